Source: an optimization exercise on an open RTL-to-GDS flow (aim: small area and a short achievable clock period). Production flows keep margins and buffers that such runs may drop.
Function was checked by simulation only, so behaviour that the tests miss may differ from the original.
Order is by start time. A run may have started before the one above it ended, and the first run may already hold edits.
Some runs may be left out. An edit can pass the tests and still lose a function that they never use.
Power is estimated from default activity; no workload was simulated.

==> flow/design.v <==
package inst_queue_pkg;
    localparam int INST_W      = 32;
    localparam int PC_W        = 32;
    localparam int GROUP_W     = 128;
    localparam int FETCH_WIDTH = 4;
    function automatic int slot_lsb(input int slot);
        slot_lsb = GROUP_W - INST_W * (slot + 1);
    endfunction
    function automatic int slot_valid_bit(input int slot);
        slot_valid_bit = FETCH_WIDTH - 1 - slot;
    endfunction
    typedef struct packed {
        logic [PC_W-1:0]   pc;
        logic [INST_W-1:0] inst;
    } entry_t;
endpackage
import inst_queue_pkg::*;
module inst_compact
(
    input  logic [GROUP_W-1:0]     group,
    input  logic [FETCH_WIDTH-1:0] mask,
    input  logic [PC_W-1:0]        group_pc,
    output logic [FETCH_WIDTH-1:0][PC_W+INST_W-1:0] items,
    output logic [2:0]             n_items
);
    always_comb begin
        items   = '0;
        n_items = '0;
        for (int s = 0; s < FETCH_WIDTH; s++) begin
            if (mask[FETCH_WIDTH - 1 - s]) begin
                items[n_items[1:0]] = {group_pc + PC_W'(4 * s), group[GROUP_W - INST_W * (s + 1) +: INST_W]};
                n_items                  = n_items + 3'd1;
            end
        end
    end
endmodule
import inst_queue_pkg::*;
module inst_queue
#(
    parameter int DEPTH = 16,
    parameter int DEQ_W = 2
) (
    input  logic                  clk,
    input  logic                  rst,
    input  logic                  flush,
    input  logic [PC_W-1:0]       group_pc,
    input  logic [GROUP_W-1:0]    inst_group,
    input  logic [FETCH_WIDTH-1:0] inst_group_valid,
    input  logic                  pre_valid,
    output logic                  out_ready,
    output logic [DEQ_W*INST_W-1:0] deq_inst,
    output logic [DEQ_W*PC_W-1:0] deq_pc,
    output logic [DEQ_W-1:0]      deq_valid,
    input  logic                  next_ready
);
    localparam int PTR_W = $clog2(DEPTH);
    localparam int CNT_W = PTR_W + 1;
    localparam logic [PTR_W:0] ACCEPT_MAX = CNT_W'(DEPTH - FETCH_WIDTH);
    logic [PC_W+INST_W-1:0]   mem_q [DEPTH];   
    logic [PTR_W-1:0]         head_q, head_d;
    logic [PTR_W-1:0]         tail_q, tail_d;
    logic [PTR_W:0]           count_q, count_d;
    logic [FETCH_WIDTH-1:0][PC_W+INST_W-1:0] items;
    logic [2:0]               n_items;
    logic                     enq_fire;
    logic [PTR_W:0]           n_deq;
    inst_compact u_compact (
        .group    (inst_group),
        .mask     (inst_group_valid),
        .group_pc (group_pc),
        .items    (items),
        .n_items  (n_items)
    );
    assign out_ready = (count_q <= ACCEPT_MAX);
    assign enq_fire  = pre_valid && out_ready && !flush;
    always_comb begin
        deq_valid = '0;
        for (int k = 0; k < DEQ_W; k++) begin
            deq_valid[k]                = (count_q > CNT_W'(k));
            deq_inst[k*INST_W +: INST_W] = mem_q[head_q + PTR_W'(k)][INST_W-1:0];
            deq_pc[k*PC_W +: PC_W]       = mem_q[head_q + PTR_W'(k)][PC_W+INST_W-1:INST_W];
        end
    end
    always_comb begin
        n_deq = '0;
        if (next_ready) begin
            for (int k = 0; k < DEQ_W; k++) begin
                n_deq = n_deq + CNT_W'(deq_valid[k]);
            end
        end
        head_d  = head_q;
        tail_d  = tail_q;
        count_d = count_q;
        if (flush) begin
            head_d  = '0;
            tail_d  = '0;
            count_d = '0;
        end else begin
            head_d  = head_q + PTR_W'(n_deq);
            count_d = count_q - n_deq;
            if (enq_fire) begin
                tail_d  = tail_q + PTR_W'(n_items);
                count_d = count_d + CNT_W'(n_items);
            end
        end
    end
    always_ff @(posedge clk or negedge rst) begin
        if (!rst) begin
            head_q  <= '0;
            tail_q  <= '0;
            count_q <= '0;
        end else begin
            head_q  <= head_d;
            tail_q  <= tail_d;
            count_q <= count_d;
        end
    end
    always_ff @(posedge clk) begin
        for (int i = 0; i < FETCH_WIDTH; i++) begin
            if (enq_fire && (3'(i) < n_items)) begin
                mem_q[tail_q + PTR_W'(i)] <= items[i];
            end
        end
    end
endmodule
==> flow/run.sh <==
#!/bin/bash
# synth_recipe.tcl (not shown) runs the flow's synth.tcl, then flattens the netlist and writes it again
# the make line also repeats each setting of config.mk as NAME=value (left out here)
make -C /OpenROAD-flow-scripts/flow DESIGN_CONFIG=/design/flow/config.mk WORK_HOME=/design/flow/orfs CLKGATE_MAP_FILE= SYNTH_SCRIPT=/design/flow/synth_recipe.tcl finish
==> flow/config.mk <==
export PLATFORM = sky130hd
export DESIGN_NAME = inst_queue
export DESIGN_NICKNAME = inst_queue
export VERILOG_FILES = /design/flow/design.v
export SDC_FILE = /design/flow/constraint.sdc
export NUM_CORES = 4
export LEC_CHECK = 0
export CAP_MARGIN = 20
export CORE_MARGIN = 2
export CORE_UTILIZATION = 40
export SLEW_MARGIN = 20
==> flow/constraint.sdc <==
create_clock -name core_clock -period 6.0 [get_ports {clk}]
set_input_delay 1.2000 -clock core_clock [delete_from_list [all_inputs] [get_ports {clk}]]
set_output_delay 1.2000 -clock core_clock [all_outputs]
set_load 0.01 [all_outputs]
==> results of run 1 <==
worst min-delay path, cell delays in order, from the launching register on:
cell and delay, ns:
dfrtp_1 0.41, xor2_1 0.11, o21ai_0 0.08, a21oi_1 0.07
routing by layer:
metal	global-route usage (%)	vias up	share of wire, %
met5	0.115	-	0.13
met4	29.5	30	7.7
met3	19.8	2070	17
met2	64.0	8883	40
met1	62.2	42500	36
li1	-	32600	-
per-stage QoR:
stage / total power, mW / setup WS [ns] / util, % / cell area, um2 / hold WS (ns)
finish: 32.2 / 0.346 / 46.9 / 95000 / 0.709
floorplan: 18.0 / -0.729 / - / 81700 / 0.612
global route: 32.8 / 0.367 / 46.9 / 94900 / 0.748
global placement: 23.6 / -0.0254 / 44.8 / 90700 / 0.691
CTS: 31.7 / 0.452 / 46.8 / 94900 / 0.700
detailed placement: 23.7 / -0.0629 / 44.8 / 90700 / 0.693
worst paths after layout:
path | from | end | slack [ns] | cells after the start
worst max-delay path | head_q[2]$_DFF_PN0_ | deq_pc[46] | 0.35 | 5
worst min-delay path | count_q[3]$_DFF_PN0_ | count_q[3]$_DFF_PN0_ | 0.71 | 3
worst max register to register | tail_q[2]$_DFFE_PN0P_ | mem_q[0][58]$_DFFE_PP_ | 0.94 | 10
worst min register to register | count_q[3]$_DFF_PN0_ | count_q[3]$_DFF_PN0_ | 0.71 | 3
max in group asynchronous | rst | head_q[1]$_DFF_PN0_ | 4.47 | 1
min in group asynchronous | rst | head_q[0]$_DFF_PN0_ | 0.87 | 1
synth_stat cells (all sizes together) (48+ instances only):
master	number	area, um2
mux4	640	14400
edfxtp	1024	30700
o21ai	548	2750
nor2	730	2750
nand3	52	260
a211oi	953	7170
o22ai	256	1610
a21oi	832	4180
o211ai	187	1410
a22oi	340	2580
a221oi	67	617
clkbuf	768	2890
nor4	48	541
buf	344	1710
a22o	83	727
nand2	546	2050
o221ai	80	701
sequential cells by signal, indices dropped and copies added (netlist names):
register	cells
mem_q	1024
count_q	5
head_q	4
tail_q	4
final cells by class:
cell class | count | share of cell area, %
Multi-Input combinational cell | 5851 | 49.0
Sequential cell | 1037 | 32.7
Timing Repair Buffer | 987 | 10.2
Tap cell | 2672 | 3.52
Clock buffer | 130 | 3.22
Clock inverter | 95 | 1.16
Inverter | 30 | 0.119
Antenna cell | 24 | 0.0632
kinds of logic after synthesis:
kind of cell,count (synthesis)
buffers and inverters,1142
flip-flops,1037
adder cells (fa/ha/maj),32
AO/OA/AOI/OAI,3527
XOR/XNOR,49
multiplexers,648
AND/OR/NAND/NOR,1595
power groups by stage:
stage | registers, mW | logic (mW) | clock network (mW)
2_1_floorplan | 8.80 | 9.16 | 0
3_3_place_gp | 8.98 | 14.7 | 0
3_5_place_dp | 9.00 | 14.7 | 0
4_1_cts | 8.85 | 14.8 | 8.02
5_1_grt | 8.89 | 15.6 | 8.28
6_report | 8.86 | 15.2 | 8.09
==> flow_summary_export.csv, run 1 <==
group,metric,value,unit
run_status,status,"finished clean",
cts,cts_setup_buffers,0,
routing,wire_per_inst,47.1,um
finish,final_cell_mix,"edfxtp_1, a211oi_1, a21oi_1, nor2_1, mux4_2",
yosys,synth_compound_area_share,28.7,%
place,dp.cells,10600,
sta,rsz0062_at_grt,"false",
setup_path,path_delay_family,"buffers and inverters",
sta,finalSetupViolations,0,
yosys,ys_types,102,
finish,final_cells,10800,
floorplanning,coreArea,0.203,mm2
setup_path,arrival,4.45,ns
yosys,ys_async_sr_fraction,1.25,%
sta,finalSetupTns,0,ns
yosys,synthCells,8030,
finish,syn_to_final_growth,16.3,%
pwr,p_switching,12.2,mW
cts,cts.clk_slew.worst_paths,0.06,ns
finish,multi_input_area,0.0465,mm2
global_route,grt_start_max_net_pins,133,
finish,register_area,0.0311,mm2
sta,fmax,177,MHz
routing,antenna_left,0,
finish,layout_commonest_cell,"edfxtp_1",
cts,cts_tree,"done",
pwr,clkPwrFrac,25.2,%
yosys,synth_fa_ha_area_share,0.527,%
global_route,grt_usage,47.3,%
cts,clock_sinks,1037,
cts,root_buffer,"clkbuf_16",
setup_path,path_max_fanout,28,
pwr,p_seq_share,27.5,%
global_route,grt_antenna_before_repair,30,
finish,fillers,18500,
yosys,synth.area.mux_share,17.7,%
routing,viasPerCell,7.95,
pwr,power_density,339,mW/mm2
pwr,p_leak,29.4,nW
setup_path,crit_buf_inv,2,
yosys,yosys_warnings,2,
yosys,syn_nets,8231,
cts,cts_made_buffers,121,
routing,wirelength,510,mm
yosys,synth_comb_area_leader,"compound AO/OA/AOI/OAI gates",
floorplanning,ios,300,
sta,skew,0.0491,ns
setup_path,crit_chain,"nand3_1 -> xor2_4 -> buf_4 -> mux4_2 -> clkdlybuf4s50_1",
routing,drt_first_pass_iters,7,
floorplanning,die_area,0.208,mm2
cts,ctsLongestPathBuffers,3,
global_route,first_global_vias,78600,
cts,ctsResizeCount,0,
yosys,yosysSeqAreaShare,38.1,%
routing,vias,86000,
yosys,ys_ff_latch,1037,
setup_path,worstPathRequired,4.80,ns
yosys,synth_edf_count,1024,
floorplanning,initial_core_util,40.3,%
pwr,swShare,37.8,%
sta,min_period,5.65,ns
yosys,syn_avg_cell_area,10.2,um2
cts,clk_latency,0.84,ns
pwr,p_int,20.0,mW
cts,hold_buffers,0,
routing,drt-initial-drc-count,18400,
cts,cts_htree_levels,3,
setup_path,start_kind,"register",
finish,final_layout_size_suffix_gt1_share,21.1,%
sta,worst_pin_slew,1.28,ns
floorplanning,rows,165,
floorplanning,die_width,456,um
setup_path,path_class,"register to output port",
place,dp_hpwl,321,mm
yosys,synthFlopType,"edfxtp_1",
worst_hold_path,min_path_type,"register to register",
yosys,synth_xor_area_share,0.553,%
pwr,combPwrFrac,47.3,%
sta,period_share,94.2,%
yosys,yosys.area_share.simple,8.70,%
floorplanning,die-height,456,um
setup_path,crit_path_top_delay_cell,"dfrtp_4",
job,drv_cap,0,
setup_path,slowest_delay,1.08,ns
global_route,grt_pass1_wl,682,mm
global_route,overflow,0,
place,numPortBuffers,299,
place,gp_congestion,1.03,
sta,finalHoldViolCount,0,
setup_path,endpoint_kind,"output port",
sta,finalMaxSlewViolations,0,
sta,relSlewSlack,14.2,%
pwr,peakVddDrop,0.411,mV
routing,drc,0,
yosys,syn-cell-area,0.0817,mm2
finish,nNetsFinal,8229,
==> run 2: changes to the inputs <==
==> flow/design.v (replaced) <==
package inst_queue_pkg;
    localparam int INST_W      = 32;
    localparam int PC_W        = 32;
    localparam int GROUP_W     = 128;
    localparam int FETCH_WIDTH = 4;
    function automatic int slot_lsb(input int slot);
        slot_lsb = GROUP_W - INST_W * (slot + 1);
    endfunction
    function automatic int slot_valid_bit(input int slot);
        slot_valid_bit = FETCH_WIDTH - 1 - slot;
    endfunction
    typedef struct packed {
        logic [PC_W-1:0]   pc;
        logic [INST_W-1:0] inst;
    } entry_t;
endpackage
import inst_queue_pkg::*;
module inst_compact
(
    input  logic [GROUP_W-1:0]     group,
    input  logic [FETCH_WIDTH-1:0] mask,
    input  logic [PC_W-1:0]        group_pc,
    input  logic [1:0]             tail_lo,
    output logic [FETCH_WIDTH*(PC_W+INST_W)-1:0] lanes
);
    localparam int E_W = PC_W + INST_W;
    logic [3:0]  v;                     
    logic [15:0] item_sel;              
    logic [PC_W-1:4] pc_hi, pc_hi_inc;
    logic [1:0]  c01, c012;             
    assign v    = {mask[0], mask[1], mask[2], mask[3]};
    assign c01  = {1'b0, v[0]} + {1'b0, v[1]};
    assign c012 = c01 + {1'b0, v[2]};
    assign item_sel[0]  = v[0];
    assign item_sel[1]  = v[1] & (c01 == 2'd1);
    assign item_sel[2]  = v[2] & (c01 == 2'd0);
    assign item_sel[3]  = v[3] & (c012 == 2'd0);
    assign item_sel[4]  = 1'b0;
    assign item_sel[5]  = v[1] & (c01 == 2'd2);
    assign item_sel[6]  = v[2] & (c01 == 2'd1);
    assign item_sel[7]  = v[3] & (c012 == 2'd1);
    assign item_sel[8]  = 1'b0;
    assign item_sel[9]  = 1'b0;
    assign item_sel[10] = v[2] & (c01 == 2'd2);
    assign item_sel[11] = v[3] & (c012 == 2'd2);
    assign item_sel[12] = 1'b0;
    assign item_sel[13] = 1'b0;
    assign item_sel[14] = 1'b0;
    assign item_sel[15] = v[3] & (c012 == 2'd3);
    assign pc_hi     = group_pc[PC_W-1:4];
    assign pc_hi_inc = pc_hi + 1'b1;
    for (genvar r = 0; r < 4; r++) begin : g_lane
        logic [1:0]        k;
        logic [3:0]        sel;
        logic [1:0]        sidx;
        logic [2:0]        mid;
        logic [INST_W-1:0] inst;
        assign k    = 2'(r) - tail_lo;
        assign sel  = item_sel[4*k +: 4];
        assign sidx = {sel[2] | sel[3], sel[1] | sel[3]};
        assign mid  = {1'b0, group_pc[3:2]} + {1'b0, sidx};
        assign inst = ({INST_W{sel[0]}} & group[GROUP_W-1 -: INST_W])
                    | ({INST_W{sel[1]}} & group[GROUP_W-1-INST_W -: INST_W])
                    | ({INST_W{sel[2]}} & group[GROUP_W-1-2*INST_W -: INST_W])
                    | ({INST_W{sel[3]}} & group[GROUP_W-1-3*INST_W -: INST_W]);
        assign lanes[r*E_W +: E_W] = {(mid[2] ? pc_hi_inc : pc_hi), mid[1:0], group_pc[1:0], inst};
    end
endmodule
import inst_queue_pkg::*;
module inst_queue
#(
    parameter int DEPTH = 16,
    parameter int DEQ_W = 2
) (
    input  logic                  clk,
    input  logic                  rst,
    input  logic                  flush,
    input  logic [PC_W-1:0]       group_pc,
    input  logic [GROUP_W-1:0]    inst_group,
    input  logic [FETCH_WIDTH-1:0] inst_group_valid,
    input  logic                  pre_valid,
    output logic                  out_ready,
    output logic [DEQ_W*INST_W-1:0] deq_inst,
    output logic [DEQ_W*PC_W-1:0] deq_pc,
    output logic [DEQ_W-1:0]      deq_valid,
    input  logic                  next_ready
);
    localparam int E_W = PC_W + INST_W;
    logic [E_W-1:0]   mem_q [DEPTH];   
    logic [3:0]       tail_q, tail_d;
    logic [4:0]       count_q, count_d;
    logic [7:0]       e_oh_q, e_oh_d;    
    logic [7:0]       o_oh_q, o_oh_d;    
    logic             hsw_q, hsw_d;      
    logic             ordy_q, ordy_d;    
    logic [1:0]       dv_q, dv_d;        
    logic [DEPTH-1:0] we_q, we_d;        
    logic [FETCH_WIDTH*E_W-1:0] lanes;
    logic [2:0]       n_items;
    logic             enq_fire;
    logic             deq1, deq2;
    inst_compact u_compact (
        .group    (inst_group),
        .mask     (inst_group_valid),
        .group_pc (group_pc),
        .tail_lo  (tail_q[1:0]),
        .lanes    (lanes)
    );
    assign out_ready = ordy_q;
    assign deq_valid = dv_q;
    assign n_items   = 3'(inst_group_valid[0]) + 3'(inst_group_valid[1])
                     + 3'(inst_group_valid[2]) + 3'(inst_group_valid[3]);
    assign enq_fire  = pre_valid && ordy_q;
    assign deq2      = next_ready && dv_q[1];
    assign deq1      = next_ready && dv_q[0] && !dv_q[1];
    always_comb begin
        logic [4:0] c;
        if (flush) begin
            c      = '0;
            tail_d = '0;
            e_oh_d = 8'b1;
            o_oh_d = 8'b1;
            hsw_d  = 1'b0;
        end else begin
            c      = count_q - {3'b0, deq2, deq1};
            tail_d = tail_q;
            if (enq_fire) begin
                c      = c + {2'b0, n_items};
                tail_d = tail_q + {1'b0, n_items};
            end
            e_oh_d = e_oh_q;
            o_oh_d = o_oh_q;
            hsw_d  = hsw_q;
            if (deq2 || (deq1 && !hsw_q)) e_oh_d = {e_oh_q[6:0], e_oh_q[7]};
            if (deq2 || (deq1 &&  hsw_q)) o_oh_d = {o_oh_q[6:0], o_oh_q[7]};
            if (deq1) hsw_d = !hsw_q;
        end
        count_d = c;
        ordy_d  = (c <= 5'd12);
        dv_d    = {c >= 5'd2, c >= 5'd1};
    end
    logic [DEPTH-1:0] t_oh;
    assign t_oh = DEPTH'(1) << tail_d;
    for (genvar i = 0; i < DEPTH; i++) begin : g_we
        assign we_d[i] = ordy_d && (t_oh[i] || t_oh[(i + DEPTH - 1) % DEPTH]
                                 || t_oh[(i + DEPTH - 2) % DEPTH] || t_oh[(i + DEPTH - 3) % DEPTH]);
    end
    always_ff @(posedge clk or negedge rst) begin
        if (!rst) begin
            tail_q  <= '0;
            count_q <= '0;
            e_oh_q  <= 8'b1;
            o_oh_q  <= 8'b1;
            hsw_q   <= 1'b0;
            ordy_q  <= 1'b1;
            dv_q    <= '0;
            we_q    <= DEPTH'(4'hF);
        end else begin
            tail_q  <= tail_d;
            count_q <= count_d;
            e_oh_q  <= e_oh_d;
            o_oh_q  <= o_oh_d;
            hsw_q   <= hsw_d;
            ordy_q  <= ordy_d;
            dv_q    <= dv_d;
            we_q    <= we_d;
        end
    end
    for (genvar i = 0; i < DEPTH; i++) begin : g_mem
        always_ff @(posedge clk) begin
            if (we_q[i]) mem_q[i] <= lanes[(i % 4) * E_W +: E_W];
        end
    end
    logic [DEPTH/2*E_W-1:0] ev_part, od_part;
    logic [E_W-1:0] ev, od;
    for (genvar j = 0; j < DEPTH / 2; j++) begin : g_rd
        assign ev_part[j*E_W +: E_W] = {E_W{e_oh_q[j]}} & mem_q[2 * j];
        assign od_part[j*E_W +: E_W] = {E_W{o_oh_q[j]}} & mem_q[2 * j + 1];
    end
    always_comb begin
        ev = '0;
        od = '0;
        for (int j = 0; j < DEPTH / 2; j++) begin
            ev = ev | ev_part[j*E_W +: E_W];
            od = od | od_part[j*E_W +: E_W];
        end
    end
    assign deq_inst[INST_W-1:0]        = hsw_q ? od[INST_W-1:0]   : ev[INST_W-1:0];
    assign deq_pc[PC_W-1:0]            = hsw_q ? od[E_W-1:INST_W] : ev[E_W-1:INST_W];
    assign deq_inst[2*INST_W-1:INST_W] = hsw_q ? ev[INST_W-1:0]   : od[INST_W-1:0];
    assign deq_pc[2*PC_W-1:PC_W]       = hsw_q ? ev[E_W-1:INST_W] : od[E_W-1:INST_W];
endmodule
==> run 2 against run 1 <==
  * Utilization is 0.64 points higher
  * Combinational power is about 60% lower
  * Sequential power is 24% higher
  * Total power is 27% lower
  * Sequential share of layout area is 28 points higher
  * Via count is 64% lower
  * Routed wire length is 69% lower
  * Critical path type unchanged
  * Critical endpoint is now deq_inst[58]
  * Largest cell class is now sequential cells
==> flow_summary_export.csv, run 2 <==
group,metric,value,unit
global_route,grt_usage,26.9,%
sta,relSlewSlack,26.8,%
floorplanning,ios,300,
yosys,ys_ff_latch,1069,
global_route,overflow,0,
sta,skew,0.0248,ns
finish,final_layout_size_suffix_gt1_share,9.03,%
cts,ctsResizeCount,0,
yosys,synthFlopType,"edfxtp_1",
yosys,synth_area_leaders,"edfxtp_1, a22oi_1, nand2_1",
setup_path,arrival,3.92,ns
finish,largest_reg_flops,1024,
yosys,ys_top_cells_by_count,"edfxtp_1, a22oi_1, nand2_1, clkbuf_1, nor2_1",
yosys,synth_edf_count,1024,
finish,max_flop_register,"mem_q",
worst_hold_path,min_path_type,"input pin to asynchronous set/reset pin",
cts,cts.clk_slew.worst_paths,0.06,ns
setup_path,r2r_start,"tail_q[1]$_DFF_PN0_",
sta,finalSetupViolations,0,
finish,multi_input_area,0.0116,mm2
routing,viasPerCell,6.34,
sta,timing.hold.ws,0.515,ns
setup_path,path_delay_family,"buffers and inverters",
job,drv_cap,0,
finish,final_cell_mix,"edfxtp_1, a22oi_1, clkdlybuf4s50_1, nand2_1, nor2_1",
yosys,yosysSeqAreaShare,71.8,%
global_route,grt_pass1_wl,218,mm
yosys,ys_types,62,
setup_path,reg2reg_depth,11,
yosys,syn_nets,3229,
routing,drc,0,
place,gp_congestion,0.871,
pwr,peakVddDrop,0.269,mV
setup_path,crit_path_top_delay_cell,"buf_4",
routing,wirelength,156,mm
sta,min_period,5.12,ns
sta,finalHoldViolCount,0,
global_route,first_global_vias,29500,
place,numPortBuffers,299,
sta,period_share,85.3,%
cts,root_buffer,"clkbuf_16",
yosys,synthCells,3033,
setup_path,slowest_delay,0.88,ns
setup_path,crit_chain,"buf_4 -> nor2_1 -> a21oi_1 -> clkdlybuf4s50_1",
cts,cts_tree,"done",
setup_path,crit_buf_inv,2,
sta,worst_pin_slew,1.10,ns
setup_path,cp.depth,4,
cts,cts_made_buffers,104,
finish,largest_registers,"mem_q: 1024 flops, we_q: 16 flops",
finish,final_core_utilization,47.5,%
setup_path,reg2reg_to,"mem_q[2][57]$_DFFE_PP_",
yosys,yosys_warnings,2,
pwr,p_leak,16.8,nW
routing,vias,30800,
setup_path,start_kind,"register",
yosys,synth_most_common_cell,"edfxtp_1",
routing,antenna_left,0,
yosys,ys_async_sr_fraction,4.21,%
sta,finalMaxSlewViolations,0,
sta,finalSetupTns,0,ns
finish,nNetsFinal,3465,
yosys,syn-cell-area,0.0444,mm2
floorplanning,die_width,337,um
cts,cts_setup_buffers,0,
floorplanning,die_area,0.114,mm2
setup_path,path_class,"register to output port",
cts,clk_latency,0.67,ns
yosys,synth_top_cell_by_area,"edfxtp_1",
setup_path,path_max_fanout,88,
setup_path,endpoint_kind,"output port",
routing,drt-initial-drc-count,4448,
place,dp_hpwl,92.3,mm
yosys,synth_top_area_share,69.2,%
cts,clock_sinks,1069,
setup_path,reg2reg_slack,1.83,ns
finish,register_area,0.0320,mm2
yosys,syn_avg_cell_area,14.6,um2
cts,hold_buffers,0,
finish,fillers,9444,
finish,layout_commonest_cell,"edfxtp_1",
floorplanning,die-height,337,um
global_route,grt_antenna_before_repair,28,
cts,ctsLongestPathBuffers,3,
routing,wire_per_inst,32.2,um
floorplanning,rows,122,
floorplanning,initial_core_util,40.2,%
setup_path,critPathLaunch,"hsw_q$_DFFE_PN0P_",
floorplanning,coreArea,0.110,mm2
pwr,power_density,446,mW/mm2
pwr,power.total,23.4,mW
run_status,status,"finished clean",
global_route,grt_start_max_net_pins,89,
setup_path,worstPathRequired,4.80,ns
sta,rsz0062_at_grt,"false",
setup_path,critical_path.endpoint,"deq_inst[58]",
finish,syn_to_final_growth,18.1,%
routing,drt_first_pass_iters,10,
sta,fmax,195,MHz
cts,cts_htree_levels,3,
==> run 2: cell types whose count changed after synthesis, moves of 252 or more <==
cell	previous run	this run
o21ai_0	444	4
nand2_1	546	254
clkbuf_1	766	175
mux4_2	640	0
a211oi_1	949	8
o22ai_1	254	2
a21oi_1	827	137
nor2_1	726	163
==> run 2: layout make-up <==
class                   instances  area share (%)
multi-input cells            1694            22.2
clock inverters                60           0.925
clock buffers                 131            5.24
flip-flops and latches       1069            61.0
inverters                      26           0.191
repair buffers                374            6.87
diodes                         11          0.0525
well taps                    1488            3.55
==> run 2: worst register-to-register path, cell delays in order (launching register included) <==
cell and delay, ns:
dfrtp_1 0.84, clkinv_1 0.58, nand3_1 0.30, o21ai_4 0.07
buf_4 0.33, or2_2 0.38, ha_1 0.20, fa_1 0.38
buf_4 0.30, and3_1 0.29, nand3_1 0.09, xnor2_1 0.13
==> run 2: how the worst min path moves through the flow <==
stage	to	startpoint	cells after the start	slack, ns
floorplan	count_q[0]$_DFF_PN0_	count_q[0]$_DFF_PN0_	3	0.63
global placement	count_q[0]$_DFF_PN0_	count_q[0]$_DFF_PN0_	3	0.69
detailed placement	count_q[0]$_DFF_PN0_	count_q[0]$_DFF_PN0_	3	0.69
CTS	dv_q[1]$_DFF_PN0_	rst	1	0.70
global route	count_q[1]$_DFF_PN0_	rst	1	0.55
finish	dv_q[1]$_DFF_PN0_	rst	1	0.52
==> run 2: cell families (layout without fill, tap and decap cells) <==
kind of cell | Yosys count | count (layout) | synth area share (%)
DFF | 1069 | 1069 | 71.8
buffers and inverters | 270 | 591 | 2.36
adders and majority gates | 27 | 27 | 0.913
and+or+nand+nor | 660 | 660 | 7.35
other | 0 | 11 | 0
AOI/OAI and AO/OA | 875 | 875 | 14.9
muxes | 12 | 12 | 0.287
xor gates and xnor gates | 120 | 120 | 2.40
==> run 2: metrics by stage <==
stage	cells	area [um2]	setup slack, ns
5_1_grt	4852	52500	0.849
4_1_cts	4841	52400	1.03
3_3_place_gp	4647	49100	1.04
2_1_floorplan	3033	44400	1.81
3_5_place_dp	4650	49200	1.05
6_report	4853	52500	0.882
==> run 2: power by group <==
part	switching (mW)	leakage, nW	internal (mW)
clock network	2.77	1.56	3.46
registers	1.00	10.2	10.0
logic	3.84	5.08	2.30
==> run 2: per-layer routing <==
| metal | up-vias | global-route usage [%] | share of wire [%] |
|---|---|---|---|
| met5 | - | 0 | 0.12 |
| met4 | 32 | 9.75 | 3.6 |
| met3 | 365 | 6.02 | 11 |
| met2 | 2058 | 41.6 | 46 |
| met1 | 15600 | 37.2 | 39 |
| li1 | 12700 | - | - |
==> run 3: changes to the inputs <==
==> flow/design.v (replaced) <==
package inst_queue_pkg;
    localparam int INST_W      = 32;
    localparam int PC_W        = 32;
    localparam int GROUP_W     = 128;
    localparam int FETCH_WIDTH = 4;
    function automatic int slot_lsb(input int slot);
        slot_lsb = GROUP_W - INST_W * (slot + 1);
    endfunction
    function automatic int slot_valid_bit(input int slot);
        slot_valid_bit = FETCH_WIDTH - 1 - slot;
    endfunction
    typedef struct packed {
        logic [PC_W-1:0]   pc;
        logic [INST_W-1:0] inst;
    } entry_t;
endpackage
import inst_queue_pkg::*;
module inst_compact
(
    input  logic [GROUP_W-1:0]     group,
    input  logic [FETCH_WIDTH-1:0] mask,
    input  logic [PC_W-1:0]        group_pc,
    input  logic [3:0]             start_oh,
    output logic [FETCH_WIDTH*(PC_W+INST_W)-1:0] lanes
);
    localparam int E_W = PC_W + INST_W;
    logic [3:0]  v;                     
    logic [15:0] item_sel;              
    logic [PC_W-1:4] pc_hi, pc_hi_inc;
    logic [1:0]  c01, c012;             
    assign v    = {mask[0], mask[1], mask[2], mask[3]};
    assign c01  = {1'b0, v[0]} + {1'b0, v[1]};
    assign c012 = c01 + {1'b0, v[2]};
    assign item_sel[0]  = v[0];
    assign item_sel[1]  = v[1] & (c01 == 2'd1);
    assign item_sel[2]  = v[2] & (c01 == 2'd0);
    assign item_sel[3]  = v[3] & (c012 == 2'd0);
    assign item_sel[4]  = 1'b0;
    assign item_sel[5]  = v[1] & (c01 == 2'd2);
    assign item_sel[6]  = v[2] & (c01 == 2'd1);
    assign item_sel[7]  = v[3] & (c012 == 2'd1);
    assign item_sel[8]  = 1'b0;
    assign item_sel[9]  = 1'b0;
    assign item_sel[10] = v[2] & (c01 == 2'd2);
    assign item_sel[11] = v[3] & (c012 == 2'd2);
    assign item_sel[12] = 1'b0;
    assign item_sel[13] = 1'b0;
    assign item_sel[14] = 1'b0;
    assign item_sel[15] = v[3] & (c012 == 2'd3);
    assign pc_hi     = group_pc[PC_W-1:4];
    assign pc_hi_inc = pc_hi + 1'b1;
    logic [3:0][2:0] mid_s;
    for (genvar s = 0; s < 4; s++) begin : g_mid
        assign mid_s[s] = {1'b0, group_pc[3:2]} + 3'(s);
    end
    for (genvar r = 0; r < 4; r++) begin : g_lane
        logic [3:0]        sel;
        logic [2:0]        mid;
        logic [INST_W-1:0] inst;
        assign sel  = ({4{start_oh[0]}} & item_sel[4*((r + 4 - 0) % 4) +: 4])
                    | ({4{start_oh[1]}} & item_sel[4*((r + 4 - 1) % 4) +: 4])
                    | ({4{start_oh[2]}} & item_sel[4*((r + 4 - 2) % 4) +: 4])
                    | ({4{start_oh[3]}} & item_sel[4*((r + 4 - 3) % 4) +: 4]);
        assign mid  = ({3{sel[0]}} & mid_s[0]) | ({3{sel[1]}} & mid_s[1])
                    | ({3{sel[2]}} & mid_s[2]) | ({3{sel[3]}} & mid_s[3]);
        assign inst = ({INST_W{sel[0]}} & group[GROUP_W-1 -: INST_W])
                    | ({INST_W{sel[1]}} & group[GROUP_W-1-INST_W -: INST_W])
                    | ({INST_W{sel[2]}} & group[GROUP_W-1-2*INST_W -: INST_W])
                    | ({INST_W{sel[3]}} & group[GROUP_W-1-3*INST_W -: INST_W]);
        assign lanes[r*E_W +: E_W] = {(mid[2] ? pc_hi_inc : pc_hi), mid[1:0], group_pc[1:0], inst};
    end
endmodule
import inst_queue_pkg::*;
module inst_queue
#(
    parameter int DEPTH = 16,
    parameter int DEQ_W = 2
) (
    input  logic                  clk,
    input  logic                  rst,
    input  logic                  flush,
    input  logic [PC_W-1:0]       group_pc,
    input  logic [GROUP_W-1:0]    inst_group,
    input  logic [FETCH_WIDTH-1:0] inst_group_valid,
    input  logic                  pre_valid,
    output logic                  out_ready,
    output logic [DEQ_W*INST_W-1:0] deq_inst,
    output logic [DEQ_W*PC_W-1:0] deq_pc,
    output logic [DEQ_W-1:0]      deq_valid,
    input  logic                  next_ready
);
    localparam int E_W = PC_W + INST_W;
    logic [E_W-1:0]   q [DEPTH];         
    logic [DEPTH:1]   th_q, th_d;        
    logic [3:0]       nm4_q, nm4_d;      
    logic             ordy_q, ordy_d;    
    logic [FETCH_WIDTH*E_W-1:0] lanes;
    logic [2:0]       n_items;
    logic [4:0]       add_oh;            
    logic [DEPTH:1]   base;              
    logic [3:0]       start_oh;          
    assign out_ready = ordy_q;
    assign deq_valid = th_q[2:1];
    assign n_items = 3'(inst_group_valid[0]) + 3'(inst_group_valid[1])
                   + 3'(inst_group_valid[2]) + 3'(inst_group_valid[3]);
    for (genvar a = 0; a < 5; a++) begin : g_add
        assign add_oh[a] = (pre_valid && ordy_q) ? (n_items == 3'(a)) : (a == 0);
    end
    assign base     = next_ready ? {2'b0, th_q[DEPTH:3]} : th_q;
    assign start_oh = !next_ready ? nm4_q : (th_q[2] ? {nm4_q[1:0], nm4_q[3:2]} : 4'b0001);
    inst_compact u_compact (
        .group    (inst_group),
        .mask     (inst_group_valid),
        .group_pc (group_pc),
        .start_oh (start_oh),
        .lanes    (lanes)
    );
    always_comb begin
        th_d = '0;
        for (int a = 0; a < 5; a++) begin
            if (add_oh[a]) th_d = th_d | (DEPTH'(base) << a) | DEPTH'((1 << a) - 1);
        end
        nm4_d = '0;
        for (int a = 0; a < 4; a++) begin
            if (add_oh[a]) nm4_d = nm4_d | 4'((start_oh << a) | (start_oh >> (4 - a)));
        end
        if (add_oh[4]) nm4_d = nm4_d | start_oh;
        if (flush) begin
            th_d  = '0;
            nm4_d = 4'b0001;
        end
        ordy_d = !th_d[13];
    end
    always_ff @(posedge clk or negedge rst) begin
        if (!rst) begin
            th_q   <= '0;
            nm4_q  <= 4'b0001;
            ordy_q <= 1'b1;
        end else begin
            th_q   <= th_d;
            nm4_q  <= nm4_d;
            ordy_q <= ordy_d;
        end
    end
    for (genvar i = 0; i < DEPTH; i++) begin : g_q
        logic hold, shift, load;
        logic [E_W-1:0] nxt;
        assign hold  = !next_ready && th_q[i + 1];
        if (i + 3 <= DEPTH) begin : g_sh
            assign shift = next_ready && th_q[i + 3];
            assign nxt   = ({E_W{hold}} & q[i]) | ({E_W{shift}} & q[i + 2])
                         | ({E_W{load}} & lanes[(i % 4) * E_W +: E_W]);
        end else begin : g_nsh
            assign shift = 1'b0;
            assign nxt   = ({E_W{hold}} & q[i]) | ({E_W{load}} & lanes[(i % 4) * E_W +: E_W]);
        end
        assign load = !hold && !shift;
        always_ff @(posedge clk) begin
            q[i] <= nxt;
        end
    end
    assign deq_inst[INST_W-1:0]        = q[0][INST_W-1:0];
    assign deq_pc[PC_W-1:0]            = q[0][E_W-1:INST_W];
    assign deq_inst[2*INST_W-1:INST_W] = q[1][INST_W-1:0];
    assign deq_pc[2*PC_W-1:PC_W]       = q[1][E_W-1:INST_W];
endmodule
--- a/flow/config.mk
+++ b/flow/config.mk
@@ -8,4 +8,5 @@
 export CAP_MARGIN = 20
 export CORE_MARGIN = 2
 export CORE_UTILIZATION = 40
+export SETUP_SLACK_MARGIN = 3.5
 export SLEW_MARGIN = 20
==> run 3 against run 2 <==
  * Cell area rose by 15%
  * Sequential share of layout area fell by 24 points
  * Combinational power fell by 25%
  * Still clean
  * Global-route usage rose by 6.5 points
==> flow_summary_export.csv, run 3 <==
group,metric,value,unit
run_status,status,"finished clean",
yosys,synth_edf_count,128,
routing,viasPerCell,6.72,
floorplanning,die_width,329,um
yosys,syn-cell-area,0.0423,mm2
cts,cts_tree,"done",
pwr,p_switching,6.24,mW
routing,drt-initial-drc-count,6446,
global_route,overflow,0,
yosys,ys_async_sr_fraction,2.01,%
finish,final_layout_size_suffix_gt1_share,35.5,%
cts,clock_sinks,1045,
global_route,grt_antenna_before_repair,10,
sta,worst_pin_slew,1.20,ns
yosys,synthCells,4268,
sta,finalSetupViolations,0,
global_route,grt_usage,33.3,%
floorplanning,die-height,329,um
sta,finalHoldViolCount,0,
yosys,synth_top_cell_by_area,"dfxtp_1",
job,drv_cap,0,
setup_path,path_max_fanout,7,
yosys,synth_most_common_cell,"dfxtp_1",
floorplanning,rows,119,
place,dp_hpwl,106,mm
finish,syn_to_final_growth,42.3,%
pwr,swShare,30.4,%
finish,final_cell_mix,"dfxtp_1, a22oi_1, o21ai_1, o21ai_2, buf_4",
sta,finalMaxSlewViolations,0,
finish,nNetsFinal,4840,
yosys,ys_top_cells_by_count,"dfxtp_1, a22oi_1, o21ai_0, clkbuf_1, a21oi_1",
setup_path,worstPathRequired,6.43,ns
pwr,p_int,14.3,mW
place,dp_slack,1.26,ns
place,numPortBuffers,299,
yosys,syn_nets,4447,
sta,min_period,3.11,ns
pwr,power_density,341,mW/mm2
cts,root_buffer,"clkbuf_16",
pwr,peakVddDrop,0.243,mV
sta,period_share,51.9,%
setup_path,path_class,"input pin to register",
setup_path,reg2reg_slack,3.10,ns
pwr,combPwrFrac,22.4,%
sta,skew,0.0323,ns
cts,cts_htree_levels,3,
floorplanning,coreArea,0.105,mm2
routing,wirelength,191,mm
sta,fmax,321,MHz
yosys,synth_top_area_share,42.4,%
floorplanning,die_area,0.108,mm2
setup_path,start_kind,"input pin",
routing,vias,41400,
setup_path,endpoint_kind,"register",
pwr,p_leak,22.4,nW
routing,drt_first_pass_iters,12,
routing,drc,0,
sta,relSlewSlack,19.8,%
place,gp_congestion,0.929,
routing,wire_per_inst,31.0,um
floorplanning,initial_core_util,40.3,%
pwr,clkPwrFrac,33.7,%
sta,rsz0062_at_grt,"true",
yosys,syn_avg_cell_area,9.92,um2
global_route,grt_start_max_net_pins,66,
worst_hold_path,min_path_type,"register to register",
sta,finalSetupTns,0,ns
pwr,power.total,20.5,mW
global_route,first_global_vias,38900,
yosys,ys_types,72,
cts,clk_latency,0.70,ns
cts,cts.clk_slew.worst_paths,0.06,ns
global_route,grt_pass1_wl,270,mm
setup_path,arrival,3.54,ns
yosys,yosysSeqAreaShare,52.7,%
cts,cts_made_buffers,107,
routing,antenna_left,0,
yosys,synth_area_leaders,"dfxtp_1, a22oi_1, edfxtp_1",
yosys,synthFlopType,"dfxtp_1",
cts,ctsLongestPathBuffers,3,
yosys,ys_ff_latch,1045,
pwr,p_seq_share,43.9,%
floorplanning,ios,300,
yosys,yosys_warnings,2,
sta,worst_slack,2.89,ns
finish,layout_commonest_cell,"dfxtp_1",
[run 3: changes by cell type in the layout (fill, tap and decap cells not counted), sizes merged, moves of 110 or more]
cell           previous run  this run
a22oi                   512       730
buf                      76       485
clkdlybuf4s50           298       134
dfxtp                     0       896
edfxtp                 1024       128
inv                      26       136
nand2                   255       140
o21ai                     6       737
[run 3: what timing repair did]
item / 4_1_cts / 5_1_grt
pin swaps: 317 / 243
cloned: 29 / 8
hold buffers: 0 / 0
resized for setup: 1270 / 511
setup endpoints to repair: 1298 / 1061
setup buffers: 221 / 57
[run 3: layout make-up]
| type | instances | area [um2] |
|---|---|---|
| inverter | 136 | 552 |
| clock buffer | 152 | 3150 |
| clock inverter | 50 | 503 |
| tap | 1391 | 1740 |
| fill | 8760 | 44900 |
| sequential | 1045 | 22500 |
| multi-input combinational | 2667 | 24300 |
| antenna | 7 | 17.5 |
| timing repair buffer | 704 | 7500 |
[run 3: critical path: stages]
cell and delay, ns:
buf_12 0.11, fa_2 0.49, buf_6 0.16, mux4_2 0.35, o211ai_1 0.27, buf_4 0.19
buf_8 0.14, buf_16 0.16, nand2_8 0.13, mux2i_4 0.24, inv_1 0.08
[run 3: kinds of logic (layout without fill, tap and decap cells)]
family,after synthesis,after routing,share of synthesized area [%]
compound gates,2192,2195,35.2
other cells,0,7,0
xor+xnor,96,96,1.99
buf+inv,569,1042,5.34
mux,23,23,0.606
fa+ha+maj,10,10,0.331
flops,1045,1045,52.7
simple gates,333,343,3.79
[run 3: routing by layer]
layer | global-route usage, % | part of all wire (%) | up-vias
met5 | 0 | 0.036 | -
met4 | 21.5 | 7.0 | 10
met3 | 8.19 | 11 | 645
met2 | 50.4 | 44 | 2862
met1 | 42.6 | 38 | 20400
li1 | - | - | 17500
[run 3: path summary, 6_finish.rpt]
check                      cells past startpoint                start                  to
setup / recovery                              11  inst_group_valid[2]            register
hold / removal                                 1             register   q[12][28]$_DFF_P_
setup reg to reg                               7   nm4_q[3]$_DFF_PN0_            register
hold reg to reg                                1             register   q[12][28]$_DFF_P_
max in group asynchronous                      1                  rst   th_q[2]$_DFF_PN0_
min in group asynchronous                      1                  rst  th_q[12]$_DFF_PN0_
[run 3: stage by stage]
step	util, %	instances	area [um2]	hold slack (ns)
finish	57.3	6152	60200	0.461
global route	57.3	6146	60200	0.487
CTS	55.1	6080	58000	0.467
detailed placement	46.4	5628	48700	0.458
global placement	46.4	5628	48700	0.450
floorplan	-	4268	45200	0.439
[run 3: power groups by stage]
stage               Clock [mW]  Sequential, mW  Combinational, mW
finish                    6.92            9.01               4.59
global route              7.24            9.10               4.78
CTS                       6.96            8.96               4.12
detailed placement           0            9.06               3.35
global placement             0            9.06               3.30
floorplan                    0            8.92               1.95
==> run 4: changes to the inputs <==
--- a/flow/design.v
+++ b/flow/design.v
@@ -21,53 +21,64 @@
     input  logic [FETCH_WIDTH-1:0] mask,
     input  logic [PC_W-1:0]        group_pc,
     input  logic [3:0]             start_oh,
-    output logic [FETCH_WIDTH*(PC_W+INST_W)-1:0] lanes
+    output logic [FETCH_WIDTH*(PC_W+INST_W)-1:0] lanes,
+    output logic [4:0]             n_oh
 );
     localparam int E_W = PC_W + INST_W;
     logic [3:0]  v;                     
+    logic [2:0]  p1, p2;                
+    logic [3:0]  p3;                    
     logic [15:0] item_sel;              
     logic [PC_W-1:4] pc_hi, pc_hi_inc;
-    logic [1:0]  c01, c012;             
-    assign v    = {mask[0], mask[1], mask[2], mask[3]};
-    assign c01  = {1'b0, v[0]} + {1'b0, v[1]};
-    assign c012 = c01 + {1'b0, v[2]};
-    assign item_sel[0]  = v[0];
-    assign item_sel[1]  = v[1] & (c01 == 2'd1);
-    assign item_sel[2]  = v[2] & (c01 == 2'd0);
-    assign item_sel[3]  = v[3] & (c012 == 2'd0);
-    assign item_sel[4]  = 1'b0;
-    assign item_sel[5]  = v[1] & (c01 == 2'd2);
-    assign item_sel[6]  = v[2] & (c01 == 2'd1);
-    assign item_sel[7]  = v[3] & (c012 == 2'd1);
-    assign item_sel[8]  = 1'b0;
-    assign item_sel[9]  = 1'b0;
-    assign item_sel[10] = v[2] & (c01 == 2'd2);
-    assign item_sel[11] = v[3] & (c012 == 2'd2);
-    assign item_sel[12] = 1'b0;
-    assign item_sel[13] = 1'b0;
-    assign item_sel[14] = 1'b0;
-    assign item_sel[15] = v[3] & (c012 == 2'd3);
-    assign pc_hi     = group_pc[PC_W-1:4];
-    assign pc_hi_inc = pc_hi + 1'b1;
-    logic [3:0][2:0] mid_s;
-    for (genvar s = 0; s < 4; s++) begin : g_mid
-        assign mid_s[s] = {1'b0, group_pc[3:2]} + 3'(s);
+    logic [3:0][1:0] mid_s;             
+    logic [3:0]  cy_s;                  
+    assign v  = {mask[0], mask[1], mask[2], mask[3]};
+    assign p1 = {1'b0, v[0], ~v[0]};
+    assign p2 = {v[0] & v[1], v[0] ^ v[1], ~v[0] & ~v[1]};
+    assign p3 = {p2[2] & v[2], (p2[1] & v[2]) | (p2[2] & ~v[2]),
+                 (p2[0] & v[2]) | (p2[1] & ~v[2]), p2[0] & ~v[2]};
+    assign n_oh = {p3[3] & v[3], (p3[2] & v[3]) | (p3[3] & ~v[3]),
+                   (p3[1] & v[3]) | (p3[2] & ~v[3]), (p3[0] & v[3]) | (p3[1] & ~v[3]),
+                   p3[0] & ~v[3]};
+    always_comb begin
+        item_sel = '0;
+        for (int k = 0; k < 4; k++) begin
+            item_sel[4*k + 0] = (k == 0) & v[0];
+            item_sel[4*k + 1] = (k < 2) & v[1] & p1[k < 2 ? k : 0];
+            item_sel[4*k + 2] = (k < 3) & v[2] & p2[k < 3 ? k : 0];
+            item_sel[4*k + 3] = v[3] & p3[k];
+        end
     end
+    assign pc_hi = group_pc[PC_W-1:4];
+    for (genvar b = 4; b < PC_W; b++) begin : g_inc
+        if (b == 4) begin : g_lsb
+            assign pc_hi_inc[b] = ~pc_hi[b];
+        end else begin : g_bit
+            assign pc_hi_inc[b] = pc_hi[b] ^ (&pc_hi[b-1:4]);
+        end
+    end
+    assign mid_s[0] = group_pc[3:2];
+    assign mid_s[1] = {group_pc[3] ^ group_pc[2], ~group_pc[2]};
+    assign mid_s[2] = {~group_pc[3], group_pc[2]};
+    assign mid_s[3] = {~(group_pc[3] ^ group_pc[2]), ~group_pc[2]};
+    assign cy_s     = {group_pc[3] | group_pc[2], group_pc[3], group_pc[3] & group_pc[2], 1'b0};
     for (genvar r = 0; r < 4; r++) begin : g_lane
         logic [3:0]        sel;
-        logic [2:0]        mid;
+        logic [1:0]        mid;
+        logic              cy;
         logic [INST_W-1:0] inst;
         assign sel  = ({4{start_oh[0]}} & item_sel[4*((r + 4 - 0) % 4) +: 4])
                     | ({4{start_oh[1]}} & item_sel[4*((r + 4 - 1) % 4) +: 4])
                     | ({4{start_oh[2]}} & item_sel[4*((r + 4 - 2) % 4) +: 4])
                     | ({4{start_oh[3]}} & item_sel[4*((r + 4 - 3) % 4) +: 4]);
-        assign mid  = ({3{sel[0]}} & mid_s[0]) | ({3{sel[1]}} & mid_s[1])
-                    | ({3{sel[2]}} & mid_s[2]) | ({3{sel[3]}} & mid_s[3]);
+        assign mid  = ({2{sel[0]}} & mid_s[0]) | ({2{sel[1]}} & mid_s[1])
+                    | ({2{sel[2]}} & mid_s[2]) | ({2{sel[3]}} & mid_s[3]);
+        assign cy   = (sel[1] & cy_s[1]) | (sel[2] & cy_s[2]) | (sel[3] & cy_s[3]);
         assign inst = ({INST_W{sel[0]}} & group[GROUP_W-1 -: INST_W])
                     | ({INST_W{sel[1]}} & group[GROUP_W-1-INST_W -: INST_W])
                     | ({INST_W{sel[2]}} & group[GROUP_W-1-2*INST_W -: INST_W])
                     | ({INST_W{sel[3]}} & group[GROUP_W-1-3*INST_W -: INST_W]);
-        assign lanes[r*E_W +: E_W] = {(mid[2] ? pc_hi_inc : pc_hi), mid[1:0], group_pc[1:0], inst};
+        assign lanes[r*E_W +: E_W] = {(cy ? pc_hi_inc : pc_hi), mid, group_pc[1:0], inst};
     end
 endmodule
 import inst_queue_pkg::*;
@@ -94,18 +105,14 @@
     logic [DEPTH:1]   th_q, th_d;        
     logic [3:0]       nm4_q, nm4_d;      
     logic             ordy_q, ordy_d;    
+    logic [1:0]       dv_q, dv_d;        
     logic [FETCH_WIDTH*E_W-1:0] lanes;
-    logic [2:0]       n_items;
+    logic [4:0]       n_oh;              
     logic [4:0]       add_oh;            
     logic [DEPTH:1]   base;              
     logic [3:0]       start_oh;          
     assign out_ready = ordy_q;
-    assign deq_valid = th_q[2:1];
-    assign n_items = 3'(inst_group_valid[0]) + 3'(inst_group_valid[1])
-                   + 3'(inst_group_valid[2]) + 3'(inst_group_valid[3]);
-    for (genvar a = 0; a < 5; a++) begin : g_add
-        assign add_oh[a] = (pre_valid && ordy_q) ? (n_items == 3'(a)) : (a == 0);
-    end
+    assign deq_valid = dv_q;
     assign base     = next_ready ? {2'b0, th_q[DEPTH:3]} : th_q;
     assign start_oh = !next_ready ? nm4_q : (th_q[2] ? {nm4_q[1:0], nm4_q[3:2]} : 4'b0001);
     inst_compact u_compact (
@@ -113,8 +120,10 @@
         .mask     (inst_group_valid),
         .group_pc (group_pc),
         .start_oh (start_oh),
-        .lanes    (lanes)
+        .lanes    (lanes),
+        .n_oh     (n_oh)
     );
+    assign add_oh = (pre_valid && ordy_q) ? n_oh : 5'b00001;
     always_comb begin
         th_d = '0;
         for (int a = 0; a < 5; a++) begin
@@ -130,16 +139,19 @@
             nm4_d = 4'b0001;
         end
         ordy_d = !th_d[13];
+        dv_d   = th_d[2:1];
     end
     always_ff @(posedge clk or negedge rst) begin
         if (!rst) begin
             th_q   <= '0;
             nm4_q  <= 4'b0001;
             ordy_q <= 1'b1;
+            dv_q   <= '0;
         end else begin
             th_q   <= th_d;
             nm4_q  <= nm4_d;
             ordy_q <= ordy_d;
+            dv_q   <= dv_d;
         end
     end
     for (genvar i = 0; i < DEPTH; i++) begin : g_q
--- a/flow/config.mk
+++ b/flow/config.mk
@@ -10,3 +10,4 @@
 export CORE_UTILIZATION = 40
 export SETUP_SLACK_MARGIN = 3.5
 export SLEW_MARGIN = 20
+export TNS_END_PERCENT = 0
==> run 4 against run 3 <==
  * Largest power group unchanged
  * Critical path depth down 2
  * Utilization is 8.4 points lower
  * First-iteration DRC count shrank 10%
  * Global-route usage shrank 2.5 points
  * Sequential power fell by 7.3%
  * Synthesized cell count about the same
==> flow_summary_export.csv, run 4 <==
group,metric,value,unit
finish,nNetsFinal,4610,
sta,finalSetupViolations,0,
place,dpl_cell_area,0.0474,mm2
setup_path,r2r_start,"th_q[2]$_DFF_PN0_",
place,dp_hpwl,108,mm
sta,finalMaxSlewViolations,0,
finish,multi_input_area,0.0201,mm2
sta,period_share,53.9,%
yosys,ys_types,68,
setup_path,arrival,3.81,ns
finish,final_cell_mix,"dfxtp_1, a22oi_1, a22o_1, a21o_1, nand2_1",
sta,finalSetupTns,0,ns
yosys,synth_edf_count,128,
setup_path,path_class,"input pin to register",
routing,drt-initial-drc-count,5773,
finish,layout_commonest_cell,"dfxtp_1",
setup_path,worstPathRequired,6.57,ns
cts,cts_htree_levels,3,
pwr,power_density,327,mW/mm2
global_route,grt_start_max_net_pins,66,
cts,cts.clk_slew.worst_paths,0.06,ns
cts,ctsLongestPathBuffers,3,
setup_path,start_kind,"input pin",
cts,cts_made_buffers,104,
yosys,synth_area_leaders,"dfxtp_1, edfxtp_1, a22oi_1",
floorplanning,die_width,332,um
sta,rsz0062_at_grt,"true",
finish,final_layout_size_suffix_gt1_share,12.1,%
pwr,peakVddDrop,0.218,mV
run_status,status,"finished clean",
yosys,synth_most_common_cell,"dfxtp_1",
setup_path,path_max_fanout,34,
setup_path,critPathLaunch,"next_ready",
routing,viasPerCell,6.62,
floorplanning,rows,120,
global_route,grt_usage,30.8,%
sta,timing.hold.ws,0.473,ns
finish,fillers,9726,
yosys,synthCells,4269,
place,gp_congestion,0.898,
yosys,ys_async_sr_fraction,2.01,%
cts,clk_latency,0.69,ns
job,drv_cap,0,
routing,wirelength,180,mm
cts,cts_tree,"done",
cts,hold_buffers,0,
finish,syn_to_final_growth,21.3,%
global_route,grt_antenna_before_repair,19,
pwr,p_leak,22.1,nW
global_route,grt_pass1_wl,258,mm
yosys,synth_top_cell_by_area,"dfxtp_1",
finish,postLayoutCellArea,0.0523,mm2
cts,clock_sinks,1045,
routing,antenna_left,0,
floorplanning,coreArea,0.107,mm2
routing,drt_first_pass_iters,14,
routing,vias,39300,
sta,relSlewSlack,24.9,%
yosys,syn-cell-area,0.0431,mm2
yosys,synthFlopType,"dfxtp_1",
floorplanning,initial_core_util,40.3,%
cts,root_buffer,"clkbuf_16",
floorplanning,die-height,332,um
global_route,first_global_vias,36600,
sta,fmax,309,MHz
routing,wire_per_inst,30.3,um
place,numPortBuffers,299,
sta,skew,0.0267,ns
yosys,synth_top_area_share,41.6,%
setup_path,endpoint_kind,"register",
floorplanning,ios,300,
floorplanning,die_area,0.110,mm2
sta,min_period,3.24,ns
routing,drc,0,
yosys,syn_avg_cell_area,10.1,um2
yosys,yosysSeqAreaShare,51.7,%
pwr,power.total,17.1,mW
finish,final_core_utilization,48.9,%
finish,register_area,0.0223,mm2
worst_hold_path,hold_start,"q[10][33]$_DFF_P_",
sta,finalHoldViolCount,0,
global_route,overflow,0,
yosys,syn_nets,4448,
sta,worst_pin_slew,1.13,ns
worst_hold_path,min_path_type,"register to register",
yosys,yosys_warnings,3,
yosys,ys_top_cells_by_count,"dfxtp_1, a22oi_1, clkbuf_1, a22o_1, a21o_1",
yosys,ys_ff_latch,1045,
run 4: changes by cell type in the layout (fill, tap and decap cells not counted), sizes merged, moves of 96 or more:
cell	change
a22o	+352
a21o	+350
o21ai	-307
buf	-315
clkdlybuf4s50	+138
a22oi	-278
nand2	+198
a21boi	-96
run 4: cell families (layout without fill, tap and decap cells):
group                      Yosys count  count (layout)  share of synthesized area [%]
xor gates and xnor gates            87              87                           1.77
DFF                               1045            1045                           51.7
adders and majority gates           10              10                          0.290
AOI/OAI and AO/OA                 2096            2100                           35.8
buffers and inverters              492             738                           4.47
other                                0               9                              0
muxes                               33              33                          0.772
and+or+nand+nor                    506             508                           5.20
run 4: path summary, 6_finish.rpt:
path                                     end  slack [ns]  cells past startpoint
setup / recovery            q[4][15]$_DFF_P_        2.76                      9
hold / removal             q[10][33]$_DFF_P_        0.47                      2
setup reg to reg            q[4][15]$_DFF_P_        2.89                      8
hold reg to reg            q[10][33]$_DFF_P_        0.47                      2
max in group asynchronous  th_q[2]$_DFF_PN0_        5.09                      1
min in group asynchronous  th_q[6]$_DFF_PN0_        0.50                      1
run 4: power by group:
part           internal, mW  switching, mW  total [mW]
clock                  3.67           2.88        6.54
combinational         0.983           1.24        2.22
sequential             7.86          0.486        8.35
total                  12.5           4.61        17.1
run 4: final cells by class:
type | count | share of cell area (%)
flip-flops and latches | 1045 | 42.6
inverters | 76 | 0.581
clock buffers | 153 | 5.78
diodes | 9 | 0.0430
clock inverters | 43 | 0.638
repair buffers | 466 | 8.55
well taps | 1403 | 3.35
multi-input cells | 2738 | 38.4
run 4: worst max-delay path: stages:
cell and delay (ns):
buf_6 0.15, or2_2 0.37, and3_1 0.21, or2_1 0.20, buf_4 0.31, a222oi_1 0.86, nand2_1 0.10, buf_4 0.19
a21o_1 0.17
run 4: through the flow:
stage          worst slack (ns)  cells
5_1_grt                    2.75   5931
3_3_place_gp               1.21   5651
6_report                   2.76   5933
3_5_place_dp               1.23   5653
2_1_floorplan              2.66   4269
4_1_cts                    2.87   5904
run 4: metal layers:
layer  vias to the layer above  part of all wire [%]  wire length, um  global-route usage, %
li1                      16900                     -                -                      -
met1                     19400                    42            75600                   43.2
met2                      2601                    42            75600                   44.6
met3                       401                    12            22200                   9.45
met4                        18                   3.5             6280                   11.0
met5                         -                 0.065              117                      0
run 4: what timing repair did:
action / CTS / global route
endpoints found under the setup margin: 1298 / 1232
hold endpoints to repair: 0 / 0
setup buffers: 47 / 17
resized for setup: 166 / 62
pin swaps: 51 / 28
cloned: 8 / 2
==> run 5: changes to the inputs <==
--- a/flow/design.v
+++ b/flow/design.v
@@ -20,7 +20,9 @@
     input  logic [GROUP_W-1:0]     group,
     input  logic [FETCH_WIDTH-1:0] mask,
     input  logic [PC_W-1:0]        group_pc,
-    input  logic [3:0]             start_oh,
+    input  logic [3:0]             start0_oh,
+    input  logic [3:0]             start1_oh,
+    input  logic                   next_ready,
     output logic [FETCH_WIDTH*(PC_W+INST_W)-1:0] lanes,
     output logic [4:0]             n_oh
 );
@@ -63,14 +65,19 @@
     assign mid_s[3] = {~(group_pc[3] ^ group_pc[2]), ~group_pc[2]};
     assign cy_s     = {group_pc[3] | group_pc[2], group_pc[3], group_pc[3] & group_pc[2], 1'b0};
     for (genvar r = 0; r < 4; r++) begin : g_lane
-        logic [3:0]        sel;
+        logic [3:0]        sel, sel0, sel1;
         logic [1:0]        mid;
         logic              cy;
         logic [INST_W-1:0] inst;
-        assign sel  = ({4{start_oh[0]}} & item_sel[4*((r + 4 - 0) % 4) +: 4])
-                    | ({4{start_oh[1]}} & item_sel[4*((r + 4 - 1) % 4) +: 4])
-                    | ({4{start_oh[2]}} & item_sel[4*((r + 4 - 2) % 4) +: 4])
-                    | ({4{start_oh[3]}} & item_sel[4*((r + 4 - 3) % 4) +: 4]);
+        assign sel0 = ({4{start0_oh[0]}} & item_sel[4*((r + 4 - 0) % 4) +: 4])
+                    | ({4{start0_oh[1]}} & item_sel[4*((r + 4 - 1) % 4) +: 4])
+                    | ({4{start0_oh[2]}} & item_sel[4*((r + 4 - 2) % 4) +: 4])
+                    | ({4{start0_oh[3]}} & item_sel[4*((r + 4 - 3) % 4) +: 4]);
+        assign sel1 = ({4{start1_oh[0]}} & item_sel[4*((r + 4 - 0) % 4) +: 4])
+                    | ({4{start1_oh[1]}} & item_sel[4*((r + 4 - 1) % 4) +: 4])
+                    | ({4{start1_oh[2]}} & item_sel[4*((r + 4 - 2) % 4) +: 4])
+                    | ({4{start1_oh[3]}} & item_sel[4*((r + 4 - 3) % 4) +: 4]);
+        assign sel  = next_ready ? sel1 : sel0;
         assign mid  = ({2{sel[0]}} & mid_s[0]) | ({2{sel[1]}} & mid_s[1])
                     | ({2{sel[2]}} & mid_s[2]) | ({2{sel[3]}} & mid_s[3]);
         assign cy   = (sel[1] & cy_s[1]) | (sel[2] & cy_s[2]) | (sel[3] & cy_s[3]);
@@ -104,6 +111,7 @@
     logic [E_W-1:0]   q [DEPTH];         
     logic [DEPTH:1]   th_q, th_d;        
     logic [3:0]       nm4_q, nm4_d;      
+    logic [3:0]       nm4r_q, nm4r_d;    
     logic             ordy_q, ordy_d;    
     logic [1:0]       dv_q, dv_d;        
     logic [FETCH_WIDTH*E_W-1:0] lanes;
@@ -114,12 +122,14 @@
     assign out_ready = ordy_q;
     assign deq_valid = dv_q;
     assign base     = next_ready ? {2'b0, th_q[DEPTH:3]} : th_q;
-    assign start_oh = !next_ready ? nm4_q : (th_q[2] ? {nm4_q[1:0], nm4_q[3:2]} : 4'b0001);
+    assign start_oh = next_ready ? nm4r_q : nm4_q;
     inst_compact u_compact (
         .group    (inst_group),
         .mask     (inst_group_valid),
         .group_pc (group_pc),
-        .start_oh (start_oh),
+        .start0_oh  (nm4_q),
+        .start1_oh  (nm4r_q),
+        .next_ready (next_ready),
         .lanes    (lanes),
         .n_oh     (n_oh)
     );
@@ -138,6 +148,7 @@
             th_d  = '0;
             nm4_d = 4'b0001;
         end
+        nm4r_d = th_d[2] ? {nm4_d[1:0], nm4_d[3:2]} : 4'b0001;
         ordy_d = !th_d[13];
         dv_d   = th_d[2:1];
     end
@@ -145,11 +156,13 @@
         if (!rst) begin
             th_q   <= '0;
             nm4_q  <= 4'b0001;
+            nm4r_q <= 4'b0001;
             ordy_q <= 1'b1;
             dv_q   <= '0;
         end else begin
             th_q   <= th_d;
             nm4_q  <= nm4_d;
+            nm4r_q <= nm4r_d;
             ordy_q <= ordy_d;
             dv_q   <= dv_d;
         end
==> flow/flow/run.sh (new file) <==
#!/bin/bash
# Standard ORFS layout with a few layout knobs changed on make's command line:
# sizing may change a cell's footprint, ports get plain buffers, and the
# clock tree gets no dummy loads. Synthesis is the standard one, run alone.
set -euo pipefail
bash standard.sh synth > synth.log 2>&1
bash standard.sh \
  MATCH_CELL_FOOTPRINT=0 \
  "BUFFER_PORTS_ARGS=-buffer_cell sky130_fd_sc_hd__buf_2" \
  "CTS_ARGS=-sink_clustering_enable -repair_clock_nets -dont_use_dummy_load" \
  finish > layout.log 2>&1
==> flow/standard.sh (new file) <==
#!/bin/bash
# synth_recipe.tcl (not shown) runs the flow's synth.tcl, then flattens the netlist and writes it again
# the make line also repeats each setting of config.mk as NAME=value (left out here)
make -C /OpenROAD-flow-scripts/flow DESIGN_CONFIG=/design/flow/config.mk WORK_HOME=/design/flow/orfs CLKGATE_MAP_FILE= SYNTH_SCRIPT=/design/flow/synth_recipe.tcl "${@:-finish}"
removed: flow/run.sh
==> run 5 against run 4 <==
  * Highest routed layer unchanged
  * Combinational power about the same
  * Utilization decreased by 1.1 points
  * Sequential share of layout area increased by 1.1 points
  * Global-route usage increased by 0.17 points
  * Die area increased by 0.47%
  * Critical endpoint is now q[4][10]$_DFF_P_
  * Clock skew increased by 0.010 ns
  * Fmax increased by 4.0%
==> flow_summary_export.csv, run 5 <==
group,metric,value,unit
cts,ctsLongestPathBuffers,3,
floorplanning,die_width,333,um
yosys,syn_nets,4567,
setup_path,path_max_fanout,7,
sta,finalHoldViolCount,0,
finish,syn_to_final_growth,18.1,%
setup_path,path_class,"input pin to register",
yosys,ys_ff_latch,1049,
pwr,peakVddDrop,0.212,mV
yosys,syn_avg_cell_area,9.88,um2
finish,final_cell_mix,"dfxtp_1, a22oi_1, o21ai_0, buf_2, a22o_1",
setup_path,crit_chain,"buf_12 -> inv_8 -> ha_4 -> mux2_4 -> a221oi_4 -> o221ai_4 -> and2_4 -> buf_12 -> buf_8 -> a221oi_4 -> o21ai_1",
place,dp_hpwl,108,mm
routing,viasPerCell,6.70,
setup_path,endpoint_kind,"register",
pwr,combPwrFrac,13.6,%
yosys,synth_edf_count,128,
global_route,grt_start_max_net_pins,68,
place,gp_congestion,0.911,
pwr,power_density,319,mW/mm2
yosys,synth_top_cell_by_area,"dfxtp_1",
floorplanning,ios,300,
routing,drt_first_pass_iters,10,
finish,nNetsFinal,4713,
setup_path,crit_path_top_delay_cell,"a221oi_4",
run_status,status,"finished clean",
yosys,ys_async_sr_fraction,2.38,%
yosys,synth_most_common_cell,"dfxtp_1",
cts,cts_htree_levels,3,
yosys,yosysSeqAreaShare,51.7,%
pwr,clkPwrFrac,34.6,%
sta,worst_slack,2.89,ns
cts,cts_made_buffers,105,
pwr,p_int,11.8,mW
pwr,p_seq_share,51.7,%
floorplanning,initial_core_util,40.4,%
sta,rsz0062_at_grt,"true",
yosys,yosys_warnings,3,
floorplanning,die-height,333,um
finish,layout_commonest_cell,"dfxtp_1",
global_route,first_global_vias,37600,
pwr,p_leak,18.9,nW
job,drv_cap,0,
routing,wire_per_inst,30.1,um
sta,min_period,3.11,ns
global_route,grt_usage,31.0,%
sta,fmax,321,MHz
cts,cts.clk_slew.worst_paths,0.06,ns
floorplanning,coreArea,0.107,mm2
yosys,ys_types,71,
sta,skew,0.0369,ns
yosys,ys_top_cells_by_count,"dfxtp_1, a22oi_1, o21ai_0, clkbuf_1, inv_1",
floorplanning,die_area,0.111,mm2
routing,drc,0,
routing,vias,39800,
routing,antenna_left,0,
cts,clock_sinks,1049,
cts,cts_tree,"done",
place,dp_slack,1.33,ns
finish,register_area,0.0224,mm2
global_route,grt_antenna_before_repair,48,
floorplanning,rows,120,
cts,clk_latency,0.70,ns
global_route,grt_pass1_wl,261,mm
yosys,synthFlopType,"dfxtp_1",
sta,finalSetupViolations,0,
routing,drt-initial-drc-count,5199,
place,numPortBuffers,299,
sta,finalSetupTns,0,ns
cts,hold_buffers,0,
pwr,p_switching,4.51,mW
cts,root_buffer,"clkbuf_16",
yosys,synth_top_area_share,41.4,%
sta,relSlewSlack,21.4,%
setup_path,arrival,3.68,ns
setup_path,slowest_delay,0.44,ns
yosys,synthCells,4388,
sta,worst_pin_slew,1.18,ns
pwr,power.total,16.3,mW
global_route,overflow,0,
yosys,synth_area_leaders,"dfxtp_1, a22oi_1, o21ai_0",
setup_path,start_kind,"input pin",
setup_path,worstPathRequired,6.57,ns
finish,multi_input_area,0.0207,mm2
finish,final_layout_size_suffix_gt1_share,18.5,%
yosys,syn-cell-area,0.0433,mm2
finish,fillers,10100,
worst_hold_path,min_path_type,"register to register",
pwr,swShare,27.7,%
routing,wirelength,179,mm
sta,period_share,51.9,%
sta,finalMaxSlewViolations,0,
[run 5: kinds of logic after synthesis]
| family | synth area share (%) |
|---|---|
| adder cells (fa/ha/maj) | 0.289 |
| multiplexers | 1.74 |
| buffers and inverters | 5.27 |
| flip-flops | 51.7 |
| AND/OR/NAND/NOR | 5.00 |
| XOR/XNOR | 1.27 |
| AO/OA/AOI/OAI | 34.7 |
[run 5: critical path: cells and delay by family]
kind            cells  cell delay [ns]
buf+inv             4             0.43
compound gates      4             1.15
mux                 1             0.33
fa+ha+maj           1             0.26
simple gates        1             0.27
[run 5: worst paths after layout]
check / startpoint / end / slack, ns / cells after the start
worst max-delay path: inst_group_valid[3] / q[4][10]$_DFF_P_ / 2.89 / 11
worst min-delay path: register / q[13][33]$_DFF_P_ / 0.46 / 2
worst max register to register: nm4r_q[3]$_DFF_PN0_ / register / 3.20 / 6
worst min register to register: register / q[13][33]$_DFF_P_ / 0.46 / 2
max in group asynchronous: rst / nm4r_q[1]$_DFF_PN0_ / 5.04 / 1
min in group asynchronous: rst / th_q[15]$_DFF_PN0_ / 0.54 / 1
[run 5: timing repair]
action | 4_1_cts | 5_1_grt
endpoints found under the hold margin | 0 | 0
gates cloned | 5 | 0
pin swaps | 31 | 10
setup buffers | 47 | 11
setup endpoints to repair | 1151 | 1052
resized for setup | 221 | 31
[run 5: layout make-up]
type,count,share of cell area (%)
Sequential cell,1049,43.8
Timing Repair Buffer,465,6.03
Inverter,147,1.10
Clock buffer,105,5.13
Multi-Input combinational cell,2766,40.4
Tap cell,1403,3.43
Antenna cell,17,0.0831
[run 5: stage by stage]
| step | hold slack, ns | std cells | util (%) | instance area (um2) |
|---|---|---|---|---|
| floorplan | 0.439 | 4388 | - | 43700 |
| global placement | 0.451 | 5767 | 43.2 | 46300 |
| detailed placement | 0.457 | 5767 | 43.2 | 46300 |
| CTS | 0.467 | 5924 | 47.5 | 50900 |
| global route | 0.488 | 5937 | 47.7 | 51200 |
| finish | 0.464 | 5952 | 47.8 | 51200 |
[run 5: power by group through the flow]
stage	sequential (mW)	combinational, mW	clock [mW]
floorplan	8.47	1.03	0
finish	8.44	2.22	5.65
global route	8.52	2.36	5.96
global placement	8.56	1.87	0
CTS	8.43	2.16	5.69
detailed placement	8.56	1.91	0
[run 5: metal layers]
| metal | part of all wire [%] | wire (um) | GRT usage [%] | vias to the layer above |
|---|---|---|---|---|
| li1 | - | - | - | 17200 |
| met5 | 0.23 | 421 | 0 | - |
| met3 | 11 | 18900 | 8.33 | 529 |
| met4 | 5.6 | 9960 | 16.5 | 66 |
| met2 | 44 | 79400 | 47.7 | 2367 |
| met1 | 39 | 70600 | 39.7 | 19700 |
==> run 6: changes to the inputs <==
--- a/flow/design.v
+++ b/flow/design.v
@@ -28,29 +28,35 @@
 );
     localparam int E_W = PC_W + INST_W;
     logic [3:0]  v;                     
-    logic [2:0]  p1, p2;                
-    logic [3:0]  p3;                    
     logic [15:0] item_sel;              
     logic [PC_W-1:4] pc_hi, pc_hi_inc;
     logic [3:0][1:0] mid_s;             
     logic [3:0]  cy_s;                  
-    assign v  = {mask[0], mask[1], mask[2], mask[3]};
-    assign p1 = {1'b0, v[0], ~v[0]};
-    assign p2 = {v[0] & v[1], v[0] ^ v[1], ~v[0] & ~v[1]};
-    assign p3 = {p2[2] & v[2], (p2[1] & v[2]) | (p2[2] & ~v[2]),
-                 (p2[0] & v[2]) | (p2[1] & ~v[2]), p2[0] & ~v[2]};
-    assign n_oh = {p3[3] & v[3], (p3[2] & v[3]) | (p3[3] & ~v[3]),
-                   (p3[1] & v[3]) | (p3[2] & ~v[3]), (p3[0] & v[3]) | (p3[1] & ~v[3]),
-                   p3[0] & ~v[3]};
-    always_comb begin
-        item_sel = '0;
-        for (int k = 0; k < 4; k++) begin
-            item_sel[4*k + 0] = (k == 0) & v[0];
-            item_sel[4*k + 1] = (k < 2) & v[1] & p1[k < 2 ? k : 0];
-            item_sel[4*k + 2] = (k < 3) & v[2] & p2[k < 3 ? k : 0];
-            item_sel[4*k + 3] = v[3] & p3[k];
-        end
-    end
+    assign v = {mask[0], mask[1], mask[2], mask[3]};
+    assign item_sel[0]  = v[0];
+    assign item_sel[1]  = v[1] & ~v[0];
+    assign item_sel[2]  = v[2] & ~v[1] & ~v[0];
+    assign item_sel[3]  = v[3] & ~v[2] & ~v[1] & ~v[0];
+    assign item_sel[4]  = 1'b0;
+    assign item_sel[5]  = v[1] & v[0];
+    assign item_sel[6]  = (v[2] & v[1] & ~v[0]) | (v[2] & ~v[1] & v[0]);
+    assign item_sel[7]  = (v[3] & v[2] & ~v[1] & ~v[0]) | (v[3] & ~v[2] & v[1] & ~v[0])
+                        | (v[3] & ~v[2] & ~v[1] & v[0]);
+    assign item_sel[8]  = 1'b0;
+    assign item_sel[9]  = 1'b0;
+    assign item_sel[10] = v[2] & v[1] & v[0];
+    assign item_sel[11] = (v[3] & v[2] & v[1] & ~v[0]) | (v[3] & v[2] & ~v[1] & v[0])
+                        | (v[3] & ~v[2] & v[1] & v[0]);
+    assign item_sel[12] = 1'b0;
+    assign item_sel[13] = 1'b0;
+    assign item_sel[14] = 1'b0;
+    assign item_sel[15] = v[3] & v[2] & v[1] & v[0];
+    assign n_oh[0] = ~v[3] & ~v[2] & ~v[1] & ~v[0];
+    assign n_oh[1] = item_sel[0] & ~v[1] & ~v[2] & ~v[3] | item_sel[1] & ~v[2] & ~v[3]
+                   | item_sel[2] & ~v[3] | item_sel[3];
+    assign n_oh[2] = item_sel[5] & ~v[2] & ~v[3] | item_sel[6] & ~v[3] | item_sel[7];
+    assign n_oh[3] = item_sel[10] & ~v[3] | item_sel[11];
+    assign n_oh[4] = item_sel[15];
     assign pc_hi = group_pc[PC_W-1:4];
     for (genvar b = 4; b < PC_W; b++) begin : g_inc
         if (b == 4) begin : g_lsb
==> run 6 against run 5 <==
  * Global-route usage up 1.8 points
  * Total power up 2.8%
  * Non-clock buffer count grew 59
  * Largest power group unchanged
  * Cell count fell by 0.97%
  * Routed wire length increased by 7.2%
  * Die area rose by 0.22%
  * First-iteration DRC count is 15% higher
  * Largest cell class unchanged
  * Clock-buffer cell count grew 2
==> flow_summary_export.csv, run 6 <==
group,metric,value,unit
run_status,status,"finished clean",
setup_path,arrival,3.20,ns
sta,finalSetupViolations,0,
global_route,first_global_vias,37700,
yosys,syn_nets,4432,
yosys,syn-cell-area,0.0434,mm2
routing,vias,40500,
finish,multi_input_area,0.0214,mm2
place,gp_congestion,0.889,
yosys,synth_edf_count,128,
yosys,synthCells,4256,
place,dp.cells,5625,
sta,relSlewSlack,25.2,%
place,dp_hpwl,108,mm
cts,cts.clk_slew.worst_paths,0.06,ns
global_route,grt_antenna_before_repair,36,
finish,layout_commonest_cell,"dfxtp_1",
sta,min_period,2.78,ns
cts,cts_tree,"done",
global_route,grt_start_max_net_pins,77,
finish,final_cell_mix,"dfxtp_1, a22oi_1, o21ai_0, buf_2, o21ai_1",
yosys,ys_ff_latch,1049,
floorplanning,die-height,334,um
finish,syn_to_final_growth,21.5,%
routing,drt-initial-drc-count,6000,
cts,cts_htree_levels,3,
pwr,power_density,318,mW/mm2
yosys,ys_async_sr_fraction,2.38,%
routing,antenna_left,0,
finish,final_cells,5894,
setup_path,start_kind,"input pin",
yosys,synth_top_area_share,41.3,%
routing,wirelength,192,mm
global_route,grt_pass1_wl,271,mm
yosys,ys_top_cells_by_count,"dfxtp_1, a22oi_1, o21ai_0, clkbuf_1, o21ai_1",
cts,cts_made_buffers,107,
setup_path,path_max_fanout,18,
cts,clock_sinks,1049,
sta,period_share,46.3,%
setup_path,path_class,"input pin to register",
setup_path,reg2reg_slack,3.30,ns
routing,drc,0,
setup_path,endpoint_kind,"register",
setup_path,crit_chain,"buf_6 -> nor4b_4 -> buf_4 -> a22oi_2 -> buf_4 -> a31oi_4 -> buf_12 -> o21ai_1 -> xor2_1 -> inv_1",
setup_path,path_common_cell,"buf_4",
floorplanning,ios,300,
sta,finalMaxSlewViolations,0,
global_route,grt_usage,32.8,%
floorplanning,rows,120,
pwr,peakVddDrop,0.274,mV
sta,skew,0.0752,ns
sta,finalSetupTns,0,ns
finish,nNetsFinal,4657,
finish,register_area,0.0224,mm2
yosys,synth_top_cell_by_area,"dfxtp_1",
floorplanning,coreArea,0.107,mm2
floorplanning,die_width,334,um
routing,wire_per_inst,32.6,um
routing,drt_first_pass_iters,8,
sta,worst_pin_slew,1.12,ns
setup_path,crit_path_top_delay_cell,"xor2_1",
cts,ctsLongestPathBuffers,3,
cts,root_buffer,"clkbuf_16",
global_route,overflow,0,
yosys,ys_types,80,
sta,fmax,360,MHz
yosys,synth_most_common_cell,"dfxtp_1",
sta,rsz0062_at_grt,"true",
job,drv_cap,0,
yosys,synthFlopType,"dfxtp_1",
finish,final_layout_size_suffix_gt1_share,23.1,%
setup_path,worstPathRequired,6.43,ns
yosys,yosysSeqAreaShare,51.6,%
yosys,synth_area_leaders,"dfxtp_1, a22oi_1, edfxtp_1",
pwr,power.total,16.8,mW
pwr,p_leak,18.9,nW
floorplanning,die_area,0.111,mm2
worst_hold_path,min_path_type,"register to register",
finish,fillers,9543,
sta,finalHoldViolCount,0,
place,numPortBuffers,299,
setup_path,slowest_delay,0.45,ns
floorplanning,initial_core_util,40.5,%
routing,viasPerCell,6.88,
cts,clk_latency,0.70,ns
yosys,syn_avg_cell_area,10.2,um2
yosys,yosys_warnings,2,
cts,hold_buffers,0,
[run 6: cell types whose count changed in the layout (fill, tap and decap cells not counted), moves of 40 or more]
cell	change
a32o_1	+128
mux2i_1	-57
nand2_1	-51
nor3_1	-41
o21ai_0	-78
a222oi_1	-40
a22o_1	-111
o21ai_1	+125
[run 6: worst max-delay path, delay by kind of cell]
kind,cells,cell delay (ns)
AO/OA/AOI/OAI,3,0.31
XOR/XNOR,1,0.45
buffers and inverters,5,0.92
AND/OR/NAND/NOR,1,0.29
[run 6: repair_timing]
| action | CTS | global route |
|---|---|---|
| resized for setup | 281 | 114 |
| gates cloned | 19 | 6 |
| setup endpoints to repair | 1199 | 1110 |
| setup buffers | 93 | 32 |
| pin swaps | 42 | 20 |
[run 6: final timing paths]
| kind | depth (start not counted) | end | from |
|---|---|---|---|
| setup / recovery | 10 | register | inst_group_valid[0] |
| hold / removal | 2 | q[13][53]$_DFF_P_ | register |
| setup reg to reg | 8 | register | nm4r_q[2]$_DFF_PN0_ |
| hold reg to reg | 2 | q[13][53]$_DFF_P_ | register |
| max in group asynchronous | 1 | th_q[2]$_DFF_PN0_ | rst |
| min in group asynchronous | 1 | th_q[5]$_DFF_PN0_ | rst |
[run 6: final cells by class]
| cell class | instances | share of cell area (%) |
|---|---|---|
| sequential | 1049 | 42.5 |
| multi-input combinational | 2660 | 40.5 |
| timing repair buffer | 524 | 7.60 |
| clock buffer | 107 | 5.07 |
| tap | 1403 | 3.33 |
| inverter | 138 | 0.995 |
| antenna | 12 | 0.0569 |
| timing repair inverter | 1 | 0.00948 |
[run 6: kinds of logic after synthesis]
kind of cell | after synthesis | synth area share, %
flip-flops | 1049 | 51.6
AO/OA/AOI/OAI | 2235 | 36.6
AND/OR/NAND/NOR | 271 | 3.33
XOR/XNOR | 92 | 2.04
adder cells (fa/ha/maj) | 7 | 0.202
buffers and inverters | 565 | 5.24
multiplexers | 37 | 0.999
[run 6: through the flow]
step           hold slack (ns)  setup WS, ns  instance area [um2]  util (%)
2_1_floorplan            0.439          3.00                43800         -
3_3_place_gp             0.449          1.39                46100      43.0
3_5_place_dp             0.454          1.37                46100      43.0
4_1_cts                  0.437          3.27                51600      48.0
5_1_grt                  0.476          3.20                52800      49.2
6_report                 0.445          3.22                52800      49.2
[run 6: power by group]
| group | total (mW) | switching [mW] | leakage (nW) | internal (mW) |
|---|---|---|---|---|
| Clock | 5.76 | 2.66 | 1.32 | 3.10 |
| Sequential | 8.54 | 0.538 | 9.28 | 8.00 |
| Combinational | 2.48 | 1.57 | 8.30 | 0.906 |
| Total | 16.8 | 4.77 | 18.9 | 12.0 |
[run 6: layer usage]
| metal | vias up | share of wire (%) | global-route usage [%] |
|---|---|---|---|
| met2 | 2965 | 43 | 49.4 |
| met5 | - | 0.093 | 0.261 |
| li1 | 16900 | - | - |
| met4 | 30 | 5.6 | 15.9 |
| met1 | 20000 | 39 | 43.2 |
| met3 | 654 | 12 | 9.16 |
==> run 7: changes to the inputs <==
--- a/flow/config.mk
+++ b/flow/config.mk
@@ -7,7 +7,8 @@
 export LEC_CHECK = 0
 export CAP_MARGIN = 20
 export CORE_MARGIN = 2
-export CORE_UTILIZATION = 40
+export CORE_UTILIZATION = 55
+export PLACE_DENSITY = 0.7
 export SETUP_SLACK_MARGIN = 3.5
 export SLEW_MARGIN = 20
 export TNS_END_PERCENT = 0
==> run 7 against run 6 <==
  * Clock skew increased by 0.0025 ns
  * Critical path depth shrank 3
  * Fmax about the same
  * Highest routed layer unchanged
==> flow_summary_export.csv, run 7 <==
group,metric,value,unit
cts,clock_sinks,1049,
global_route,first_global_vias,37900,
yosys,ys_async_sr_fraction,2.38,%
floorplanning,die_width,285,um
setup_path,reg2reg_depth,6,
yosys,synth_most_common_cell,"dfxtp_1",
cts,cts_made_buffers,106,
finish,register_area,0.0224,mm2
finish,syn_to_final_growth,18.3,%
finish,final_layout_size_suffix_gt1_share,21.8,%
yosys,synthCells,4256,
sta,min_period,2.78,ns
pwr,p_seq_share,51.7,%
yosys,syn_nets,4432,
yosys,synthFlopType,"dfxtp_1",
yosys,syn-cell-area,0.0434,mm2
setup_path,arrival,3.29,ns
global_route,grt_usage,39.9,%
pwr,clkPwrFrac,34.1,%
cts,clk_latency,0.69,ns
yosys,syn_avg_cell_area,10.2,um2
finish,final_cells,5481,
finish,postLayoutCellArea,0.0514,mm2
routing,wirelength,169,mm
place,dp.cells,5281,
cts,cts.clk_slew.worst_paths,0.06,ns
routing,vias,39700,
sta,finalMaxSlewViolations,0,
sta,finalSetupViolations,0,
pwr,combPwrFrac,14.2,%
routing,drt-initial-drc-count,5717,
setup_path,reg2reg_slack,3.46,ns
global_route,grt_pass1_wl,247,mm
pwr,p_leak,18.5,nW
yosys,synth_area_leaders,"dfxtp_1, a22oi_1, edfxtp_1",
finish,nNetsFinal,4598,
pwr,power.total,16.5,mW
sta,finalHoldViolCount,0,
floorplanning,die_area,0.0813,mm2
setup_path,start_kind,"input pin",
yosys,ys_top_cells_by_count,"dfxtp_1, a22oi_1, o21ai_0, clkbuf_1, o21ai_1",
pwr,swShare,27.8,%
cts,ctsLongestPathBuffers,3,
pwr,p_int,11.9,mW
routing,antenna_left,0,
sta,skew,0.0776,ns
routing,drc,0,
routing,wire_per_inst,30.8,um
worst_hold_path,min_path_type,"register to register",
cts,hold_buffers,0,
sta,finalSetupTns,0,ns
worst_hold_path,worstHoldEndpoint,"q[12][55]$_DFF_P_",
pwr,power_density,321,mW/mm2
yosys,synth_top_area_share,41.3,%
finish,fillers,6262,
floorplanning,rows,103,
place,gp_congestion,0.912,
yosys,ys_ff_latch,1049,
yosys,synth_edf_count,128,
sta,worst_pin_slew,1.13,ns
setup_path,r2r_start,"nm4_q[2]$_DFF_PN0_",
yosys,yosys_warnings,2,
routing,drt_first_pass_iters,9,
cts,cts_htree_levels,3,
setup_path,critPathLaunch,"next_ready",
sta,rsz0062_at_grt,"true",
setup_path,endpoint_kind,"register",
global_route,grt_antenna_before_repair,15,
place,numPortBuffers,299,
finish,multi_input_area,0.0210,mm2
place,dpl_cell_area,0.0457,mm2
setup_path,reg2reg_to,"q[1][41]$_DFF_P_",
place,dp_hpwl,97.3,mm
global_route,overflow,0,
yosys,synth_top_cell_by_area,"dfxtp_1",
yosys,ys_types,80,
setup_path,path_max_fanout,12,
floorplanning,coreArea,0.0786,mm2
floorplanning,initial_core_util,55.3,%
routing,viasPerCell,7.25,
finish,final_cell_mix,"dfxtp_1, a22oi_1, o21ai_0, buf_2, o21ai_1",
pwr,p_switching,4.58,mW
sta,relSlewSlack,24.5,%
setup_path,path_class,"input pin to register",
floorplanning,die-height,285,um
yosys,yosysSeqAreaShare,51.6,%
floorplanning,ios,300,
global_route,grt_start_max_net_pins,66,
job,drv_cap,0,
sta,fmax,360,MHz
cts,cts_tree,"done",
setup_path,worstPathRequired,6.51,ns
cts,root_buffer,"clkbuf_16",
sta,period_share,46.3,%
worst_hold_path,hold_depth,2,
run_status,status,"finished clean",
finish,final_core_utilization,65.4,%
pwr,peakVddDrop,0.226,mV
finish,layout_commonest_cell,"dfxtp_1",
## run 7: worst max path at each step
stage                                  end  slack, ns  cells after the start
after floorplan                   register       3.00                      8
after detailed placement  q[2][34]$_DFF_P_       1.25                      8
final                     q[1][41]$_DFF_P_       3.22                      7
after CTS                         register       3.32                      9
after global placement            register       1.33                      7
after global routing              register       3.20                     11
## run 7: critical path, cell delays in order
cell,delay (ns)
buf_16,0.14
mux2_4,0.43
a22oi_4,0.31
a31o_2,0.40
a21oi_1,0.13
xnor2_1,0.49
o21ai_0,0.16
## run 7: cell type report
class / count / area share, %
timing repair inverter: 1 / 0.0146
tap: 1050 / 2.56
sequential: 1049 / 43.6
clock buffer: 106 / 5.16
timing repair buffer: 475 / 6.81
inverter: 138 / 1.03
multi-input combinational: 2651 / 40.8
antenna: 11 / 0.0535
## run 7: per-stage QoR
stage,hold WS [ns],setup slack [ns]
2_1_floorplan,0.439,3.00
5_1_grt,0.479,3.20
6_report,0.429,3.22
3_3_place_gp,0.447,1.33
3_5_place_dp,0.450,1.25
4_1_cts,0.422,3.32
## run 7: timing repair
| action | CTS | global route |
|---|---|---|
| pin swaps | 38 | 8 |
| setup buffers | 55 | 11 |
| endpoints found under the setup margin | 1157 | 1120 |
| hold endpoints to repair | 0 | 0 |
| gates resized for setup | 276 | 44 |
| cloned | 14 | 3 |
## run 7: metal layers
layer  track usage (%)  vias up  wire [um]
li1                  -    16800          -
met1              53.0    19300      63500
met2              59.2     3092      72700
met3              10.3      583      23100
met4              22.2       10       9670
met5                 0        -         52
## run 7: cells by family after synthesis
kind of cell,share of synthesized area [%]
xor gates and xnor gates,2.04
adders and majority gates,0.202
muxes,0.999
DFF,51.6
AOI/OAI and AO/OA,36.6
buffers and inverters,5.24
and+or+nand+nor,3.33
## run 7: power groups by stage
stage / Sequential, mW / Clock [mW] / Combinational (mW)
after floorplan: 8.53 / 0 / 1.10
after global placement: 8.61 / 0 / 1.85
after detailed placement: 8.62 / 0 / 1.90
after CTS: 8.49 / 5.63 / 2.21
after global routing: 8.59 / 5.90 / 2.46
final: 8.53 / 5.64 / 2.34
==> run 8: changes to the inputs <==
==> flow/flow/run.sh (replaced) <==
#!/bin/bash
# Standard ORFS layout with a few layout knobs changed on make's command line:
# sizing may change a cell's footprint, ports get plain buffers, and the
# clock tree gets no dummy loads and larger sink clusters. Synthesis is the standard one, run alone.
set -euo pipefail
bash standard.sh synth > synth.log 2>&1
bash standard.sh \
  MATCH_CELL_FOOTPRINT=0 \
  "BUFFER_PORTS_ARGS=-buffer_cell sky130_fd_sc_hd__buf_2" \
  "CTS_ARGS=-sink_clustering_enable -repair_clock_nets -dont_use_dummy_load -sink_clustering_size 25 -sink_clustering_max_diameter 80" \
  finish > layout.log 2>&1
==> run 8 against run 7 <==
  * Utilization down 0.88 points
  * Critical endpoint is now q[0][52]$_DFF_P_
  * Critical path type unchanged
  * Cell area shrank 1.3%
  * Register-to-register slack lost 0.04 ns
  * Worst setup slack better by 0.020 ns
  * Synthesized cell count unchanged
==> flow_summary_export.csv, run 8 <==
group,metric,value,unit
cts,cts_made_buffers,51,
yosys,synth_edf_count,128,
global_route,overflow,0,
floorplanning,coreArea,0.0786,mm2
yosys,synthCells,4256,
pwr,peakVddDrop,0.244,mV
pwr,power.total,14.7,mW
setup_path,reg2reg_slack,3.42,ns
cts,cts_tree,"done",
sta,rsz0062_at_grt,"true",
yosys,syn_avg_cell_area,10.2,um2
floorplanning,die-height,285,um
floorplanning,initial_core_util,55.3,%
setup_path,path_class,"input pin to register",
global_route,grt_antenna_before_repair,13,
cts,cts.clk_slew.worst_paths,0.10,ns
global_route,first_global_vias,37400,
worst_hold_path,min_path_type,"register to register",
cts,cts_htree_levels,2,
yosys,syn_nets,4432,
setup_path,critPathLaunch,"inst_group_valid[3]",
setup_path,start_kind,"input pin",
setup_path,critical_path.endpoint,"q[0][52]$_DFF_P_",
floorplanning,die_width,285,um
finish,postLayoutCellArea,0.0507,mm2
place,dp.cells,5281,
setup_path,reg2reg_depth,7,
global_route,grt_usage,39.6,%
cts,clock_sinks,1049,
setup_path,path_max_fanout,30,
place,dp_hpwl,97.3,mm
setup_path,arrival,3.32,ns
yosys,synth_area_leaders,"dfxtp_1, a22oi_1, edfxtp_1",
place,dpl_cell_area,0.0457,mm2
yosys,yosysSeqAreaShare,51.6,%
setup_path,endpoint_kind,"register",
yosys,ys_ff_latch,1049,
routing,wire_per_inst,31.0,um
yosys,ys_types,80,
sta,worst_pin_slew,1.18,ns
global_route,grt_start_max_net_pins,66,
yosys,synth_top_area_share,41.3,%
sta,finalMaxSlewViolations,0,
finish,nNetsFinal,4569,
cts,clk_latency,0.67,ns
finish,final_cell_mix,"dfxtp_1, a22oi_1, o21ai_0, buf_2, o21ai_1",
pwr,power_density,289,mW/mm2
yosys,ys_async_sr_fraction,2.38,%
floorplanning,die_area,0.0813,mm2
finish,layout_commonest_cell,"dfxtp_1",
routing,drt_first_pass_iters,10,
run_status,status,"finished clean",
sta,skew,0.0481,ns
cts,ctsLongestPathBuffers,3,
yosys,synth_most_common_cell,"dfxtp_1",
place,gp_congestion,0.912,
routing,wirelength,169,mm
floorplanning,ios,300,
sta,finalSetupViolations,0,
pwr,p_leak,18.1,nW
sta,period_share,46.0,%
routing,drt-initial-drc-count,6079,
setup_path,worstPathRequired,6.56,ns
sta,finalHoldViolCount,0,
setup_path,r2r_start,"nm4r_q[3]$_DFF_PN0_",
global_route,grt_pass1_wl,245,mm
floorplanning,rows,103,
finish,final_cells,5451,
routing,viasPerCell,7.29,
sta,fmax,362,MHz
job,drv_cap,0,
yosys,ys_top_cells_by_count,"dfxtp_1, a22oi_1, o21ai_0, clkbuf_1, o21ai_1",
finish,final_layout_size_suffix_gt1_share,21.9,%
routing,drc,0,
yosys,synthFlopType,"dfxtp_1",
sta,relSlewSlack,21.1,%
sta,min_period,2.76,ns
routing,vias,39700,
place,numPortBuffers,299,
yosys,syn-cell-area,0.0434,mm2
cts,root_buffer,"clkbuf_16",
finish,syn_to_final_growth,16.7,%
yosys,yosys_warnings,2,
sta,finalSetupTns,0,ns
yosys,synth_top_cell_by_area,"dfxtp_1",
routing,antenna_left,0,
[run 8: cell counts after synthesis]
Identical to the previous run, type by type.
[run 8: through the flow]
stage | utilization, % | setup slack, ns | hold slack [ns]
6_report | 64.5 | 3.24 | 0.447
5_1_grt | 64.5 | 3.22 | 0.473
4_1_cts | 63.5 | 3.36 | 0.448
3_5_place_dp | 58.2 | 1.25 | 0.450
3_3_place_gp | 58.1 | 1.33 | 0.447
2_1_floorplan | - | 3.00 | 0.439
[run 8: per-layer routing]
metal	share of wire [%]	wire, um	global-route usage (%)	vias to the layer above
met3	14	23100	9.78	605
met1	38	63700	53.6	19300
met4	5.6	9480	20.6	10
met2	43	72600	58.7	3145
met5	0.036	61	0	-
li1	-	-	-	16700
[run 8: what timing repair did]
| action | 4_1_cts | 5_1_grt |
|---|---|---|
| setup buffers | 61 | 27 |
| gates resized for setup | 323 | 84 |
| pin swaps | 44 | 19 |
| hold buffers | 0 | 0 |
| cloned | 18 | 3 |
| setup endpoints to repair | 1151 | 1096 |
[run 8: worst min path at each step]
stage | from | end | slack, ns | depth (start not counted)
detailed placement | q[1][33]$_DFF_P_ | q[1][33]$_DFF_P_ | 0.45 | 2
global placement | q[1][32]$_DFF_P_ | q[1][32]$_DFF_P_ | 0.45 | 2
global route | q[3][22]$_DFF_P_ | q[1][22]$_DFF_P_ | 0.47 | 2
CTS | q[3][22]$_DFF_P_ | q[1][22]$_DFF_P_ | 0.45 | 2
finish | q[3][22]$_DFF_P_ | q[1][22]$_DFF_P_ | 0.45 | 2
floorplan | q[10][32]$_DFF_P_ | q[10][32]$_DFF_P_ | 0.44 | 2
[run 8: cell type report]
type	count	area (um2)
repair inverters	1	5.00
well taps	1050	1310
fillers	6302	27900
inverters	138	526
repair buffers	500	3780
flip-flops and latches	1049	22400
diodes	10	25.0
clock buffers	51	1280
multi-input cells	2652	21400
[run 8: where the power goes]
part | switching [mW] | internal (mW)
clock network | 2.23 | 1.52
registers | 0.532 | 7.99
logic | 1.51 | 0.887
[run 8: critical path, stage by stage]
cell and delay (ns):
buf_12 0.17, mux2i_4 0.23, mux4_2 0.57, o211ai_4 0.24, buf_4 0.16, buf_12 0.14, nor2_4 0.05, buf_4 0.16
mux2i_4 0.19, o21ai_0 0.20
[run 8: cells by family (layout without fill, tap and decap cells)]
kind of cell,Yosys count,after routing,synth area share [%]
and+or+nand+nor,271,277,3.33
muxes,37,39,0.999
other,0,10,0
xor gates and xnor gates,92,93,2.04
AOI/OAI and AO/OA,2235,2236,36.6
DFF,1049,1049,51.6
buffers and inverters,565,690,5.24
adders and majority gates,7,7,0.202
==> run 9: changes to the inputs <==
--- a/flow/config.mk
+++ b/flow/config.mk
@@ -7,8 +7,8 @@
 export LEC_CHECK = 0
 export CAP_MARGIN = 20
 export CORE_MARGIN = 2
-export CORE_UTILIZATION = 55
-export PLACE_DENSITY = 0.7
+export CORE_UTILIZATION = 65
+export PLACE_DENSITY = 0.8
 export SETUP_SLACK_MARGIN = 3.5
 export SLEW_MARGIN = 20
 export TNS_END_PERCENT = 0
==> run 9 against run 8 <==
  * Sequential cell count is the same
  * Cell area decreased by 1.6%
  * Register-to-register slack got worse by 0.12 ns
  * Clock power fell by 2%
  * First-iteration DRC count up 34%
  * Cell count fell by 3.7%
  * Worst setup slack worse by 0.095 ns
  * Synthesized cell count did not move
==> flow_summary_export.csv, run 9 <==
group,metric,value,unit
cts,cts_htree_levels,2,
yosys,syn-cell-area,0.0434,mm2
global_route,grt_start_max_net_pins,66,
setup_path,path_common_cell,"buf_16",
cts,hold_buffers,0,
setup_path,slowest_delay,0.55,ns
yosys,synth_most_common_cell,"dfxtp_1",
yosys,ys_top_cells_by_count,"dfxtp_1, a22oi_1, o21ai_0, clkbuf_1, o21ai_1",
finish,postLayoutCellArea,0.0499,mm2
place,dpl_cell_area,0.0453,mm2
sta,finalSetupViolations,0,
yosys,synth_top_area_share,41.3,%
floorplanning,die_width,263,um
sta,skew,0.0545,ns
global_route,first_global_vias,39700,
setup_path,start_kind,"input pin",
sta,relSlewSlack,21.0,%
setup_path,reg2reg_to,"q[7][40]$_DFF_P_",
yosys,synthCells,4256,
job,drv_cap,0,
routing,viasPerCell,7.92,
global_route,overflow,0,
pwr,peakVddDrop,0.289,mV
place,dp_slack,1.29,ns
floorplanning,coreArea,0.0660,mm2
routing,drc,0,
sta,finalSetupTns,0,ns
pwr,swShare,29.3,%
setup_path,path_class,"input pin to register",
sta,min_period,2.85,ns
pwr,power_density,292,mW/mm2
sta,finalMaxSlewViolations,0,
sta,worst_slack,3.15,ns
floorplanning,ios,300,
routing,drt_first_pass_iters,11,
setup_path,worstPathRequired,6.58,ns
yosys,syn_avg_cell_area,10.2,um2
routing,vias,41500,
finish,syn_to_final_growth,14.9,%
routing,wire_per_inst,32.6,um
routing,antenna_left,0,
cts,clk_latency,0.67,ns
sta,worst_pin_slew,1.18,ns
floorplanning,rows,94,
setup_path,reg2reg_depth,5,
sta,rsz0062_at_grt,"true",
sta,finalHoldViolCount,0,
pwr,p_leak,17.9,nW
worst_hold_path,worstHoldEndpoint,"q[1][23]$_DFF_P_",
pwr,clkPwrFrac,25.2,%
global_route,grt_antenna_before_repair,18,
sta,period_share,47.6,%
place,numPortBuffers,299,
setup_path,critPathLaunch,"next_ready",
sta,fmax,350,MHz
pwr,p_int,10.3,mW
routing,wirelength,171,mm
finish,final_layout_size_suffix_gt1_share,20.8,%
worst_hold_path,min_path_type,"register to register",
setup_path,arrival,3.43,ns
worst_hold_path,hold_depth,2,
floorplanning,die_area,0.0689,mm2
yosys,yosysSeqAreaShare,51.6,%
global_route,grt_pass1_wl,249,mm
yosys,ys_async_sr_fraction,2.38,%
floorplanning,die-height,263,um
floorplanning,initial_core_util,65.8,%
pwr,p_seq_share,58.4,%
run_status,status,"finished clean",
setup_path,endpoint_kind,"register",
setup_path,reg2reg_slack,3.30,ns
setup_path,crit_chain,"buf_16 -> buf_16 -> and2_4 -> or2_4 -> a32oi_1 -> a21oi_1 -> nor2b_1",
pwr,power.total,14.6,mW
yosys,synth_top_cell_by_area,"dfxtp_1",
finish,nNetsFinal,4552,
finish,final_core_utilization,75.7,%
worst_hold_path,hold_start,"q[3][23]$_DFF_P_",
finish,final_cell_mix,"dfxtp_1, a22oi_1, o21ai_0, buf_2, o21ai_1",
cts,clock_sinks,1049,
pwr,combPwrFrac,16.5,%
place,dp_hpwl,92.2,mm
setup_path,path_max_fanout,27,
yosys,synthFlopType,"dfxtp_1",
cts,root_buffer,"clkbuf_16",
setup_path,crit_path_top_delay_cell,"or2_4",
routing,drt-initial-drc-count,8149,
cts,cts_made_buffers,49,
yosys,yosys_warnings,2,
cts,cts_tree,"done",
yosys,syn_nets,4432,
setup_path,r2r_start,"th_q[10]$_DFF_PN0_",
pwr,p_switching,4.28,mW
yosys,ys_ff_latch,1049,
cts,ctsLongestPathBuffers,3,
yosys,ys_types,80,
global_route,grt_usage,46.8,%
yosys,synth_area_leaders,"dfxtp_1, a22oi_1, edfxtp_1",
yosys,synth_edf_count,128,
place,gp_congestion,0.965,
finish,layout_commonest_cell,"dfxtp_1",
cts,cts.clk_slew.worst_paths,0.10,ns
==> run 9: cell counts after synthesis <==
No cell type changed its count.
==> run 9: power groups by stage <==
stage | clock (mW) | sequential, mW | combinational, mW
after floorplan | 0 | 8.53 | 1.10
after global routing | 3.86 | 8.58 | 2.49
final | 3.68 | 8.52 | 2.40
after global placement | 0 | 8.60 | 1.82
after CTS | 3.62 | 8.47 | 2.18
after detailed placement | 0 | 8.61 | 1.87
==> run 9: per-layer routing <==
| metal | routed length (um) | vias to the layer above | GRT usage, % |
|---|---|---|---|
| met4 | 13100 | 4 | 31.7 |
| met5 | 23 | - | 0 |
| li1 | - | 16600 | - |
| met1 | 57700 | 19600 | 59.5 |
| met3 | 28500 | 1070 | 15.1 |
| met2 | 71700 | 4274 | 68.2 |
==> run 9: area by class of cell <==
| cell class | count | area, um2 |
|---|---|---|
| repair buffers | 488 | 3720 |
| inverters | 138 | 526 |
| clock buffers | 49 | 1230 |
| multi-input cells | 2650 | 20900 |
| diodes | 10 | 25.0 |
| well taps | 864 | 1080 |
| flip-flops and latches | 1049 | 22400 |
| fillers | 4308 | 16100 |
==> run 9: logic make-up after synthesis <==
group,after synthesis,synth area share [%]
buf+inv,565,5.24
xor+xnor,92,2.04
simple gates,271,3.33
fa+ha+maj,7,0.202
compound gates,2235,36.6
mux,37,0.999
flops,1049,51.6
==> run 9: metrics by stage <==
| stage | cells | hold slack [ns] |
|---|---|---|
| after floorplan | 4256 | 0.439 |
| after global routing | 5245 | 0.486 |
| after detailed placement | 5076 | 0.452 |
| after CTS | 5227 | 0.444 |
| after global placement | 5076 | 0.448 |
| final | 5248 | 0.437 |
==> run 9: repair_timing <==
item,4_1_cts,5_1_grt
setup endpoints to repair,1163,1042
resized for setup,251,69
setup buffers,84,7
pin swaps,27,15
gates cloned,18,3
==> run 9: worst max-delay path by stage <==
stage | to | slack [ns] | depth (start not counted)
2_1_floorplan | register | 3.00 | 8
3_3_place_gp | q[9][29]$_DFF_P_ | 1.39 | 6
3_5_place_dp | q[9][19]$_DFF_P_ | 1.29 | 6
4_1_cts | register | 3.33 | 11
5_1_grt | register | 3.15 | 8
6_report | nm4r_q[3]$_DFF_PN0_ | 3.15 | 7
==> run 9: worst max-delay path, delay by kind of cell <==
kind | cells | cell delay [ns]
buffers and inverters | 2 | 0.25
and+or+nand+nor | 3 | 1.31
AOI/OAI and AO/OA | 2 | 0.65
==> run 10: changes to the inputs <==
--- a/flow/config.mk
+++ b/flow/config.mk
@@ -7,8 +7,8 @@
 export LEC_CHECK = 0
 export CAP_MARGIN = 20
 export CORE_MARGIN = 2
-export CORE_UTILIZATION = 65
-export PLACE_DENSITY = 0.8
+export CORE_UTILIZATION = 60
+export PLACE_DENSITY = 0.75
 export SETUP_SLACK_MARGIN = 3.5
 export SLEW_MARGIN = 20
 export TNS_END_PERCENT = 0
==> run 10 against run 9 <==
  * Cell count grew 1.8%
  * Clock skew shrank 0.015 ns
  * Clock power hardly changed
  * Total power decreased by 0.19%
  * Die area increased by 8.2%
  * Critical endpoint is now nm4r_q[1]$_DFF_PN0_
  * Largest cell class unchanged
==> flow_summary_export.csv, run 10 <==
group,metric,value,unit
run_status,status,"finished clean",
floorplanning,rows,98,
cts,root_buffer,"clkbuf_16",
cts,cts.clk_slew.worst_paths,0.10,ns
finish,layout_commonest_cell,"dfxtp_1",
floorplanning,coreArea,0.0716,mm2
finish,nNetsFinal,4562,
cts,ctsLongestPathBuffers,3,
yosys,synth_most_common_cell,"dfxtp_1",
worst_hold_path,worstHoldEndpoint,"q[12][17]$_DFF_P_",
floorplanning,die_area,0.0746,mm2
sta,finalHoldViolCount,0,
setup_path,crit_chain,"buf_16 -> buf_16 -> and2_4 -> or2_4 -> a32oi_1 -> a21oi_2 -> nor2b_1",
setup_path,path_class,"input pin to register",
sta,skew,0.0399,ns
setup_path,path_common_cell,"buf_16",
setup_path,reg2reg_slack,3.34,ns
finish,final_cell_mix,"dfxtp_1, a22oi_1, o21ai_0, buf_2, o21ai_1",
pwr,peakVddDrop,0.219,mV
yosys,ys_ff_latch,1049,
yosys,synthCells,4256,
setup_path,crit_buf_inv,2,
setup_path,crit_path_top_delay_cell,"and2_4",
finish,syn_to_final_growth,15.1,%
place,dp_slack,1.18,ns
cts,cts_made_buffers,49,
yosys,synth_top_area_share,41.3,%
floorplanning,ios,300,
cts,clk_latency,0.66,ns
setup_path,start_kind,"input pin",
worst_hold_path,min_path_type,"register to register",
global_route,grt_start_max_net_pins,66,
yosys,syn_nets,4432,
global_route,first_global_vias,38300,
yosys,synth_xor_area_share,2.04,%
yosys,synth_compound_area_share,36.6,%
worst_hold_path,hold_depth,2,
sta,min_period,2.91,ns
yosys,synthFlopType,"dfxtp_1",
sta,fmax,344,MHz
sta,worst_slack,3.09,ns
setup_path,slowest_delay,0.51,ns
yosys,synth_comb_area_leader,"compound AO/OA/AOI/OAI gates",
global_route,overflow,0,
yosys,synth_fa_ha_area_share,0.202,%
yosys,yosys.area_share.simple,3.33,%
sta,rsz0062_at_grt,"true",
yosys,synth_edf_count,128,
yosys,yosys_warnings,2,
yosys,syn-cell-area,0.0434,mm2
cts,clock_sinks,1049,
setup_path,r2r_start,"nm4r_q[0]$_DFF_PN1_",
finish,multi_input_area,0.0209,mm2
setup_path,path_max_fanout,32,
yosys,synth_top_cell_by_area,"dfxtp_1",
place,numPortBuffers,299,
sta,finalSetupViolations,0,
yosys,synth_area_leaders,"dfxtp_1, a22oi_1, edfxtp_1",
pwr,power_density,292,mW/mm2
setup_path,endpoint_kind,"register",
yosys,ys_top_cells_by_count,"dfxtp_1, a22oi_1, o21ai_0, clkbuf_1, o21ai_1",
routing,drc,0,
yosys,yosysSeqAreaShare,51.6,%
floorplanning,initial_core_util,60.7,%
routing,drt-initial-drc-count,7540,
pwr,p_leak,17.9,nW
routing,vias,41100,
floorplanning,die_width,273,um
finish,register_area,0.0224,mm2
yosys,synth.area.mux_share,0.999,%
finish,fillers,5312,
global_route,grt_pass1_wl,250,mm
sta,relSlewSlack,14.1,%
place,gp_congestion,0.918,
sta,worst_pin_slew,1.29,ns
routing,drt_first_pass_iters,8,
sta,finalMaxSlewViolations,0,
setup_path,path_delay_family,"simple AND/OR/NAND/NOR gates",
routing,antenna_left,0,
routing,wirelength,174,mm
cts,cts_htree_levels,2,
setup_path,arrival,3.46,ns
job,drv_cap,0,
place,dp_hpwl,95.1,mm
global_route,grt_usage,44.3,%
floorplanning,die-height,273,um
finish,final_layout_size_suffix_gt1_share,21.3,%
yosys,ys_types,80,
sta,period_share,48.5,%
routing,wire_per_inst,32.6,um
yosys,syn_avg_cell_area,10.2,um2
setup_path,reg2reg_depth,8,
global_route,grt_antenna_before_repair,11,
cts,cts_tree,"done",
routing,viasPerCell,7.69,
sta,finalSetupTns,0,ns
setup_path,worstPathRequired,6.55,ns
pwr,power.total,14.6,mW
yosys,ys_async_sr_fraction,2.38,%
==> run 10: layout make-up <==
class	instances	share of cell area (%)
Multi-Input combinational cell	2652	41.9
Timing Repair inverter	1	0.0100
Inverter	138	1.05
Clock buffer	49	2.45
Sequential cell	1049	44.8
Timing Repair Buffer	495	7.34
Antenna cell	11	0.0551
Tap cell	950	2.38
==> run 10: per-layer routing <==
layer  track usage, %  part of all wire [%]  vias up
met1             58.9                    36    19700
met4             27.1                   6.8        6
met5            0.513                 0.021        -
met3             14.5                    16      818
li1                 -                     -    16700
met2             62.5                    41     3915
==> run 10: worst max-delay path by stage <==
stage,start,endpoint,slack (ns),depth (start not counted)
floorplan,group_pc[17],register,3.00,8
global placement,inst_group_valid[2],q[4][38]$_DFF_P_,1.28,8
detailed placement,inst_group_valid[2],q[8][54]$_DFF_P_,1.18,8
CTS,next_ready,th_q[9]$_DFF_PN0_,3.31,7
global route,group_pc[4],register,3.16,12
finish,next_ready,nm4r_q[1]$_DFF_PN0_,3.09,7
==> run 10: kinds of logic (layout without fill, tap and decap cells) <==
group,after synthesis,after routing
buffers and inverters,565,683
adders and majority gates,7,7
AOI/OAI and AO/OA,2235,2237
and+or+nand+nor,271,275
muxes,37,40
DFF,1049,1049
other,0,11
xor gates and xnor gates,92,93
==> run 10: timing repair <==
| action | in CTS | in global routing |
|---|---|---|
| hold buffers | 0 | 0 |
| setup buffers | 67 | 29 |
| setup endpoints to repair | 1178 | 1104 |
| gates cloned | 15 | 1 |
| pin swaps | 33 | 22 |
| gates resized for setup | 245 | 104 |
==> run 10: power by group <==
| group | leakage [nW] | switching [mW] | internal (mW) |
|---|---|---|---|
| combinational | 8.04 | 1.51 | 0.846 |
| sequential | 9.28 | 0.547 | 7.99 |
| clock | 0.604 | 2.22 | 1.46 |
==> run 10: tightest hold or removal path, stage by stage, from the launching register on <==
cell and delay, ns:
edfxtp_1 0.33, a22oi_1 0.07, o21ai_0 0.07
==> run 10: metrics by stage <==
step | util (%) | hold slack [ns] | instances | instance area [um2]
after floorplan | - | 0.439 | 4256 | 43800
after global placement | 63.6 | 0.447 | 5172 | 45500
after detailed placement | 63.6 | 0.457 | 5172 | 45500
after CTS | 68.5 | 0.463 | 5303 | 49000
after global routing | 69.8 | 0.485 | 5338 | 50000
final | 69.8 | 0.471 | 5345 | 50000
==> run 11: changes to the inputs <==
--- a/flow/config.mk
+++ b/flow/config.mk
@@ -7,8 +7,8 @@
 export LEC_CHECK = 0
 export CAP_MARGIN = 20
 export CORE_MARGIN = 2
-export CORE_UTILIZATION = 60
-export PLACE_DENSITY = 0.75
+export CORE_UTILIZATION = 50
+export PLACE_DENSITY = 0.65
 export SETUP_SLACK_MARGIN = 3.5
 export SLEW_MARGIN = 20
 export TNS_END_PERCENT = 0
==> run 11 against run 10 <==
  * Utilization decreased by 12 points
  * Combinational power about the same
  * First-iteration DRC count decreased by 18%
  * Global-route usage decreased by 6.0 points
  * Clock power about the same
  * Sequential power about the same
==> flow_summary_export.csv, run 11 <==
group,metric,value,unit
cts,clk_latency,0.66,ns
setup_path,crit_chain,"buf_16 -> buf_16 -> nor4b_4 -> buf_4 -> a22oi_2 -> buf_6 -> buf_4 -> nand3_4 -> buf_12 -> buf_4 -> a211oi_1 -> a21oi_1",
yosys,syn_nets,4432,
finish,register_area,0.0224,mm2
job,drv_cap,0,
cts,hold_buffers,0,
routing,wire_per_inst,32.2,um
floorplanning,die_width,299,um
yosys,syn-cell-area,0.0434,mm2
floorplanning,die_area,0.0893,mm2
cts,cts_tree,"done",
sta,skew,0.0508,ns
floorplanning,ios,300,
sta,period_share,48.0,%
routing,viasPerCell,7.17,
place,dpl_cell_area,0.0458,mm2
routing,drc,0,
yosys,synth_xor_area_share,2.04,%
global_route,grt_start_max_net_pins,79,
sta,finalSetupViolations,0,
floorplanning,initial_core_util,50.2,%
run_status,status,"finished clean",
yosys,synth_most_common_cell,"dfxtp_1",
routing,drt_first_pass_iters,10,
cts,ctsLongestPathBuffers,3,
setup_path,endpoint_kind,"register",
setup_path,path_class,"input pin to register",
yosys,ys_ff_latch,1049,
routing,vias,39900,
setup_path,path_common_cell,"buf_4",
cts,clock_sinks,1049,
setup_path,reg2reg_slack,3.33,ns
floorplanning,die-height,299,um
yosys,synthCells,4256,
global_route,grt_antenna_before_repair,19,
sta,finalMaxSlewViolations,0,
floorplanning,coreArea,0.0865,mm2
place,dp_hpwl,101,mm
finish,final_core_utilization,57.9,%
yosys,synth.area.mux_share,0.999,%
global_route,grt_usage,38.3,%
sta,finalHoldViolCount,0,
yosys,synth_area_leaders,"dfxtp_1, a22oi_1, edfxtp_1",
setup_path,worstPathRequired,6.37,ns
yosys,yosys.area_share.simple,3.33,%
worst_hold_path,worstHoldEndpoint,"q[12][62]$_DFF_P_",
yosys,ys_async_sr_fraction,2.38,%
yosys,synthFlopType,"dfxtp_1",
sta,finalSetupTns,0,ns
cts,cts_htree_levels,2,
yosys,yosys_warnings,2,
pwr,power_density,291,mW/mm2
setup_path,arrival,3.25,ns
finish,final_cell_mix,"dfxtp_1, a22oi_1, o21ai_0, buf_2, o21ai_1",
cts,cts.clk_slew.worst_paths,0.10,ns
yosys,syn_avg_cell_area,10.2,um2
setup_path,slowest_delay,0.43,ns
worst_hold_path,hold_depth,2,
place,gp_congestion,0.921,
global_route,overflow,0,
finish,final_layout_size_suffix_gt1_share,21.0,%
cts,root_buffer,"clkbuf_16",
setup_path,start_kind,"input pin",
finish,syn_to_final_growth,15.3,%
yosys,synth_compound_area_share,36.6,%
sta,fmax,347,MHz
setup_path,reg2reg_depth,10,
yosys,synth_top_area_share,41.3,%
yosys,ys_top_cells_by_count,"dfxtp_1, a22oi_1, o21ai_0, clkbuf_1, o21ai_1",
yosys,ys_types,80,
setup_path,path_max_fanout,7,
sta,min_period,2.88,ns
sta,worst_pin_slew,1.19,ns
worst_hold_path,min_path_type,"register to register",
cts,cts_made_buffers,49,
finish,nNetsFinal,4569,
setup_path,r2r_start,"nm4r_q[3]$_DFF_PN0_",
yosys,synth_comb_area_leader,"compound AO/OA/AOI/OAI gates",
setup_path,crit_path_top_delay_cell,"a21oi_1",
yosys,synth_top_cell_by_area,"dfxtp_1",
routing,wirelength,179,mm
finish,layout_commonest_cell,"dfxtp_1",
sta,worst_slack,3.12,ns
sta,rsz0062_at_grt,"true",
finish,postLayoutCellArea,0.0501,mm2
place,dp_slack,1.25,ns
yosys,yosysSeqAreaShare,51.6,%
pwr,p_leak,17.9,nW
yosys,synth_edf_count,128,
routing,drt-initial-drc-count,6169,
sta,relSlewSlack,20.8,%
yosys,synth_fa_ha_area_share,0.202,%
global_route,grt_pass1_wl,258,mm
pwr,peakVddDrop,0.200,mV
place,numPortBuffers,299,
routing,antenna_left,0,
finish,fillers,7526,
floorplanning,rows,108,
finish,multi_input_area,0.0206,mm2
global_route,first_global_vias,37600,
-- run 11: cell counts after synthesis --
Identical to the previous run, type by type.
-- run 11: cell families (layout without fill, tap and decap cells) --
kind of cell | count (synthesis) | in the layout
compound gates | 2235 | 2235
flops | 1049 | 1049
buf+inv | 565 | 691
simple gates | 271 | 277
xor+xnor | 92 | 92
mux | 37 | 40
fa+ha+maj | 7 | 7
other cells | 0 | 12
-- run 11: worst max path at each step --
| stage | from | to | slack (ns) | depth (start not counted) |
|---|---|---|---|---|
| 6_report | inst_group_valid[1] | register | 3.12 | 12 |
| 5_1_grt | inst_group_valid[1] | register | 3.13 | 12 |
| 4_1_cts | inst_group_valid[1] | register | 3.29 | 10 |
| 3_5_place_dp | inst_group_valid[1] | q[1][31]$_DFF_P_ | 1.25 | 7 |
| 3_3_place_gp | inst_group_valid[1] | q[13][31]$_DFF_P_ | 1.35 | 7 |
| 2_1_floorplan | group_pc[17] | register | 3.00 | 8 |
-- run 11: timing repair --
| action | in CTS | in global routing |
|---|---|---|
| resized for setup | 271 | 19 |
| endpoints found under the setup margin | 1171 | 1074 |
| setup buffers | 82 | 23 |
| cloned | 14 | 3 |
| pin swaps | 33 | 12 |
-- run 11: area by class of cell --
class / instances / area share [%]
flip-flops and latches: 1049 / 44.7
clock buffers: 49 / 2.45
multi-input cells: 2651 / 41.1
repair buffers: 504 / 7.73
well taps: 1155 / 2.89
inverters: 138 / 1.05
diodes: 12 / 0.0600
-- run 11: report_power, final --
group | switching (mW) | leakage, nW | internal [mW] | total [mW]
clock network | 2.24 | 0.604 | 1.46 | 3.71
registers | 0.534 | 9.28 | 7.98 | 8.52
logic | 1.50 | 8.05 | 0.854 | 2.35
total | 4.27 | 17.9 | 10.3 | 14.6
-- run 11: metrics by stage --
stage | total power [mW] | std cells | hold WS [ns]
after detailed placement | 10.5 | 5374 | 0.459
after global routing | 15.0 | 5551 | 0.486
after floorplan | 9.63 | 4256 | 0.439
after CTS | 14.4 | 5519 | 0.436
after global placement | 10.5 | 5374 | 0.449
final | 14.6 | 5558 | 0.445
-- run 11: layer usage --
metal	part of all wire, %	GRT usage, %
met1	39	52.7
met5	0.030	0
met4	5.5	18.1
met3	13	8.94
met2	43	57.0
-- run 11: critical path: cells and delay by family --
kind	cells	cell delay (ns)
compound gates	3	0.54
buf+inv	7	1.03
simple gates	2	0.44
==> run 12: changes to the inputs <==
--- a/flow/config.mk
+++ b/flow/config.mk
@@ -7,8 +7,8 @@
 export LEC_CHECK = 0
 export CAP_MARGIN = 20
 export CORE_MARGIN = 2
-export CORE_UTILIZATION = 50
-export PLACE_DENSITY = 0.65
+export CORE_UTILIZATION = 55
+export PLACE_DENSITY = 0.64
 export SETUP_SLACK_MARGIN = 3.5
 export SLEW_MARGIN = 20
 export TNS_END_PERCENT = 0
==> run 12 against run 11 <==
  * Still clean
  * Area after synthesis unchanged
  * Global-route usage increased by 4.9 points
  * Die area down 9.0%
  * Combinational power is 5% higher
  * Fmax grew 3.9%
  * First-iteration DRC count fell by 10%
  * Clock skew shrank 0.016 ns
  * Register-to-register slack improved by 0.05 ns
  * Via count grew 0.86%
  * Worst setup slack improved by 0.11 ns
  * Non-clock buffer count up 30
  * Total power is 1.0% higher
  * Largest cell class unchanged
  * Highest routed layer unchanged
==> flow_summary_export.csv, run 12 <==
group,metric,value,unit
place,dp_hpwl,100,mm
floorplanning,die_width,285,um
job,drv_cap,0,
cts,cts_htree_levels,2,
sta,min_period,2.77,ns
pwr,power_density,289,mW/mm2
routing,viasPerCell,7.32,
routing,antenna_left,0,
setup_path,path_class,"input pin to register",
cts,cts_tree,"done",
setup_path,slowest_delay,0.39,ns
sta,finalHoldViolCount,0,
finish,fillers,6428,
sta,finalSetupViolations,0,
sta,finalMaxSlewViolations,0,
yosys,synth_most_common_cell,"dfxtp_1",
finish,final_cells,5495,
routing,drc,0,
yosys,synth_top_cell_by_area,"dfxtp_1",
global_route,grt_usage,43.2,%
place,dp.cells,5273,
routing,vias,40200,
finish,final_layout_size_suffix_gt1_share,22.5,%
setup_path,crit_chain,"buf_16 -> mux2_4 -> buf_4 -> o2111ai_2 -> a31oi_4 -> buf_8 -> nor2_4 -> buf_12 -> mux2i_4 -> o21ai_0",
floorplanning,die-height,285,um
sta,period_share,46.2,%
yosys,ys_async_sr_fraction,2.38,%
routing,wire_per_inst,33.3,um
global_route,globalRouteMet2Util,63.6,%
routing,wirelength,183,mm
cts,hold_buffers,0,
finish,syn_to_final_growth,17.4,%
floorplanning,die_area,0.0813,mm2
global_route,grt.busiest_layer,"met2",
cts,ctsLongestPathBuffers,3,
yosys,yosysSeqAreaShare,51.6,%
cts,cts.clk_slew.worst_paths,0.10,ns
place,numPortBuffers,299,
yosys,ys_types,80,
setup_path,reg2reg_slack,3.38,ns
yosys,syn_avg_cell_area,10.2,um2
cts,clock_sinks,1049,
yosys,synth_top_area_share,41.3,%
global_route,overflow,0,
sta,rsz0062_at_grt,"true",
worst_hold_path,min_path_type,"register to register",
sta,finalSetupTns,0,ns
yosys,synth_edf_count,128,
setup_path,worstPathRequired,6.48,ns
yosys,ys_ff_latch,1049,
global_route,grt_use_met1,58.5,%
run_status,status,"finished clean",
sta,relSlewSlack,21.7,%
pwr,peakVddDrop,0.252,mV
yosys,yosys_warnings,2,
global_route,grt_antenna_before_repair,19,
global_route,met3_usage,11.7,%
yosys,synthFlopType,"dfxtp_1",
sta,worst_pin_slew,1.17,ns
setup_path,arrival,3.25,ns
yosys,syn_nets,4432,
setup_path,start_kind,"input pin",
place,gp_congestion,0.899,
floorplanning,rows,103,
sta,fmax,361,MHz
global_route,grt_start_max_net_pins,66,
sta,skew,0.0349,ns
floorplanning,initial_core_util,55.3,%
setup_path,path_delay_family,"buffers and inverters",
yosys,ys_top_cells_by_count,"dfxtp_1, a22oi_1, o21ai_0, clkbuf_1, o21ai_1",
pwr,p_leak,18.3,nW
setup_path,path_max_fanout,13,
setup_path,crit_buf_inv,4,
cts,root_buffer,"clkbuf_16",
setup_path,crit_path_top_delay_cell,"mux2_4",
finish,final_core_utilization,64.9,%
yosys,synth_area_leaders,"dfxtp_1, a22oi_1, edfxtp_1",
finish,layout_commonest_cell,"dfxtp_1",
finish,final_cell_mix,"dfxtp_1, a22oi_1, o21ai_0, buf_2, o21ai_1",
yosys,synthCells,4256,
cts,clk_latency,0.66,ns
yosys,syn-cell-area,0.0434,mm2
cts,cts_made_buffers,50,
floorplanning,ios,300,
global_route,grt_pass1_wl,262,mm
global_route,first_global_vias,37900,
setup_path,endpoint_kind,"register",
floorplanning,coreArea,0.0786,mm2
finish,nNetsFinal,4610,
routing,drt-initial-drc-count,5540,
routing,drt_first_pass_iters,12,
==> run 12: cell counts after synthesis <==
Identical to the previous run, type by type.
==> run 12: where the power goes <==
part	switching, mW	internal, mW	leakage (nW)
clock	2.26	1.49	0.616
combinational	1.54	0.917	8.42
sequential	0.531	7.98	9.28
==> run 12: logic make-up after synthesis <==
logic type,after synthesis,share of synthesized area [%]
buf+inv,565,5.24
simple gates,271,3.33
mux,37,0.999
fa+ha+maj,7,0.202
flops,1049,51.6
xor+xnor,92,2.04
compound gates,2235,36.6
==> run 12: layer usage <==
layer	up-vias	part of all wire (%)
met1	19700	38
li1	16800	-
met5	-	0.033
met4	10	5.5
met2	3074	43
met3	620	13
==> run 12: stage by stage <==
stage                     total power [mW]  setup WS (ns)  hold WS, ns  instance area [um2]
after floorplan                       9.63           3.00        0.439                43800
after global placement                10.5           1.36        0.448                45700
final                                 14.7           3.23        0.461                51000
after CTS                             14.5           3.32        0.473                50000
after detailed placement              10.5           1.32        0.450                45700
after global routing                  15.2           3.23        0.488                51000
==> run 12: cell type report <==
cell class / instances / area [um2] / area share, %
flip-flops and latches: 1049 / 22400 / 44.0
multi-input cells: 2660 / 21300 / 41.7
repair buffers: 534 / 4160 / 8.16
well taps: 1050 / 1310 / 2.58
clock buffers: 50 / 1250 / 2.45
inverters: 138 / 528 / 1.04
diodes: 13 / 32.5 / 0.0638
repair inverters: 1 / 5.00 / 0.00982
==> run 12: worst min-delay path, stage by stage (launching register included) <==
cell	delay, ns
edfxtp_1	0.33
a22oi_1	0.07
o21ai_0	0.06
==> run 12: repair_timing <==
item / CTS / global route
setup buffers: 105 / 24
endpoints found under the setup margin: 1183 / 1071
gates cloned: 27 / 2
pin swaps: 45 / 30
gates resized for setup: 283 / 104
==> run 12: path summary, 6_finish.rpt <==
kind | to | startpoint | cells past startpoint
worst max-delay path | q[12][38]$_DFF_P_ | next_ready | 10
worst min-delay path | q[12][41]$_DFF_P_ | register | 2
worst max register to register | register | nm4_q[0]$_DFF_PN1_ | 9
worst min register to register | q[12][41]$_DFF_P_ | register | 2
max in group asynchronous | th_q[4]$_DFF_PN0_ | rst | 1
min in group asynchronous | th_q[8]$_DFF_PN0_ | rst | 1

## port drivers added, routing unchanged
The flow's constraints put no driver on any port. The routed layouts listed below were extracted and timed again, unchanged, in two steps. Step 1 sets driving cells, clkbuf_16 on the clock port and buf_2 on the other inputs (assumed; they add their load-dependent delay and slew). Step 2 adds t to the input delays and takes it off the output delays; t is the mean of the earliest and latest rising clock arrival at the registers after step 1. Input paths then give back, and output paths get back, about the clock's delay inside the block. Slacks: ideal ports / drivers / drivers and shift; pairs: ideal ports / drivers.
run	t, ns	setup WS [ns]	hold WS [ns]	latest minus earliest clock arrival (ns)
run 1	0.923	0.346 / 0.247 / -0.285	0.709 / 0.709 / 0.709	0.058 / 0.058
run 2	0.733	0.882 / 0.817 / 0.932	0.515 / 0.507 / 0.713	0.036 / 0.036
run 3	0.747	2.887 / 2.854 / 2.107	0.461 / 0.461 / 0.461	0.032 / 0.032
run 4	0.752	2.763 / 2.713 / 1.961	0.473 / 0.473 / 0.473	0.027 / 0.028
run 5	0.742	2.888 / 2.733 / 1.990	0.464 / 0.464 / 0.464	0.051 / 0.051
run 6	0.743	3.222 / 3.169 / 2.426	0.445 / 0.445 / 0.445	0.092 / 0.092
run 7	0.716	3.220 / 3.012 / 2.296	0.429 / 0.429 / 0.429	0.077 / 0.078
run 8	0.709	3.241 / 3.022 / 2.313	0.447 / 0.447 / 0.447	0.056 / 0.056
run 9	0.705	3.145 / 2.933 / 2.228	0.437 / 0.437 / 0.437	0.055 / 0.056
run 10	0.706	3.090 / 2.906 / 2.200	0.471 / 0.471 / 0.471	0.040 / 0.040
run 11	0.707	3.119 / 2.948 / 2.241	0.445 / 0.445 / 0.445	0.053 / 0.053
run 12	0.720	3.227 / 3.140 / 2.420	0.461 / 0.461 / 0.461	0.043 / 0.043
With both steps, setup timing fails in run 1, where it was met with ideal ports. The setup slack of run 8, which loses most, moves by -0.219 ns with the drivers and by -0.928 ns with both steps.
